From an optimization exercise on the open Yosys and OpenROAD flow, aimed at a short achievable clock period and few clock cycles; shortcuts taken in it are not production practice.
Only simulation tests tie the RTL to the original design; equivalence was not proved.
Runs are listed by start time; runs that overlapped did not see each other's results, and the first one shown may already differ from the original design.
The series may have gaps, and a smaller design here may also do less where the tests do not look.

`design/flow/design.v`:
```
package mips_pkg;
    localparam int NUM_REGS          = 32;
    localparam int MEM_WORDS         = 32;
    localparam int INSTR_QUEUE_DEPTH = 4;   
    typedef logic [31:0]                   word_t;       
    typedef logic [31:0]                   instr_t;
    typedef logic [$clog2(NUM_REGS)-1:0]   reg_addr_t;
    typedef logic [$clog2(MEM_WORDS)-1:0]  mem_addr_t;   
    typedef logic [15:0]                   imm_t;
    typedef enum logic [5:0]
    {
        OP_RTYPE = 6'b000000,
        OP_ADDI  = 6'b001000,
        OP_LW    = 6'b100011,
        OP_SW    = 6'b101011
    } opcode_e;
    typedef enum logic [5:0]
    {
        FN_ADD = 6'b100000,
        FN_SUB = 6'b100010,
        FN_AND = 6'b100100,
        FN_OR  = 6'b100101,
        FN_SLT = 6'b101010
    } funct_e;
    typedef enum logic [2:0]
    {
        ALU_AND = 3'b000,
        ALU_OR  = 3'b001,
        ALU_ADD = 3'b010,
        ALU_NOP = 3'b100,   
        ALU_SUB = 3'b110,
        ALU_SLT = 3'b111    
    } alu_op_e;
endpackage
`timescale 1ns/1ns
module mips_decode
(
    input  logic                clk,
    input  logic                reset,
    input  logic                instr_valid,
    input  mips_pkg::instr_t    instr,
    input  mips_pkg::word_t     rs_data,
    input  mips_pkg::word_t     rt_data,
    input  mips_pkg::reg_addr_t mem_dest,
    input  logic                mem_reg_write,
    output logic                instr_credit,
    output mips_pkg::reg_addr_t rs_addr,
    output mips_pkg::reg_addr_t rt_addr,
    output logic                ex_valid,
    output logic                ex_use_imm,
    output logic                ex_reg_write,
    output logic                ex_mem_read,
    output logic                ex_mem_write,
    output mips_pkg::alu_op_e   ex_alu_op,
    output mips_pkg::reg_addr_t ex_dest,
    output mips_pkg::word_t     ex_rs_data,
    output mips_pkg::word_t     ex_rt_data,
    output mips_pkg::word_t     ex_imm
);
    typedef logic [$clog2(mips_pkg::INSTR_QUEUE_DEPTH)-1:0] qptr_t;
    typedef logic [$clog2(mips_pkg::INSTR_QUEUE_DEPTH):0]   qcount_t;
    mips_pkg::instr_t    queue_mem [0:mips_pkg::INSTR_QUEUE_DEPTH-1];
    qptr_t     wr_ptr;
    qptr_t     rd_ptr;
    qcount_t   count;
    mips_pkg::instr_t    head;
    mips_pkg::imm_t      imm_field;
    mips_pkg::word_t     imm_ext;
    mips_pkg::alu_op_e   fn_op;
    mips_pkg::alu_op_e   dec_alu_op;
    mips_pkg::reg_addr_t dec_dest;
    logic      dec_use_imm;
    logic      dec_reg_write;
    logic      dec_mem_read;
    logic      dec_mem_write;
    logic      use_rs;
    logic      use_rt;
    logic      ex_hit;
    logic      mem_hit;
    logic      rs_hazard;
    logic      rt_hazard;
    logic      issue;
    always_ff @(posedge clk)
    begin
        if (instr_valid)
            queue_mem[wr_ptr] <= instr;
    end
    always_ff @(posedge clk)
    begin
        if (reset)
        begin
            wr_ptr <= '0;
            rd_ptr <= '0;
            count  <= '0;
        end
        else
        begin
            if (instr_valid)
                wr_ptr <= wr_ptr + qptr_t'(1);
            if (issue)
                rd_ptr <= rd_ptr + qptr_t'(1);
            case ({instr_valid, issue})
                2'b10:   count <= count + qcount_t'(1);
                2'b01:   count <= count - qcount_t'(1);
                default: count <= count;   
            endcase
        end
    end
    assign head         = queue_mem[rd_ptr];
    assign rs_addr      = head[25:21];
    assign rt_addr      = head[20:16];
    assign imm_field    = head[15:0];
    assign imm_ext      = {{16{imm_field[15]}}, imm_field};
    assign instr_credit = issue;   
    always_comb
    begin
        case (head[5:0])
            mips_pkg::FN_ADD:  fn_op = mips_pkg::ALU_ADD;
            mips_pkg::FN_SUB:  fn_op = mips_pkg::ALU_SUB;
            mips_pkg::FN_AND:  fn_op = mips_pkg::ALU_AND;
            mips_pkg::FN_OR:   fn_op = mips_pkg::ALU_OR;
            mips_pkg::FN_SLT:  fn_op = mips_pkg::ALU_SLT;
            default: fn_op = mips_pkg::ALU_NOP;
        endcase
    end
    always_comb
    begin
        dec_alu_op    = mips_pkg::ALU_NOP;   
        dec_use_imm   = 1'b0;
        dec_reg_write = 1'b0;
        dec_mem_read  = 1'b0;
        dec_mem_write = 1'b0;
        dec_dest      = rt_addr;
        use_rs        = 1'b0;
        use_rt        = 1'b0;
        case (head[31:26])
            mips_pkg::OP_RTYPE:
            begin
                if (fn_op != mips_pkg::ALU_NOP)
                begin
                    dec_alu_op    = fn_op;
                    dec_reg_write = 1'b1;
                    dec_dest      = head[15:11];   
                    use_rs        = 1'b1;
                    use_rt        = 1'b1;
                end
            end
            mips_pkg::OP_ADDI, mips_pkg::OP_LW:
            begin
                dec_alu_op    = mips_pkg::ALU_ADD;
                dec_use_imm   = 1'b1;
                dec_reg_write = 1'b1;
                dec_mem_read  = (head[31:26] == mips_pkg::OP_LW);
                use_rs        = 1'b1;
            end
            mips_pkg::OP_SW:
            begin
                dec_alu_op    = mips_pkg::ALU_ADD;
                dec_use_imm   = 1'b1;
                dec_mem_write = 1'b1;
                use_rs        = 1'b1;
                use_rt        = 1'b1;   
            end
            default:
            begin
                dec_alu_op = mips_pkg::ALU_NOP;
            end
        endcase
    end
    assign ex_hit    = ex_valid && ex_reg_write && (ex_dest != '0);
    assign mem_hit   = mem_reg_write && (mem_dest != '0);
    assign rs_hazard = use_rs && ((ex_hit && ex_dest == rs_addr) ||
                                  (mem_hit && mem_dest == rs_addr));
    assign rt_hazard = use_rt && ((ex_hit && ex_dest == rt_addr) ||
                                  (mem_hit && mem_dest == rt_addr));
    assign issue     = (count != '0) && !rs_hazard && !rt_hazard;
    always_ff @(posedge clk)
    begin
        if (reset)
        begin
            ex_valid     <= 1'b0;
            ex_reg_write <= 1'b0;
            ex_mem_read  <= 1'b0;
            ex_mem_write <= 1'b0;
        end
        else
        begin
            ex_valid     <= issue;   
            ex_reg_write <= issue && dec_reg_write;
            ex_mem_read  <= issue && dec_mem_read;
            ex_mem_write <= issue && dec_mem_write;
        end
    end
    always_ff @(posedge clk)
    begin
        if (issue)
        begin
            ex_alu_op  <= dec_alu_op;
            ex_use_imm <= dec_use_imm;
            ex_dest    <= dec_dest;
            ex_rs_data <= rs_data;
            ex_rt_data <= rt_data;
            ex_imm     <= imm_ext;
        end
    end
endmodule
`timescale 1ns/1ns
module mips_reg_file
(
    input  logic                clk,
    input  logic                reset,
    input  mips_pkg::reg_addr_t rs_addr,
    input  mips_pkg::reg_addr_t rt_addr,
    input  logic                wb_valid,
    input  mips_pkg::reg_addr_t wb_reg,
    input  mips_pkg::word_t     wb_data,
    output mips_pkg::word_t     rs_data,
    output mips_pkg::word_t     rt_data
);
    mips_pkg::word_t regs [0:mips_pkg::NUM_REGS-1];
    function automatic mips_pkg::word_t read_port(input mips_pkg::reg_addr_t addr,
                                        input mips_pkg::word_t     stored,
                                        input logic      wvalid,
                                        input mips_pkg::reg_addr_t waddr,
                                        input mips_pkg::word_t     wdata);
        if (addr == '0)
            read_port = '0;   
        else if (wvalid && waddr == addr)
            read_port = wdata;
        else
            read_port = stored;
    endfunction
    always_ff @(posedge clk)
    begin
        if (reset)
        begin
            for (int i = 0; i < mips_pkg::NUM_REGS; i++)
                regs[i] <= 32'(i);   
        end
        else if (wb_valid && wb_reg != '0)
            regs[wb_reg] <= wb_data;
    end
    assign rs_data = read_port(rs_addr, regs[rs_addr], wb_valid, wb_reg, wb_data);
    assign rt_data = read_port(rt_addr, regs[rt_addr], wb_valid, wb_reg, wb_data);
endmodule
`timescale 1ns/1ns
module mips_execute
(
    input  logic                clk,
    input  logic                reset,
    input  logic                ex_valid,
    input  mips_pkg::alu_op_e   ex_alu_op,
    input  logic                ex_use_imm,
    input  logic                ex_reg_write,
    input  logic                ex_mem_read,
    input  logic                ex_mem_write,
    input  mips_pkg::reg_addr_t ex_dest,
    input  mips_pkg::word_t     ex_rs_data,
    input  mips_pkg::word_t     ex_rt_data,
    input  mips_pkg::word_t     ex_imm,
    output logic                mem_valid,
    output logic                mem_reg_write,
    output logic                mem_read,
    output logic                mem_write,
    output mips_pkg::reg_addr_t mem_dest,
    output mips_pkg::word_t     mem_alu_result,
    output mips_pkg::word_t     mem_store_data
);
    mips_pkg::word_t operand_b;
    mips_pkg::word_t alu_result;
    assign operand_b = ex_use_imm ? ex_imm : ex_rt_data;   
    always_comb
    begin
        case (ex_alu_op)
            mips_pkg::ALU_AND: alu_result = ex_rs_data & operand_b;
            mips_pkg::ALU_OR:  alu_result = ex_rs_data | operand_b;
            mips_pkg::ALU_ADD: alu_result = ex_rs_data + operand_b;
            mips_pkg::ALU_SUB: alu_result = ex_rs_data - operand_b;
            mips_pkg::ALU_SLT: alu_result = {31'b0, ex_rs_data < operand_b};   
            default: alu_result = '0;
        endcase
    end
    always_ff @(posedge clk)
    begin
        if (reset)
        begin
            mem_valid     <= 1'b0;
            mem_reg_write <= 1'b0;
            mem_read      <= 1'b0;
            mem_write     <= 1'b0;
        end
        else
        begin
            mem_valid     <= ex_valid;
            mem_reg_write <= ex_valid && ex_reg_write;   
            mem_read      <= ex_valid && ex_mem_read;
            mem_write     <= ex_valid && ex_mem_write;
        end
    end
    always_ff @(posedge clk)
    begin
        mem_dest       <= ex_dest;
        mem_alu_result <= alu_result;
        mem_store_data <= ex_rt_data;
    end
endmodule
`timescale 1ns/1ns
module mips_result
(
    input  logic                clk,
    input  logic                reset,
    input  logic                mem_valid,
    input  logic                mem_reg_write,
    input  logic                mem_read,
    input  logic                mem_write,
    input  mips_pkg::reg_addr_t mem_dest,
    input  mips_pkg::word_t     mem_alu_result,
    input  mips_pkg::word_t     mem_store_data,
    output logic                wb_valid,
    output mips_pkg::reg_addr_t wb_reg,
    output mips_pkg::word_t     wb_data
);
    mips_pkg::word_t     data_mem [0:mips_pkg::MEM_WORDS-1];
    mips_pkg::mem_addr_t mem_index;
    mips_pkg::word_t     load_data;
    mips_pkg::word_t     wb_data_next;
    assign mem_index    = mem_alu_result[$clog2(mips_pkg::MEM_WORDS)-1:0];
    assign load_data    = data_mem[mem_index];
    assign wb_data_next = mem_read ? load_data : mem_alu_result;
    always_ff @(posedge clk)
    begin
        if (reset)
        begin
            for (int i = 0; i < mips_pkg::MEM_WORDS; i++)
                data_mem[i] <= 32'(i);   
        end
        else if (mem_valid && mem_write)
            data_mem[mem_index] <= mem_store_data;
    end
    always_ff @(posedge clk)
    begin
        if (reset)
            wb_valid <= 1'b0;
        else
            wb_valid <= mem_valid && mem_reg_write && (mem_dest != '0);   
    end
    always_ff @(posedge clk)
    begin
        wb_reg  <= mem_dest;
        wb_data <= wb_data_next;
    end
endmodule
`timescale 1ns/1ns
module mips_pipe_top
(
    input  logic                clk,
    input  logic                reset,
    input  logic                instr_valid,
    input  mips_pkg::instr_t    instr,
    output logic                instr_credit,
    output logic                wb_valid,
    output mips_pkg::reg_addr_t wb_reg,
    output mips_pkg::word_t     wb_data
);
    mips_pkg::reg_addr_t rs_addr;
    mips_pkg::reg_addr_t rt_addr;
    mips_pkg::word_t     rs_data;
    mips_pkg::word_t     rt_data;
    logic      ex_valid;
    logic      ex_use_imm;
    logic      ex_reg_write;
    logic      ex_mem_read;
    logic      ex_mem_write;
    mips_pkg::alu_op_e   ex_alu_op;
    mips_pkg::reg_addr_t ex_dest;
    mips_pkg::word_t     ex_rs_data;
    mips_pkg::word_t     ex_rt_data;
    mips_pkg::word_t     ex_imm;
    logic      mem_valid;
    logic      mem_reg_write;
    logic      mem_read;
    logic      mem_write;
    mips_pkg::reg_addr_t mem_dest;
    mips_pkg::word_t     mem_alu_result;
    mips_pkg::word_t     mem_store_data;
    mips_decode   decode_i   (.*);
    mips_reg_file reg_file_i (.*);
    mips_execute  execute_i  (.*);
    mips_result   result_i   (.*);
endmodule
```
`design/flow/run.sh`:
```
#!/bin/bash
# synth_recipe.tcl (not shown) runs the flow's synth.tcl, then flattens the netlist and writes it again
# the make line also repeats each setting of config.mk as NAME=value (left out here)
make -C /OpenROAD-flow-scripts/flow DESIGN_CONFIG=/design/flow/config.mk WORK_HOME=/design/flow/orfs CLKGATE_MAP_FILE= SYNTH_SCRIPT=/design/flow/synth_recipe.tcl finish
```
`design/flow/config.mk`:
```
export PLATFORM = sky130hd
export DESIGN_NAME = mips_pipe_top
export DESIGN_NICKNAME = mips_pipe_top
export VERILOG_FILES = /design/flow/design.v
export SDC_FILE = /design/flow/constraint.sdc
export NUM_CORES = 4
export LEC_CHECK = 0
export CAP_MARGIN = 20
export CORE_MARGIN = 2
export CORE_UTILIZATION = 40
export SLEW_MARGIN = 20
```
`design/flow/constraint.sdc`:
```
create_clock -name core_clock -period 6.5 [get_ports {clk}]
set_input_delay 1.3000 -clock core_clock [delete_from_list [all_inputs] [get_ports {clk}]]
set_output_delay 1.3000 -clock core_clock [all_outputs]
set_load 0.01 [all_outputs]
```
==> metrics.md, run 1 <==
| Metric | Value |
|---|---|
| FFs w/ async S/R, synth | 0 |
| Post-synthesis register bit count | 2389 |
| Max stage delay on crit path | ~1.1 ns |
| Slew @ Worst Pin | 1.25 ns |
| CP required | 5.20 ns |
| Top cell type's share of synthesized area | 0.575 |
| Routed WL | roughly 390000 um |
| Setup bufs post-CTS | 0 |
| Total of max-cap violations | 0 |
| Hold Fails Final Rpt | 0 |
| Cell count after synthesis | 8385 |
| Post-synth EDFFs | 2265 |
| Average vias per placed instance | 6.01 |
| Die Y | 548 um |
| Clk_skew | 0.0571 ns |
| Clk root buf | clkbuf_16 |
| TritonCTS clock tree | built |
| Clock transition at the registers of the reported paths | roughly 0.06 ns |
| Tmin final | 5.79 ns |
| Via count | 74107 |
| Area Growth Syn to Fin | 10.6% |
| Crit-path cells | mux4_4 > xnor2_1 > nand4_1 > nor3_1 > o22ai_1 > o21ai_2 > a21oi_4 > clkdlybuf4s50_1 |
| Top flop regs | reg_file_i.regs x1024, result_i.data_mem x1024, decode_i.queue_mem x128 |
| Fmax | about 170 MHz |
| Number of global-route vias before repair | 73786 |
| Initial drt markers | 9506 |
| Most instantiated cells after synthesis | 2265 x edfxtp_1, 1996 x and2_1, 676 x mux4_2 |
| Hold/Removal Path Class | reg -> reg |
| Placed cell count | 11881 |
| Drt pass-1 iters | 7 |
| Dpl hpwl | 238000 um |
| Die span in x | 548 um |
| Ys flop type | edfxtp_1 |
| Cts hold-fix bufs | 0 |
| CP startpoint kind | flip-flop |
| CP Buf/Inv Count | 1 |
| Sequential fraction of the synthesis area | 0.596 |
| Fin nets | roughly 8400 |
| Max clock buf depth | 4 |
| GRT Total Usage | 0.253 |
| Top delay family on crit path | multiplexers |
| Average wire per standard cell | 31.3 um |
| RSZ-0062 raised after global routing | false |
| DIE AREA | around 300000 sq um |
| Ranking of synthesized cells by area | edfxtp_1 58%, mux4_2 13%, and2_1 11% |
| Critical Path AT | 4.49 ns |
| GP Congestion | 0.930 |
| Synthesis Warnings | 4 |
| Max Slew Vio Count | 0 |
| IO Port Bufs | 73 |
| Run status | complete, no violations |
| CP max-delay cell | mux4_4 |
| Core Rows | ~200 |
| First-pass GRT wire length | roughly 550000 um |
| TNS Setup | 0 ns |
| Syn Area/Cell | between 10 and 15 sq um |
| Filler cell count | 25948 |
| CTS H-Tree Depth | 4 |
| Flop2flop setup slack | 1.49 ns |
| Slew Limit Headroom | 0.169 |
| Nature of the critical path endpoint | primary output |
| GRT overflow | 0 |
| I/O Pins | 74 |
| Post-synthesis cell type count | 92 |
| Setup CP Type | reg -> out |
| Initial antenna violation count | 31 |
| Crit-path max FO | 31 |
| Finish-stage setup viols | 0 |
| Initial Utilization | 0.402 |
| Largest net degree at the start of global routing | 126 |
| Core ar. | 294000 sq um |
| Fin crit share | 0.891 |
| Area leader, netlist | edfxtp_1 |
| CTS Buf Count | 245 |
| Cell Count, Final, Fillers Out | 12333 |
| Cts repair resizes | 0 |
| CTS Sinks | 2389 |
| Most frequent cell after synthesis | edfxtp_1 |
| Cell Area, Synth | 118000 sq um |
| Skew-Pair Late Insertion Delay | around 0.94 ns |
| ANT nets after route | 0 |
| Share of cells above drive strength 1 | 0.182 |
| DRC errors left | 0 |
[layout make-up]
class,instances,area (sq um),area share
multi-input combinational,5069,43900,0.336
tap,3919,4900,0.0375
sequential,2389,70500,0.539
inverter,126,473,0.00362
clock buffer,316,6560,0.0502
clock inverter,129,1140,0.00875
timing repair buffer,380,3240,0.0248
antenna,5,12.5,0.0000957
[worst paths after layout]
| path | from | depth (start not counted) | endpoint |
|---|---|---|---|
| setup / recovery | flip-flop | 8 | instr_credit |
| hold / removal | decode_i.ex_rt_data[12] | 0 | execute_i.mem_store_data[12] |
| setup reg to reg | flip-flop | 9 | decode_i.ex_rs_data[2] |
| hold reg to reg | decode_i.ex_rt_data[12] | 0 | execute_i.mem_store_data[12] |
[stage by stage]
| stage | hold WS [ns] | setup WS (ns) | utilization | cell area, sq um |
|---|---|---|---|---|
| 2_1_floorplan | 0.347 | 0.408 | - | 118000 |
| 3_3_place_gp | 0.353 | 1.52 | 0.418 | 123000 |
| 5_1_grt | 0.386 | 0.440 | 0.445 | 131000 |
| 4_1_cts | 0.370 | 0.569 | 0.445 | 131000 |
| 6_report | 0.370 | 0.707 | 0.445 | 131000 |
| 3_5_place_dp | 0.356 | 1.54 | 0.418 | 123000 |
[cell usage in the layout, fill, tap and decap left out, types with 160 or more instances in the layout]
| cell | n |
|---|---|
| a211oi_1 | 170 |
| a21oi_1 | 161 |
| and2_1 | 1996 |
| buf_4 | 289 |
| clkbuf_16 | 249 |
| edfxtp_1 | 2265 |
| mux2i_1 | 192 |
| mux4_2 | 670 |
| nand2_1 | 401 |
| or3_1 | 160 |
[kinds of logic (layout without fill, tap and decap cells)]
kind of cell             Yosys count  after routing  share of synthesized area
AND/OR/NAND/NOR                 3006           3006                      0.146
flip-flops                      2389           2389                      0.596
AO/OA/AOI/OAI                    972            972                     0.0581
buffers and inverters            958            951                     0.0354
multiplexers                     899            899                      0.149
adder cells (fa/ha/maj)          104            104                     0.0112
XOR/XNOR                          56             56                    0.00415
other                              1             37                  0.0000317
[worst reg2reg max path, stage by stage (launching register included)]
cell      delay (ns)
dfxtp_2         1.01
mux4_4          0.74
buf_4           0.53
buf_4           0.80
mux4_2          0.64
and2_1          0.17
a211oi_1        0.36
a31oi_1         0.16
a21oi_1         0.22
a211oi_1        0.08
[routing by layer]
layer,track usage,part of all wire
met5,0,0.00012
met2,0.409,0.47
met1,0.326,0.38
met3,0.0453,0.090
met4,0.129,0.059
Testbench counts, summed over its fixed seeds: cycles 7,856.
Power of run 1 is not shown: the default activity estimate is doubtful for this run.
==> run 2: changes to the inputs <==
==> design/flow/design.v (replaced) <==
package mips_pkg;
    localparam int NUM_REGS  = 32;
    localparam int MEM_WORDS = 32;
    typedef logic [31:0]                   word_t;       
    typedef logic [31:0]                   instr_t;
    typedef logic [$clog2(NUM_REGS)-1:0]   reg_addr_t;
    typedef logic [$clog2(MEM_WORDS)-1:0]  mem_addr_t;   
    localparam logic [5:0] OP_RTYPE = 6'b000000;
    localparam logic [5:0] OP_ADDI  = 6'b001000;
    localparam logic [5:0] OP_LW    = 6'b100011;
    localparam logic [5:0] OP_SW    = 6'b101011;
    localparam logic [5:0] FN_ADD = 6'b100000;
    localparam logic [5:0] FN_SUB = 6'b100010;
    localparam logic [5:0] FN_AND = 6'b100100;
    localparam logic [5:0] FN_OR  = 6'b100101;
    localparam logic [5:0] FN_SLT = 6'b101010;
endpackage
`timescale 1ns/1ns
module mips_decode
(
    input  logic                clk,
    input  logic                reset,
    input  logic                id_valid,
    input  mips_pkg::instr_t    id_instr,
    input  mips_pkg::word_t     rs_data,
    input  mips_pkg::word_t     rt_data,
    input  logic                r_write,
    input  mips_pkg::reg_addr_t r_dest,
    input  mips_pkg::word_t     r_data,
    output mips_pkg::reg_addr_t rs_addr,
    output mips_pkg::reg_addr_t rt_addr,
    output logic                ex_write,
    output logic                ex_store,
    output mips_pkg::reg_addr_t ex_dest,
    output logic                ex_sel_add,
    output logic                ex_sel_and,
    output logic                ex_sel_or,
    output logic                ex_sel_slt,
    output logic                ex_sel_load,
    output logic                ex_inv,
    output logic                ex_fwd_a,
    output logic                ex_fwd_b,
    output logic                ex_fwd_sd,
    output mips_pkg::word_t     ex_a,
    output mips_pkg::word_t     ex_b,
    output mips_pkg::word_t     ex_sd,
    output mips_pkg::mem_addr_t ex_imm5
);
    logic [5:0]          op;
    logic [5:0]          fn;
    logic                is_r;
    logic                is_addi;
    logic                is_lw;
    logic                is_sw;
    logic                use_imm;
    logic                writes;
    mips_pkg::reg_addr_t dest;
    mips_pkg::word_t     imm_ext;
    logic                inv;
    logic                hit_ex_rs;
    logic                hit_ex_rt;
    logic                hit_r_rs;
    logic                hit_r_rt;
    mips_pkg::word_t     rs_val;
    mips_pkg::word_t     rt_val;
    assign op      = id_instr[31:26];
    assign fn      = id_instr[5:0];
    assign rs_addr = id_instr[25:21];
    assign rt_addr = id_instr[20:16];
    assign imm_ext = {{16{id_instr[15]}}, id_instr[15:0]};
    assign is_r    = (op == mips_pkg::OP_RTYPE) &&
                     (fn == mips_pkg::FN_ADD || fn == mips_pkg::FN_SUB ||
                      fn == mips_pkg::FN_AND || fn == mips_pkg::FN_OR  ||
                      fn == mips_pkg::FN_SLT);
    assign is_addi = (op == mips_pkg::OP_ADDI);
    assign is_lw   = (op == mips_pkg::OP_LW);
    assign is_sw   = (op == mips_pkg::OP_SW);
    assign use_imm = is_addi || is_lw || is_sw;
    assign dest    = is_r ? id_instr[15:11] : id_instr[20:16];
    assign writes  = (is_r || is_addi || is_lw) && (dest != '0);   
    assign inv     = is_r && (fn == mips_pkg::FN_SUB || fn == mips_pkg::FN_SLT);
    assign hit_ex_rs = ex_write && (ex_dest == rs_addr);
    assign hit_ex_rt = ex_write && (ex_dest == rt_addr);
    assign hit_r_rs  = r_write && (r_dest == rs_addr);
    assign hit_r_rt  = r_write && (r_dest == rt_addr);
    assign rs_val    = hit_r_rs ? r_data : rs_data;
    assign rt_val    = hit_r_rt ? r_data : rt_data;
    always_ff @(posedge clk)
    begin
        if (reset)
        begin
            ex_write <= 1'b0;
            ex_store <= 1'b0;
        end
        else
        begin
            ex_write <= id_valid && writes;
            ex_store <= id_valid && is_sw;
        end
    end
    always_ff @(posedge clk)
    begin
        ex_dest     <= dest;
        ex_sel_add  <= is_addi || (is_r && (fn == mips_pkg::FN_ADD || fn == mips_pkg::FN_SUB));
        ex_sel_and  <= is_r && fn == mips_pkg::FN_AND;
        ex_sel_or   <= is_r && fn == mips_pkg::FN_OR;
        ex_sel_slt  <= is_r && fn == mips_pkg::FN_SLT;
        ex_sel_load <= is_lw;
        ex_inv      <= inv;
        ex_fwd_a    <= hit_ex_rs;
        ex_fwd_b    <= hit_ex_rt && !use_imm;
        ex_fwd_sd   <= hit_ex_rt;
        ex_a        <= rs_val;
        ex_b        <= use_imm ? imm_ext : (inv ? ~rt_val : rt_val);
        ex_sd       <= rt_val;
        ex_imm5     <= id_instr[4:0];
    end
endmodule
`timescale 1ns/1ns
module mips_reg_file
(
    input  logic                clk,
    input  logic                reset,
    input  mips_pkg::reg_addr_t rs_addr,
    input  mips_pkg::reg_addr_t rt_addr,
    input  logic                r_write,
    input  mips_pkg::reg_addr_t r_dest,
    input  mips_pkg::word_t     r_data,
    output mips_pkg::word_t     rs_data,
    output mips_pkg::word_t     rt_data
);
    mips_pkg::word_t regs [1:mips_pkg::NUM_REGS-1];
    always_ff @(posedge clk)
    begin
        if (reset)
        begin
            for (int i = 1; i < mips_pkg::NUM_REGS; i++)
                regs[i] <= 32'(i);   
        end
        else if (r_write)
            regs[r_dest] <= r_data;   
    end
    assign rs_data = (rs_addr == '0) ? '0 : regs[rs_addr];
    assign rt_data = (rt_addr == '0) ? '0 : regs[rt_addr];
endmodule
`timescale 1ns/1ns
module mips_execute
(
    input  logic                clk,
    input  logic                reset,
    input  logic                ex_write,
    input  logic                ex_store,
    input  mips_pkg::reg_addr_t ex_dest,
    input  logic                ex_sel_add,
    input  logic                ex_sel_and,
    input  logic                ex_sel_or,
    input  logic                ex_sel_slt,
    input  logic                ex_sel_load,
    input  logic                ex_inv,
    input  logic                ex_fwd_a,
    input  logic                ex_fwd_b,
    input  logic                ex_fwd_sd,
    input  mips_pkg::word_t     ex_a,
    input  mips_pkg::word_t     ex_b,
    input  mips_pkg::word_t     ex_sd,
    input  mips_pkg::mem_addr_t ex_imm5,
    input  mips_pkg::word_t     load_data,
    output mips_pkg::mem_addr_t mem_index,
    output mips_pkg::word_t     store_data,
    output logic                r_write,
    output mips_pkg::reg_addr_t r_dest,
    output mips_pkg::word_t     r_data
);
    mips_pkg::word_t a;
    mips_pkg::word_t b;
    logic [33:0]     sum;
    mips_pkg::word_t result;
    assign a          = ex_fwd_a  ? r_data : ex_a;
    assign b          = ex_fwd_b  ? (r_data ^ {32{ex_inv}}) : ex_b;
    assign store_data = ex_fwd_sd ? r_data : ex_sd;
    assign mem_index  = a[4:0] + ex_imm5;   
    assign sum = {1'b0, a, 1'b1} + {1'b0, b, ex_inv};
    assign result = ({32{ex_sel_add}}  & sum[32:1])
                  | ({32{ex_sel_and}}  & (a & b))
                  | ({32{ex_sel_or}}   & (a | b))
                  | ({32{ex_sel_slt}}  & {31'b0, !sum[33]})
                  | ({32{ex_sel_load}} & load_data);
    always_ff @(posedge clk)
    begin
        if (reset)
            r_write <= 1'b0;
        else
            r_write <= ex_write;
    end
    always_ff @(posedge clk)
    begin
        r_dest <= ex_dest;
        r_data <= result;
    end
endmodule
`timescale 1ns/1ns
module mips_result
(
    input  logic                clk,
    input  logic                reset,
    input  logic                ex_store,
    input  mips_pkg::mem_addr_t mem_index,
    input  mips_pkg::word_t     store_data,
    output mips_pkg::word_t     load_data
);
    mips_pkg::word_t data_mem [0:mips_pkg::MEM_WORDS-1];
    assign load_data = data_mem[mem_index];
    always_ff @(posedge clk)
    begin
        if (reset)
        begin
            for (int i = 0; i < mips_pkg::MEM_WORDS; i++)
                data_mem[i] <= 32'(i);   
        end
        else if (ex_store)
            data_mem[mem_index] <= store_data;
    end
endmodule
`timescale 1ns/1ns
module mips_pipe_top
(
    input  logic                clk,
    input  logic                reset,
    input  logic                instr_valid,
    input  mips_pkg::instr_t    instr,
    output logic                instr_credit,
    output logic                wb_valid,
    output mips_pkg::reg_addr_t wb_reg,
    output mips_pkg::word_t     wb_data
);
    logic                id_valid;
    mips_pkg::instr_t    id_instr;
    mips_pkg::reg_addr_t rs_addr;
    mips_pkg::reg_addr_t rt_addr;
    mips_pkg::word_t     rs_data;
    mips_pkg::word_t     rt_data;
    logic                ex_write;
    logic                ex_store;
    mips_pkg::reg_addr_t ex_dest;
    logic                ex_sel_add;
    logic                ex_sel_and;
    logic                ex_sel_or;
    logic                ex_sel_slt;
    logic                ex_sel_load;
    logic                ex_inv;
    logic                ex_fwd_a;
    logic                ex_fwd_b;
    logic                ex_fwd_sd;
    mips_pkg::word_t     ex_a;
    mips_pkg::word_t     ex_b;
    mips_pkg::word_t     ex_sd;
    mips_pkg::mem_addr_t ex_imm5;
    mips_pkg::mem_addr_t mem_index;
    mips_pkg::word_t     store_data;
    mips_pkg::word_t     load_data;
    logic                r_write;
    mips_pkg::reg_addr_t r_dest;
    mips_pkg::word_t     r_data;
    always_ff @(posedge clk)
    begin
        if (reset)
            id_valid <= 1'b0;
        else
            id_valid <= instr_valid;
    end
    always_ff @(posedge clk)
    begin
        if (instr_valid)
            id_instr <= instr;
    end
    assign instr_credit = id_valid;   
    assign wb_valid     = r_write;
    assign wb_reg       = r_dest;
    assign wb_data      = r_data;
    mips_decode   decode_i   (.*);
    mips_reg_file reg_file_i (.*);
    mips_execute  execute_i  (.*);
    mips_result   result_i   (.*);
endmodule
==> run 2 against run 1 <==
Against the previous run: still clean on timing, DRC and antenna; cell count shrank 9.1%; design area shrank 7.1%; register-to-register slack lost 0.57 ns; core utilization grew 0.38 points; routed wire length shrank 3.5%; critical path type is now reg -> reg; highest routed layer unchanged.
==> metrics.md, run 2 <==
| Metric | Value |
|---|---|
| Max Slew Vio Count | 0 (unchanged) |
| Clk_skew | 0.0659 ns (+0.00874 ns) |
| Ys flop type | edfxtp_1 |
| Die span in x | 526 um (-3.9%) |
| Setup CP Type | reg -> reg |
| Finish-stage setup viols | 0 (unchanged) |
| Most instantiated cells after synthesis | 2080 x edfxtp_1, 1103 x nor2_1, 914 x and2_1 |
| Cell count after synthesis | 7653 (-8.7%) |
| Post-synthesis register bit count | 2246 (-6.0%) |
| Tmin final | 5.58 ns (-0.209 ns) |
| Max stage delay on crit path | 0.93 ns (-0.14 ns) |
| Dpl hpwl | 230000 um (-3.1%) |
| Most frequent cell after synthesis | edfxtp_1 |
| Filler cell count | 23861 (-8.0%) |
| Post-synth EDFFs | 2080 (-8.2%) |
| CP startpoint kind | flip-flop |
| TritonCTS clock tree | built |
| Sequential fraction of the synthesis area | 0.603 (+0.00664) |
| DIE AREA | 277000 sq um (-7.7%) |
| Slew Limit Headroom | 0.130 (-0.0390) |
| GP Congestion | 0.916 (-1.5%) |
| Hold Fails Final Rpt | 0 (unchanged) |
| CP Buf/Inv Count | 3 (+2) |
| Average wire per standard cell | 33.2 um (+6.3%) |
| CTS Buf Count | 236 (-3.7%) |
| Fin crit share | 0.859 (-0.0321) |
| Top cell type's share of synthesized area | 0.573 (-0.00283) |
| Largest net degree at the start of global routing | 92 (-27%) |
| Commonest non-fill, non-tap cell in the layout | edfxtp_1 |
| Number of global-route vias before repair | 68522 (-7.1%) |
| Top delay family on crit path | compound AO/OA/AOI/OAI gates |
| RSZ-0062 raised after global routing | false |
| Area leader, netlist | edfxtp_1 |
| Critical Path AT | 6.37 ns (+1.88 ns) |
| Die Y | 526 um (-3.9%) |
| Syn Area/Cell | 14.3 sq um (+1.1%) |
| Share of cells above drive strength 1 | 0.216 (+0.0334) |
| Commonest cells after routing, fill and taps aside | 2080 x edfxtp_1, 1070 x nor2_1, 914 x and2_1 |
| Core ar. | 271000 sq um (-7.8%) |
| I/O Pins | 74 (unchanged) |
| Core Rows | 191 (-4.0%) |
| Initial Utilization | 0.403 (+0.000547) |
| Area Growth Syn to Fin | 11.4% |
| Cts repair resizes | 0 (unchanged) |
| CTS Sinks | 2246 (-6.0%) |
| Setup bufs post-CTS | 0 (unchanged) |
| Fmax | 179 MHz (+3.7%) |
| ANT nets after route | 0 (unchanged) |
| Initial antenna violation count | 20 (-35%) |
| Nature of the critical path endpoint | flip-flop |
| GRT overflow | 0 (unchanged) |
| Fin nets | 7547 (-9.6%) |
| Hold/Removal Path Class | reg -> reg |
| FFs w/ async S/R, synth | 0 (unchanged) |
| Skew-Pair Late Insertion Delay | 0.93 ns (about the same) |
| Initial drt markers | 9294 (-2.2%) |
| Ranking of synthesized cells by area | edfxtp_1 57%, mux4_2 17%, and2_1 5.2% |
| Most common cell type on the critical path | buf_4 |
| Post-synthesis cell type count | 74 (-20%) |
| Run status | complete, no violations |
| TNS Setup | 0 ns (unchanged) |
| Max clock buf depth | 4 (unchanged) |
| Drt pass-1 iters | 8 (+1) |
| Via count | 68877 (-7.1%) |
| Average vias per placed instance | 6.15 (+2.3%) |
| Crit-path max FO | 31 (unchanged) |
| Clk root buf | clkbuf_16 |
| Cell Area, Synth | 109000 sq um (-7.7%) |
| Clock transition at the registers of the reported paths | 0.06 ns (about the same) |
| Top flop regs | reg_file_i.regs x1024, result_i.data_mem x1024 |
| Crit-path cells | buf_4 > mux2i_1 > inv_1 > fa_4 > a21o_1 > a21oi_1 > xor2_4 > buf_4 > nand2_1 > o22ai_1 > a22oi_1 > a221o_1 |
| DRC errors left | 0 (unchanged) |
| First-pass GRT wire length | 521000 um (-4.4%) |
| CP max-delay cell | o22ai_1 |
| Total of max-cap violations | 0 (unchanged) |
| Cts hold-fix bufs | 0 (unchanged) |
| CTS H-Tree Depth | 4 (unchanged) |
| CP required | 7.29 ns (+2.09 ns) |
| GRT Total Usage | 0.265 (+0.0118) |
| Slew @ Worst Pin | 1.29 ns (+0.0448 ns) |
| IO Port Bufs | 73 (unchanged) |
| Synthesis Warnings | 5 (+1) |
| Routed WL | 372000 um (-3.5%) |
==> run 2: path summary, 6_finish.rpt <==
check,startpoint,endpoint,slack [ns],cells past startpoint
worst min register to register,decode_i.ex_dest[4],execute_i.r_dest[4],0.40,0
worst min-delay path,decode_i.ex_dest[4],execute_i.r_dest[4],0.40,0
worst max register to register,decode_i.ex_fwd_a,execute_i.r_data[21],0.92,12
worst max-delay path,decode_i.ex_fwd_a,execute_i.r_data[21],0.92,12
==> run 2: area by class of cell <==
class / instances / area (sq um) / share of cell area
Multi-Input combinational cell: 4549 / 40600 / 0.334
Antenna cell: 7 / 17.5 / 0.000144
Inverter: 81 / 304 / 0.00250
Sequential cell: 2246 / 65800 / 0.542
Clock inverter: 119 / 1080 / 0.00886
Tap cell: 3570 / 4470 / 0.0367
Clock buffer: 307 / 6380 / 0.0525
Timing Repair Buffer: 327 / 2900 / 0.0239
==> run 2: cells by family (layout without fill, tap and decap cells) <==
family,after synthesis,after routing,share of synthesized area
buffers and inverters,858,834,0.0321
other,0,7,0
AO/OA/AOI/OAI,610,610,0.0362
AND/OR/NAND/NOR,2739,2739,0.122
multiplexers,1030,1030,0.190
XOR/XNOR,99,99,0.00802
flip-flops,2246,2246,0.603
adder cells (fa/ha/maj),71,71,0.00828
==> run 2: worst register-to-register path: cells and delay by family (launching register included) <==
family / cells / cell delay (ns)
AOI/OAI and AO/OA: 5 / 2.47
xor gates and xnor gates: 1 / 0.24
adders and majority gates: 1 / 0.53
buffers and inverters: 3 / 0.96
DFF: 1 / 0.34
muxes: 1 / 0.37
and+or+nand+nor: 1 / 0.55
==> run 2: metal layers <==
metal	share of wire	vias up	global-route usage
met2	0.48	3870	0.434
met1	0.36	35984	0.331
met4	0.060	6	0.135
met3	0.097	863	0.0565
li1	-	28154	-
met5	0.00010	-	0
==> run 2: metrics by stage <==
step	util	cells	hold slack, ns	area [sq um]	setup WS [ns]
2_1_floorplan	-	7653	0.370	109000	1.91
3_3_place_gp	0.421	10772	0.388	114000	1.07
3_5_place_dp	0.421	10772	0.382	114000	1.14
4_1_cts	0.448	11198	0.396	122000	1.11
5_1_grt	0.449	11199	0.409	122000	0.918
6_report	0.449	11206	0.398	122000	0.916
Testbench counts for the RTL of run 2, summed over its fixed seeds: cycles 4,824.
Power of run 2 is not shown: the default activity estimate is doubtful for this run.
==> run 3: changes to the inputs <==
==> design/flow/design.v (replaced) <==
package mips_pkg;
    localparam int NUM_REGS  = 32;
    localparam int MEM_WORDS = 32;
    typedef logic [31:0]                   word_t;       
    typedef logic [31:0]                   instr_t;
    typedef logic [$clog2(NUM_REGS)-1:0]   reg_addr_t;
    typedef logic [$clog2(MEM_WORDS)-1:0]  mem_addr_t;   
    localparam logic [5:0] OP_RTYPE = 6'b000000;
    localparam logic [5:0] OP_ADDI  = 6'b001000;
    localparam logic [5:0] OP_LW    = 6'b100011;
    localparam logic [5:0] OP_SW    = 6'b101011;
    localparam logic [5:0] FN_ADD = 6'b100000;
    localparam logic [5:0] FN_SUB = 6'b100010;
    localparam logic [5:0] FN_AND = 6'b100100;
    localparam logic [5:0] FN_OR  = 6'b100101;
    localparam logic [5:0] FN_SLT = 6'b101010;
endpackage
`timescale 1ns/1ns
module mips_decode
(
    input  logic                clk,
    input  logic                reset,
    input  logic                instr_valid,
    input  mips_pkg::instr_t    instr,
    input  mips_pkg::word_t     rs_data,
    input  mips_pkg::word_t     rt_data,
    input  logic                r_write,
    input  mips_pkg::reg_addr_t r_dest,
    output logic [31:0]         rs_sel,
    output logic [31:0]         rt_sel,
    output logic                rs_from_r,
    output logic                rt_from_r,
    output logic                rs_from_w,
    output logic                rt_from_w,
    output logic                id_valid,
    output logic [159:0]        id_cmp,
    output logic                ex_write,
    output logic                ex_store,
    output mips_pkg::reg_addr_t ex_dest,
    output logic [15:0]         ex_sel,
    output logic                ex_slt,
    output logic                ex_fwd_a,
    output logic                ex_fwd_sd,
    output mips_pkg::word_t     ex_a,
    output mips_pkg::word_t     ex_a2,
    output mips_pkg::word_t     ex_b,
    output logic                ex_inv,
    output mips_pkg::word_t     ex_sd,
    output logic [31:0]         ex_word_a
);
    logic [5:0]          op;
    logic [5:0]          fn;
    mips_pkg::reg_addr_t rs;
    mips_pkg::reg_addr_t rt;
    logic                is_r;
    logic                d_add;
    logic                d_sub;
    logic                d_and;
    logic                d_or;
    logic                d_slt;
    logic                d_addi;
    logic                d_lw;
    logic                d_sw;
    mips_pkg::reg_addr_t d_dest;
    logic                d_writes;
    logic                hit_id_rs;
    logic                hit_id_rt;
    logic                hit_ex_rs;
    logic                hit_ex_rt;
    logic                hit_r_rs;
    logic                hit_r_rt;
    assign op     = instr[31:26];
    assign fn     = instr[5:0];
    assign rs     = instr[25:21];
    assign rt     = instr[20:16];
    assign is_r   = (op == mips_pkg::OP_RTYPE);
    assign d_add  = is_r && (fn == mips_pkg::FN_ADD);
    assign d_sub  = is_r && (fn == mips_pkg::FN_SUB);
    assign d_and  = is_r && (fn == mips_pkg::FN_AND);
    assign d_or   = is_r && (fn == mips_pkg::FN_OR);
    assign d_slt  = is_r && (fn == mips_pkg::FN_SLT);
    assign d_addi = (op == mips_pkg::OP_ADDI);
    assign d_lw   = (op == mips_pkg::OP_LW);
    assign d_sw   = (op == mips_pkg::OP_SW);
    assign d_dest = is_r ? instr[15:11] : instr[20:16];
    assign d_writes = (d_add || d_sub || d_and || d_or || d_slt || d_addi || d_lw) &&
                      (d_dest != '0);   
    logic                id_wr;
    mips_pkg::reg_addr_t id_dest;
    logic                id_add;
    logic                id_sub;
    logic                id_and;
    logic                id_or;
    logic                id_slt;
    logic                id_addi;
    logic                id_lw;
    logic                id_sw;
    logic                id_rs_ex;
    logic                id_rt_ex;
    logic [15:0]         id_imm;
    assign hit_id_rs = id_wr    && (id_dest == rs);
    assign hit_id_rt = id_wr    && (id_dest == rt);
    assign hit_ex_rs = ex_write && (ex_dest == rs);
    assign hit_ex_rt = ex_write && (ex_dest == rt);
    assign hit_r_rs  = r_write  && (r_dest  == rs);
    assign hit_r_rt  = r_write  && (r_dest  == rt);
    always_ff @(posedge clk)
    begin
        if (reset)
        begin
            id_valid <= 1'b0;
            id_wr    <= 1'b0;
        end
        else
        begin
            id_valid <= instr_valid;
            id_wr    <= instr_valid && d_writes;
        end
    end
    always_ff @(posedge clk)
    begin
        id_dest   <= d_dest;
        id_add    <= d_add;
        id_sub    <= d_sub;
        id_and    <= d_and;
        id_or     <= d_or;
        id_slt    <= d_slt;
        id_addi   <= d_addi;
        id_lw     <= d_lw;
        id_sw     <= d_sw;
        id_imm    <= instr[15:0];
        id_rs_ex  <= hit_id_rs;
        id_rt_ex  <= hit_id_rt;
        rs_from_r <= hit_ex_rs;
        rt_from_r <= hit_ex_rt;
        rs_from_w <= hit_r_rs && !hit_ex_rs;
        rt_from_w <= hit_r_rt && !hit_ex_rt;
        for (int j = 0; j < mips_pkg::NUM_REGS; j++)
        begin
            rs_sel[j] <= (j != 0) && (rs == 5'(j)) && !hit_ex_rs && !hit_r_rs;
            rt_sel[j] <= (j != 0) && (rt == 5'(j)) && !hit_ex_rt && !hit_r_rt;
        end
    end
    logic                use_imm;
    logic                inv;
    logic                fa;
    logic                fb;
    logic                c_ab;
    logic                c_rb;
    logic                c_ar;
    logic                c_rr;
    mips_pkg::word_t     imm_ext;
    logic [31:0]         word_a;
    assign use_imm = id_addi || id_lw || id_sw;
    assign inv     = id_sub || id_slt;
    assign imm_ext = {{16{id_imm[15]}}, id_imm};
    assign fa   = id_rs_ex;
    assign fb   = id_rt_ex && !use_imm;
    assign c_ab = !fa && !fb;
    assign c_rb =  fa && !fb;
    assign c_ar = !fa &&  fb;
    assign c_rr =  fa &&  fb;
    always_comb
    begin
        for (int j = 0; j < mips_pkg::MEM_WORDS; j++)
        begin
            id_cmp[5*j +: 5] = 5'(j) - id_imm[4:0];
            word_a[j]        = (rs_data[4:0] == id_cmp[5*j +: 5]);
        end
    end
    always_ff @(posedge clk)
    begin
        if (reset)
        begin
            ex_write <= 1'b0;
            ex_store <= 1'b0;
        end
        else
        begin
            ex_write <= id_wr;
            ex_store <= id_valid && id_sw;
        end
    end
    always_ff @(posedge clk)
    begin
        ex_dest    <= id_dest;
        ex_sel[0]  <= c_ab && (id_add || id_sub || id_addi);
        ex_sel[1]  <= c_rb && (id_add || id_sub || id_addi);
        ex_sel[2]  <= c_ar && id_add;
        ex_sel[3]  <= c_ar && id_sub;
        ex_sel[4]  <= c_rr && id_add;
        ex_sel[5]  <= c_ab && id_and;
        ex_sel[6]  <= c_rb && id_and;
        ex_sel[7]  <= c_ar && id_and;
        ex_sel[8]  <= c_ab && id_or;
        ex_sel[9]  <= c_rb && id_or;
        ex_sel[10] <= c_ar && id_or;
        ex_sel[11] <= c_rr && (id_and || id_or);
        ex_sel[12] <= c_ab && id_slt;
        ex_sel[13] <= c_rb && id_slt;
        ex_sel[14] <= c_ar && id_slt;
        ex_sel[15] <= id_lw;
        ex_slt     <= id_slt;
        ex_fwd_a   <= fa;
        ex_fwd_sd  <= id_rt_ex;
        ex_a       <= rs_data;
        ex_a2      <= inv ? ~rs_data : rs_data;
        ex_b       <= use_imm ? imm_ext : (inv ? ~rt_data : rt_data);
        ex_inv     <= inv;
        ex_sd      <= rt_data;
        ex_word_a  <= word_a;
    end
endmodule
`timescale 1ns/1ns
module mips_reg_file
(
    input  logic                clk,
    input  logic                reset,
    input  logic [31:0]         rs_sel,
    input  logic [31:0]         rt_sel,
    input  logic                rs_from_r,
    input  logic                rt_from_r,
    input  logic                rs_from_w,
    input  logic                rt_from_w,
    input  mips_pkg::word_t     r_data,
    input  logic [31:0]         w_we,
    input  mips_pkg::word_t     w_data,
    output mips_pkg::word_t     rs_data,
    output mips_pkg::word_t     rt_data
);
    mips_pkg::word_t regs [1:mips_pkg::NUM_REGS-1];
    always_ff @(posedge clk)
    begin
        for (int i = 1; i < mips_pkg::NUM_REGS; i++)
        begin
            if (reset)
                regs[i] <= 32'(i);   
            else if (w_we[i])
                regs[i] <= w_data;
        end
    end
    always_comb
    begin
        rs_data = ({32{rs_from_r}} & r_data) | ({32{rs_from_w}} & w_data);
        rt_data = ({32{rt_from_r}} & r_data) | ({32{rt_from_w}} & w_data);
        for (int i = 1; i < mips_pkg::NUM_REGS; i++)
        begin
            rs_data = rs_data | ({32{rs_sel[i]}} & regs[i]);
            rt_data = rt_data | ({32{rt_sel[i]}} & regs[i]);
        end
    end
endmodule
`timescale 1ns/1ns
module mips_execute
(
    input  logic                clk,
    input  logic                reset,
    input  logic                ex_write,
    input  mips_pkg::reg_addr_t ex_dest,
    input  logic [15:0]         ex_sel,
    input  logic                ex_slt,
    input  logic                ex_fwd_a,
    input  logic                ex_fwd_sd,
    input  mips_pkg::word_t     ex_a,
    input  mips_pkg::word_t     ex_a2,
    input  mips_pkg::word_t     ex_b,
    input  logic                ex_inv,
    input  mips_pkg::word_t     ex_sd,
    input  logic [31:0]         ex_word_a,
    input  logic [159:0]        id_cmp,
    input  mips_pkg::word_t     load_data,
    output logic [31:0]         mem_word,
    output mips_pkg::word_t     store_data,
    output logic                r_write,
    output mips_pkg::reg_addr_t r_dest,
    output mips_pkg::word_t     r_data
);
    logic [33:0]     s_ab;
    logic [33:0]     s_rb;
    logic [32:0]     s_ar;
    logic            lt;
    mips_pkg::word_t value;
    logic [31:0]     word_r;
    logic [31:0]     word_r_next;
    assign s_ab = {1'b0, ex_a,   1'b1} + {1'b0, ex_b, ex_inv};
    assign s_rb = {1'b0, r_data, 1'b1} + {1'b0, ex_b, ex_inv};
    assign s_ar = {1'b0, ex_a2} + {1'b0, r_data};
    assign value = ({32{ex_sel[0]}}  & s_ab[32:1])
                 | ({32{ex_sel[1]}}  & s_rb[32:1])
                 | ({32{ex_sel[2]}}  & s_ar[31:0])
                 | ({32{ex_sel[3]}}  & ~s_ar[31:0])
                 | ({32{ex_sel[4]}}  & {r_data[30:0], 1'b0})
                 | ({32{ex_sel[5]}}  & (ex_a & ex_b))
                 | ({32{ex_sel[6]}}  & (r_data & ex_b))
                 | ({32{ex_sel[7]}}  & (ex_a2 & r_data))
                 | ({32{ex_sel[8]}}  & (ex_a | ex_b))
                 | ({32{ex_sel[9]}}  & (r_data | ex_b))
                 | ({32{ex_sel[10]}} & (ex_a2 | r_data))
                 | ({32{ex_sel[11]}} & r_data)
                 | ({32{ex_sel[15]}} & load_data);
    assign lt = (ex_sel[12] && !s_ab[33])
             || (ex_sel[13] && !s_rb[33])
             || (ex_sel[14] && s_ar[32]);
    assign mem_word   = ex_fwd_a ? word_r : ex_word_a;
    assign store_data = ex_fwd_sd ? r_data : ex_sd;
    always_comb
    begin
        for (int j = 0; j < mips_pkg::MEM_WORDS; j++)
        begin
            if (ex_slt)
                word_r_next[j] = (id_cmp[5*j +: 5] == {4'b0, lt});
            else
                word_r_next[j] = (value[4:0] == id_cmp[5*j +: 5]);
        end
    end
    always_ff @(posedge clk)
    begin
        if (reset)
            r_write <= 1'b0;
        else
            r_write <= ex_write;
    end
    always_ff @(posedge clk)
    begin
        r_dest <= ex_dest;
        r_data <= {value[31:1], value[0] | lt};
        word_r <= word_r_next;
    end
endmodule
`timescale 1ns/1ns
module mips_result
(
    input  logic                clk,
    input  logic                reset,
    input  logic                ex_store,
    input  logic [31:0]         mem_word,
    input  mips_pkg::word_t     store_data,
    input  logic                r_write,
    input  mips_pkg::reg_addr_t r_dest,
    input  mips_pkg::word_t     r_data,
    output mips_pkg::word_t     load_data,
    output logic [31:0]         w_we,
    output mips_pkg::word_t     w_data
);
    mips_pkg::word_t data_mem [0:mips_pkg::MEM_WORDS-1];
    always_comb
    begin
        load_data = '0;
        for (int j = 0; j < mips_pkg::MEM_WORDS; j++)
            load_data = load_data | ({32{mem_word[j]}} & data_mem[j]);
    end
    always_ff @(posedge clk)
    begin
        for (int j = 0; j < mips_pkg::MEM_WORDS; j++)
        begin
            if (reset)
                data_mem[j] <= 32'(j);   
            else if (ex_store && mem_word[j])
                data_mem[j] <= store_data;
        end
    end
    always_ff @(posedge clk)
    begin
        for (int j = 0; j < mips_pkg::NUM_REGS; j++)
        begin
            if (reset)
                w_we[j] <= 1'b0;
            else
                w_we[j] <= r_write && (r_dest == 5'(j));
        end
    end
    always_ff @(posedge clk)
    begin
        w_data <= r_data;
    end
endmodule
`timescale 1ns/1ns
module mips_pipe_top
(
    input  logic                clk,
    input  logic                reset,
    input  logic                instr_valid,
    input  mips_pkg::instr_t    instr,
    output logic                instr_credit,
    output logic                wb_valid,
    output mips_pkg::reg_addr_t wb_reg,
    output mips_pkg::word_t     wb_data
);
    logic [31:0]         rs_sel;
    logic [31:0]         rt_sel;
    logic                rs_from_r;
    logic                rt_from_r;
    logic                rs_from_w;
    logic                rt_from_w;
    mips_pkg::word_t     rs_data;
    mips_pkg::word_t     rt_data;
    logic                id_valid;
    logic [159:0]        id_cmp;
    logic                ex_write;
    logic                ex_store;
    mips_pkg::reg_addr_t ex_dest;
    logic [15:0]         ex_sel;
    logic                ex_slt;
    logic                ex_fwd_a;
    logic                ex_fwd_sd;
    mips_pkg::word_t     ex_a;
    mips_pkg::word_t     ex_a2;
    mips_pkg::word_t     ex_b;
    logic                ex_inv;
    mips_pkg::word_t     ex_sd;
    logic [31:0]         ex_word_a;
    logic [31:0]         mem_word;
    mips_pkg::word_t     store_data;
    mips_pkg::word_t     load_data;
    logic                r_write;
    mips_pkg::reg_addr_t r_dest;
    mips_pkg::word_t     r_data;
    logic [31:0]         w_we;
    mips_pkg::word_t     w_data;
    assign instr_credit = id_valid;   
    assign wb_valid     = r_write;
    assign wb_reg       = r_dest;
    assign wb_data      = r_data;
    mips_decode   decode_i   (.*);
    mips_reg_file reg_file_i (.*);
    mips_execute  execute_i  (.*);
    mips_result   result_i   (.*);
endmodule
--- a/design/flow/config.mk
+++ b/design/flow/config.mk
@@ -7,5 +7,9 @@
 export LEC_CHECK = 0
 export CAP_MARGIN = 20
 export CORE_MARGIN = 2
-export CORE_UTILIZATION = 40
+export CORE_UTILIZATION = 45
+export CTS_CLUSTER_DIAMETER = 80
+export CTS_CLUSTER_SIZE = 24
+export SETUP_SLACK_MARGIN = 3.8
 export SLEW_MARGIN = 20
+export TNS_END_PERCENT = 100
==> run 3 against run 2 <==
Against the previous run: synthesized area down 1.3%; first-iteration DRC count up 100%; setup slack better by 2.1 ns; via count up 49%; design area up 1.9%; core utilization up 7.2 points; routed wire length up 44%; count of clock-buffer cells in the layout down 142; global-route usage up 14 points; register-to-register slack better by 2.1 ns; largest cell class is now multi-input gates; fmax up 62%; critical path type unchanged; sequential share of layout area down 14 points; still clean on timing, DRC and antenna.
==> metrics.md, run 3 <==
| Metric | Value |
|---|---|
| Run status | complete, no violations |
| Flop2flop setup slack | 3.05 ns (+2.13 ns) |
| Syn Area/Cell | 9.25 sq um (-35%) |
| Crit. Startpoint | execute_i.r_data[0] |
| GRT Total Usage | 0.409 (+0.145) |
| PnR worst setup slack | 3.05 ns (+2.13 ns) |
| Drt pass-1 iters | 12 (+4) |
| Initial Utilization | 0.453 (+0.0502) |
| CP startpoint kind | flip-flop |
| Max clock buf depth | 3 (-1) |
| Critical Path Sink | execute_i.word_r[2] |
| Average vias per placed instance | 7.03 (+14%) |
| CTS H-Tree Depth | 4 (unchanged) |
| Area leader, netlist | dfxtp_1 |
| ANT nets after route | 0 (unchanged) |
| Max Slew Vio Count | 0 (unchanged) |
| Sequential fraction of the synthesis area | 0.453 (-0.150) |
| Core ar. | 238000 sq um (-12%) |
| CTS Buf Count | 134 (-43%) |
| Worst r2r dst | execute_i.word_r[2] |
| I/O Pins | 74 (unchanged) |
| Cell count after synthesis | 11638 (+52%) |
| Max FFs per register | 1024 |
| Die span in x | 493 um (-6.3%) |
| Crit-path cells | ha_4 > fa_2 > a211oi_4 > o31ai_4 > o2111ai_4 > and2_4 > o221a_4 > or3_4 > a32oi_4 > buf_12 > buf_12 > xnor2_4 > buf_12 > nor3_2 |
| Post-DP Area | 111000 sq um (-2.5%) |
| WHS Path Cells | 0 (unchanged) |
| Post-synthesis register bit count | 2435 (+8.4%) |
| Post-synth EDFFs | 0 (-100%) |
| Share of cells above drive strength 1 | 0.144 (-0.0712) |
| Initial drt markers | 18853 (+100%) |
| Setup CP Type | reg -> reg |
| Area Growth Syn to Fin | 15.0% |
| TritonCTS clock tree | built |
| Die Y | 493 um (-6.3%) |
| Ys flop type | dfxtp_1 |
| CTS Sinks | 2435 (+8.4%) |
| Min Hold Slack | 0.367 ns (-0.0310 ns) |
| Finish-stage setup viols | 0 (unchanged) |
| Dpl hpwl | 297000 um (+29%) |
| Register area | 49200 sq um (-25%) |
| Clk_skew | 0.0439 ns (-0.0219 ns) |
| Max stage delay on crit path | 0.41 ns (-0.52 ns) |
| Slew @ Worst Pin | 1.26 ns (-0.0327 ns) |
| GP Congestion | 0.988 (+7.9%) |
| IO Port Bufs | 73 (unchanged) |
| Filler cell count | 21520 (-9.8%) |
| Cell Area, Synth | 108000 sq um (-1.3%) |
| Average wire per standard cell | 36.6 um (+10%) |
| Crit-path max FO | 4 (-87%) |
| Worst r2r src | execute_i.r_data[0] |
| Total of max-cap violations | 0 (unchanged) |
| DIE AREA | 243000 sq um (-12%) |
| Cells on worst reg2reg path | 14 (+2) |
| Initial antenna violation count | 17 (-15%) |
| Core Rows | 179 (-6.3%) |
| Clock transition at the registers of the reported paths | 0.09 ns (+0.03 ns) |
| Routed WL | 536000 um (+44%) |
| Hold/Removal Path Class | reg -> reg |
| Fin nets | 11598 (+54%) |
| Area of the multi-input gates | 57500 sq um (+42%) |
| RSZ-0062 raised after global routing | true |
| Number of global-route vias before repair | 94472 (+38%) |
| Top cell type's share of synthesized area | 0.453 (-0.120) |
| Fmax | 290 MHz (+62%) |
| CP max-delay cell | fa_2 |
| Slew Limit Headroom | 0.161 (+0.0309) |
| Most frequent cell after synthesis | dfxtp_1 |
| CP required | 7.24 ns (-0.05 ns) |
| Fin crit share | 0.531 (-0.328) |
| Skew-Pair Late Insertion Delay | 0.87 ns (-0.06 ns) |
| Largest net degree at the start of global routing | 219 (+140%) |
| Hold Fails Final Rpt | 0 (unchanged) |
| Design Area, Final | 124000 sq um (+1.9%) |
| FFs w/ async S/R, synth | 0 (unchanged) |
| Via count | 102682 (+49%) |
| Post-synthesis cell type count | 96 (+30%) |
| Most common cell type on the critical path | buf_12 |
| Commonest non-fill, non-tap cell in the layout | dfxtp_1 |
| Commonest cells after routing, fill and taps aside | 2281 x dfxtp_1, 2126 x nor2_1, 953 x a211oi_1 |
| Most instantiated cells after synthesis | 2435 x dfxtp_1, 2139 x nor2_1, 980 x clkbuf_1 |
| Ranking of synthesized cells by area | dfxtp_1 45%, mux2i_1 9.0%, nor2_1 7.5% |
| Critical Path AT | 4.19 ns (-2.18 ns) |
| Largest Register | result_i.data_mem |
| Synthesis Warnings | 6 (+1) |
| TNS Setup | 0 ns (unchanged) |
| Top flop regs | result_i.data_mem x1024, reg_file_i.regs x992 |
| First-pass GRT wire length | 722000 um (+39%) |
| Nature of the critical path endpoint | flip-flop |
| DP Worst Slack | 1.73 ns (+0.592 ns) |
| DRC errors left | 0 (unchanged) |
| Clk root buf | clkbuf_16 |
| Tmin final | 3.45 ns (-2.13 ns) |
| GRT overflow | 0 (unchanged) |
==> run 3: layer usage <==
metal  global-route usage  vias to the layer above  part of all wire
met1                0.490                    49061              0.35
met3                0.134                     2836              0.14
met2                0.608                     8576              0.41
met5                    0                        -           0.00063
li1                     -                    42187                 -
met4                0.313                       22             0.098
==> run 3: critical path, delay by kind of cell (launching register included) <==
family | cells | cell delay (ns)
buf+inv | 3 | 0.45
fa+ha+maj | 2 | 0.57
xor+xnor | 1 | 0.28
flops | 1 | 0.37
compound gates | 5 | 1.18
simple gates | 3 | 0.47
==> run 3: area by class of cell <==
type / count / area share
clock inverters: 52 / 0.00553
inverters: 167 / 0.00518
clock buffers: 165 / 0.0297
flip-flops and latches: 2435 / 0.397
well taps: 3167 / 0.0320
multi-input cells: 7868 / 0.464
repair buffers: 750 / 0.0658
diodes: 12 / 0.000242
==> run 3: how the worst min path moves through the flow <==
stage | endpoint | startpoint | slack, ns
after floorplan | decode_i.ex_sel[15] | decode_i.id_lw | 0.33
after global placement | decode_i.ex_sel[15] | decode_i.id_lw | 0.35
after detailed placement | decode_i.ex_sel[15] | decode_i.id_lw | 0.36
after CTS | decode_i.ex_sel[15] | decode_i.id_lw | 0.37
after global routing | decode_i.ex_sel[15] | decode_i.id_lw | 0.37
final | decode_i.ex_sel[15] | decode_i.id_lw | 0.37
==> run 3: logic make-up (layout without fill, tap and decap cells) <==
logic type                 after synthesis  after routing  synth area share
and+or+nand+nor                       3191           3210             0.129
xor gates and xnor gates               240            241            0.0203
AOI/OAI and AO/OA                     3198           3198             0.232
other                                    0             12                 0
adders and majority gates              207            207            0.0243
buffers and inverters                 1360           1134            0.0480
DFF                                   2435           2435             0.453
muxes                                 1007           1012            0.0944
==> run 3: what timing repair did <==
| action | 4_1_cts | 5_1_grt |
|---|---|---|
| hold buffers | 0 | 0 |
| gates resized for setup | 856 | 323 |
| endpoints found under the setup margin | 1104 | 457 |
| setup buffers | 264 | 107 |
| gates cloned | 20 | 19 |
| pin swaps | 165 | 152 |
==> run 3: stage by stage <==
step | utilization | std cells
after floorplan | - | 11638
after global placement | 0.467 | 13971
after detailed placement | 0.468 | 13974
after CTS | 0.510 | 14475
after global routing | 0.521 | 14607
final | 0.521 | 14616
Testbench counts for the RTL of run 3, summed over its fixed seeds: cycles 4,824.
Power of run 3 is not shown: the default activity estimate is doubtful for this run.
==> run 4: changes to the inputs <==
--- a/design/flow/design.v
+++ b/design/flow/design.v
@@ -34,12 +34,14 @@
     output logic                rt_from_w,
     output logic                id_valid,
     output logic [159:0]        id_cmp,
+    output logic [31:0]         id_zero,
+    output logic [31:0]         id_one,
+    output logic                id_fwd_a,
     output logic                ex_write,
     output logic                ex_store,
     output mips_pkg::reg_addr_t ex_dest,
     output logic [15:0]         ex_sel,
     output logic                ex_slt,
-    output logic                ex_fwd_a,
     output logic                ex_fwd_sd,
     output mips_pkg::word_t     ex_a,
     output mips_pkg::word_t     ex_a2,
@@ -154,7 +156,8 @@
     assign use_imm = id_addi || id_lw || id_sw;
     assign inv     = id_sub || id_slt;
     assign imm_ext = {{16{id_imm[15]}}, id_imm};
-    assign fa   = id_rs_ex;
+    assign fa       = id_rs_ex;
+    assign id_fwd_a = fa;
     assign fb   = id_rt_ex && !use_imm;
     assign c_ab = !fa && !fb;
     assign c_rb =  fa && !fb;
@@ -165,6 +168,8 @@
         for (int j = 0; j < mips_pkg::MEM_WORDS; j++)
         begin
             id_cmp[5*j +: 5] = 5'(j) - id_imm[4:0];
+            id_zero[j]       = (id_imm[4:0] == 5'(j));          
+            id_one[j]        = (id_imm[4:0] == 5'(j) - 5'd1);   
             word_a[j]        = (rs_data[4:0] == id_cmp[5*j +: 5]);
         end
     end
@@ -201,14 +206,13 @@
         ex_sel[14] <= c_ar && id_slt;
         ex_sel[15] <= id_lw;
         ex_slt     <= id_slt;
-        ex_fwd_a   <= fa;
         ex_fwd_sd  <= id_rt_ex;
         ex_a       <= rs_data;
         ex_a2      <= inv ? ~rs_data : rs_data;
         ex_b       <= use_imm ? imm_ext : (inv ? ~rt_data : rt_data);
         ex_inv     <= inv;
         ex_sd      <= rt_data;
-        ex_word_a  <= word_a;
+        ex_word_a  <= fa ? '0 : word_a;   
     end
 endmodule
 `timescale 1ns/1ns
@@ -259,7 +263,6 @@
     input  mips_pkg::reg_addr_t ex_dest,
     input  logic [15:0]         ex_sel,
     input  logic                ex_slt,
-    input  logic                ex_fwd_a,
     input  logic                ex_fwd_sd,
     input  mips_pkg::word_t     ex_a,
     input  mips_pkg::word_t     ex_a2,
@@ -268,6 +271,9 @@
     input  mips_pkg::word_t     ex_sd,
     input  logic [31:0]         ex_word_a,
     input  logic [159:0]        id_cmp,
+    input  logic [31:0]         id_zero,
+    input  logic [31:0]         id_one,
+    input  logic                id_fwd_a,
     input  mips_pkg::word_t     load_data,
     output logic [31:0]         mem_word,
     output mips_pkg::word_t     store_data,
@@ -301,14 +307,16 @@
     assign lt = (ex_sel[12] && !s_ab[33])
              || (ex_sel[13] && !s_rb[33])
              || (ex_sel[14] && s_ar[32]);
-    assign mem_word   = ex_fwd_a ? word_r : ex_word_a;
+    assign mem_word   = word_r | ex_word_a;
     assign store_data = ex_fwd_sd ? r_data : ex_sd;
     always_comb
     begin
         for (int j = 0; j < mips_pkg::MEM_WORDS; j++)
         begin
-            if (ex_slt)
-                word_r_next[j] = (id_cmp[5*j +: 5] == {4'b0, lt});
+            if (!id_fwd_a)
+                word_r_next[j] = 1'b0;
+            else if (ex_slt)
+                word_r_next[j] = lt ? id_one[j] : id_zero[j];
             else
                 word_r_next[j] = (value[4:0] == id_cmp[5*j +: 5]);
         end
@@ -396,12 +404,14 @@
     mips_pkg::word_t     rt_data;
     logic                id_valid;
     logic [159:0]        id_cmp;
+    logic [31:0]         id_zero;
+    logic [31:0]         id_one;
+    logic                id_fwd_a;
     logic                ex_write;
     logic                ex_store;
     mips_pkg::reg_addr_t ex_dest;
     logic [15:0]         ex_sel;
     logic                ex_slt;
-    logic                ex_fwd_a;
     logic                ex_fwd_sd;
     mips_pkg::word_t     ex_a;
     mips_pkg::word_t     ex_a2;
==> run 4 against run 3 <==
Against the previous run: synthesized area increased by 0.51%; fmax shrank 5.2%; count of clock-buffer cells in the layout is 5 lower; die area is 0.51% higher; design area fell by 2.0%; core utilization down 1.5 points; cell count is 0.27% lower; critical path depth increased by 1; via count fell by 1.2%; non-clock buffer count shrank 163; first-iteration DRC count is 7.5% lower; still clean on timing, DRC and antenna.
==> metrics.md, run 4 <==
| Metric | Value |
|---|---|
| Ranking of synthesized cells by area | dfxtp_1 45%, mux2i_1 9.1%, nor2_1 7.4% |
| Cells on worst reg2reg path | 15 (+1) |
| Tmin final | 3.64 ns (+0.191 ns) |
| Max stage delay on crit path | 0.41 ns (about the same) |
| Cell count after synthesis | 11789 (+1.3%) |
| CTS Buf Count | 134 (unchanged) |
| TritonCTS clock tree | built |
| DIE AREA | 244000 sq um (+0.51%) |
| Initial Utilization | 0.451 (-0.00149) |
| Core ar. | 240000 sq um (+0.84%) |
| Sequential fraction of the synthesis area | 0.450 (-0.00248) |
| Fmax | 275 MHz (-5.2%) |
| Most frequent cell after synthesis | dfxtp_1 |
| CTS Sinks | 2434 (-0.041%) |
| Largest net degree at the start of global routing | 219 (unchanged) |
| Worst r2r src | decode_i.ex_b[11] |
| Initial drt markers | 17436 (-7.5%) |
| Average wire per standard cell | 35.0 um (-4.4%) |
| Setup CP Type | reg -> reg |
| Area leader, netlist | dfxtp_1 |
| Crit-path max FO | 7 (+3) |
| FFs w/ async S/R, synth | 0 (unchanged) |
| CP required | 7.23 ns (about the same) |
| Cell Area, Synth | 108000 sq um (+0.51%) |
| Drt pass-1 iters | 14 (+2) |
| Clock transition at the registers of the reported paths | 0.09 ns (about the same) |
| Area Growth Syn to Fin | 12.2% |
| Hold endpoint | decode_i.ex_sel[15] |
| Die Y | 494 um (+0.25%) |
| Filler cell count | 22080 (+2.6%) |
| Total of max-cap violations | 0 (unchanged) |
| Post-synthesis cell type count | 86 (-10%) |
| Clk_skew | 0.0470 ns (+0.00309 ns) |
| Routed WL | 510000 um (-4.7%) |
| Crit-path cells | inv_1 > ha_2 > a21oi_4 > o221ai_2 > a2111oi_2 > nand3_2 > a21oi_2 > o21ai_0 > nor4bb_4 > buf_4 > buf_4 > buf_12 > clkbuf_16 > or2_2 > a22o_1 |
| Number of global-route vias before repair | 94397 (-0.079%) |
| Fin crit share | 0.560 (+0.0294) |
| HP Start | decode_i.id_lw |
| Min Hold Slack | 0.377 ns (+0.00933 ns) |
| Flop2flop setup slack | 2.86 ns (-0.19 ns) |
| Critical Path AT | 4.37 ns (+0.18 ns) |
| Slew @ Worst Pin | 1.30 ns (+0.0412 ns) |
| WHS Path Cells | 0 (unchanged) |
| IO Port Bufs | 73 (unchanged) |
| Average vias per placed instance | 6.96 (-0.93%) |
| Via count | 101452 (-1.2%) |
| Hold/Removal Path Class | reg -> reg |
| Die span in x | 494 um (+0.25%) |
| GRT overflow | 0 (unchanged) |
| Clk root buf | clkbuf_16 |
| ANT nets after route | 0 (unchanged) |
| Max Slew Vio Count | 0 (unchanged) |
| Most instantiated cells after synthesis | 2434 x dfxtp_1, 2142 x nor2_1, 1054 x clkbuf_1 |
| Finish-stage setup viols | 0 (unchanged) |
| Synthesis Warnings | 6 (unchanged) |
| Max FFs per register | 1024 (unchanged) |
| GP Congestion | 0.963 (-2.5%) |
| Largest Register | result_i.data_mem |
| DRC errors left | 0 (unchanged) |
| Post-synth EDFFs | 0 (unchanged) |
| Commonest cells after routing, fill and taps aside | 2271 x dfxtp_1, 2130 x nor2_1, 954 x a211oi_1 |
| Top flop regs | result_i.data_mem x1024, reg_file_i.regs x992 |
| Slew Limit Headroom | 0.134 (-0.0274) |
| Max clock buf depth | 3 (unchanged) |
| Most common cell type on the critical path | buf_4 |
| Syn Area/Cell | 9.18 sq um (-0.78%) |
| Skew-Pair Late Insertion Delay | 0.86 ns (about the same) |
| GRT Total Usage | 0.396 (-0.0134) |
| Crit. Startpoint | decode_i.ex_b[11] |
| TNS Setup | 0 ns (unchanged) |
| Core Rows | 180 (+0.56%) |
| Top cell type's share of synthesized area | 0.450 (-0.00248) |
| Initial antenna violation count | 21 (+4) |
| Run status | complete, no violations |
| Fin nets | 11543 (-0.47%) |
| First-pass GRT wire length | 706000 um (-2.3%) |
| CP max-delay cell | a2111oi_2 |
| Commonest non-fill, non-tap cell in the layout | dfxtp_1 |
| CTS H-Tree Depth | 4 (unchanged) |
| Worst r2r dst | execute_i.word_r[9] |
| Nature of the critical path endpoint | flip-flop |
| Cts hold-fix bufs | 0 (unchanged) |
| Post-synthesis register bit count | 2434 (-0.041%) |
| Share of cells above drive strength 1 | 0.122 (-0.0222) |
| I/O Pins | 74 (unchanged) |
| Hold Fails Final Rpt | 0 (unchanged) |
| Ys flop type | dfxtp_1 |
| CP startpoint kind | flip-flop |
| Dpl hpwl | 288000 um (-3.1%) |
| RSZ-0062 raised after global routing | true |
[run 4: cell count changes after synthesis, moves of 22 or more]
cell and delta:
clkbuf_1 +74, o21ai_0 +46, buf_1 -35, a22oi_1 -31
and3_1 +27, or2_1 +24, a221oi_1 +22, xnor2_1 +22
[run 4: critical path: cells and delay by family (launching register included)]
kind	cells	cell delay, ns
AO/OA/AOI/OAI	6	1.35
buffers and inverters	5	0.71
AND/OR/NAND/NOR	3	0.70
flip-flops	1	0.38
adder cells (fa/ha/maj)	1	0.36
[run 4: worst max-delay path by stage]
stage,to,cells after the start,slack [ns]
final,execute_i.word_r[9],15,2.86
after detailed placement,execute_i.word_r[25],11,2.21
after global routing,execute_i.word_r[31],13,2.84
after CTS,execute_i.word_r[31],13,2.97
after global placement,execute_i.word_r[31],11,2.32
after floorplan,execute_i.word_r[31],12,3.37
[run 4: logic make-up (layout without fill, tap and decap cells)]
logic type	after synthesis	in the layout	synth area share
AOI/OAI and AO/OA	3227	3227	0.232
adders and majority gates	215	215	0.0251
xor gates and xnor gates	248	248	0.0202
and+or+nand+nor	3258	3261	0.131
muxes	994	1005	0.0921
buffers and inverters	1413	982	0.0494
DFF	2434	2434	0.450
other	0	19	0
[run 4: layout make-up]
type,instances,area (sq um),area share
clock buffer,160,3630,0.0299
tap,3185,3990,0.0328
multi-input combinational,7956,57200,0.471
timing repair buffer,587,6020,0.0496
antenna,19,47.5,0.000392
clock inverter,55,694,0.00572
inverter,180,687,0.00566
sequential,2434,49200,0.405
[run 4: per-layer routing]
layer | wire, um | up-vias | GRT usage | share of wire
met4 | 43600 | 4 | 0.273 | 0.085
met1 | 186000 | 48667 | 0.487 | 0.37
li1 | - | 42206 | - | -
met3 | 65400 | 2537 | 0.118 | 0.13
met2 | 215000 | 8038 | 0.592 | 0.42
met5 | 34 | - | 0.000978 | 0.000067
[run 4: through the flow]
step / util / worst slack (ns) / cell area [sq um] / std cells
floorplan: - / 3.37 / 109000 / 11789
global placement: 0.464 / 2.32 / 111000 / 14076
detailed placement: 0.465 / 2.21 / 111000 / 14081
CTS: 0.498 / 2.97 / 119000 / 14468
global route: 0.506 / 2.84 / 121000 / 14558
finish: 0.506 / 2.86 / 121000 / 14576
[run 4: repair_timing]
action | in CTS | in global routing
setup buffers | 155 | 79
setup endpoints to repair | 782 | 314
resized for setup | 757 | 264
gates cloned | 17 | 9
pin swaps | 101 | 98
Testbench counts for the RTL of run 4, summed over its fixed seeds: cycles 4,824.
Power of run 4 is not shown: the default activity estimate is doubtful for this run.
==> run 5: changes to the inputs <==
--- a/design/flow/design.v
+++ b/design/flow/design.v
@@ -42,6 +42,7 @@
     output mips_pkg::reg_addr_t ex_dest,
     output logic [15:0]         ex_sel,
     output logic                ex_slt,
+    output logic                ex_other,
     output logic                ex_fwd_sd,
     output mips_pkg::word_t     ex_a,
     output mips_pkg::word_t     ex_a2,
@@ -206,6 +207,7 @@
         ex_sel[14] <= c_ar && id_slt;
         ex_sel[15] <= id_lw;
         ex_slt     <= id_slt;
+        ex_other   <= id_and || id_or || (c_rr && id_sub);   
         ex_fwd_sd  <= id_rt_ex;
         ex_a       <= rs_data;
         ex_a2      <= inv ? ~rs_data : rs_data;
@@ -263,6 +265,7 @@
     input  mips_pkg::reg_addr_t ex_dest,
     input  logic [15:0]         ex_sel,
     input  logic                ex_slt,
+    input  logic                ex_other,
     input  logic                ex_fwd_sd,
     input  mips_pkg::word_t     ex_a,
     input  mips_pkg::word_t     ex_a2,
@@ -286,11 +289,19 @@
     logic [32:0]     s_ar;
     logic            lt;
     mips_pkg::word_t value;
+    mips_pkg::word_t other;
     logic [31:0]     word_r;
     logic [31:0]     word_r_next;
     assign s_ab = {1'b0, ex_a,   1'b1} + {1'b0, ex_b, ex_inv};
     assign s_rb = {1'b0, r_data, 1'b1} + {1'b0, ex_b, ex_inv};
     assign s_ar = {1'b0, ex_a2} + {1'b0, r_data};
+    assign other = ({32{ex_sel[5]}}  & (ex_a & ex_b))
+                 | ({32{ex_sel[6]}}  & (r_data & ex_b))
+                 | ({32{ex_sel[7]}}  & (ex_a2 & r_data))
+                 | ({32{ex_sel[8]}}  & (ex_a | ex_b))
+                 | ({32{ex_sel[9]}}  & (r_data | ex_b))
+                 | ({32{ex_sel[10]}} & (ex_a2 | r_data))
+                 | ({32{ex_sel[11]}} & r_data);
     assign value = ({32{ex_sel[0]}}  & s_ab[32:1])
                  | ({32{ex_sel[1]}}  & s_rb[32:1])
                  | ({32{ex_sel[2]}}  & s_ar[31:0])
@@ -313,12 +324,15 @@
     begin
         for (int j = 0; j < mips_pkg::MEM_WORDS; j++)
         begin
-            if (!id_fwd_a)
-                word_r_next[j] = 1'b0;
-            else if (ex_slt)
-                word_r_next[j] = lt ? id_one[j] : id_zero[j];
-            else
-                word_r_next[j] = (value[4:0] == id_cmp[5*j +: 5]);
+            word_r_next[j] = id_fwd_a &&
+                ((ex_sel[0]  && s_ab[5:1] == id_cmp[5*j +: 5])
+              || (ex_sel[1]  && s_rb[5:1] == id_cmp[5*j +: 5])
+              || (ex_sel[2]  && s_ar[4:0] == id_cmp[5*j +: 5])
+              || (ex_sel[3]  && ~s_ar[4:0] == id_cmp[5*j +: 5])
+              || (ex_sel[4]  && {r_data[3:0], 1'b0} == id_cmp[5*j +: 5])
+              || (ex_sel[15] && load_data[4:0] == id_cmp[5*j +: 5])
+              || (ex_slt     && (lt ? id_one[j] : id_zero[j]))
+              || (ex_other   && other[4:0] == id_cmp[5*j +: 5]));
         end
     end
     always_ff @(posedge clk)
@@ -412,6 +426,7 @@
     mips_pkg::reg_addr_t ex_dest;
     logic [15:0]         ex_sel;
     logic                ex_slt;
+    logic                ex_other;
     logic                ex_fwd_sd;
     mips_pkg::word_t     ex_a;
     mips_pkg::word_t     ex_a2;
==> run 5 against run 4 <==
Against the previous run: highest routed layer unchanged; fmax up 12%; non-clock buffer count up 154; sequential share of layout area down 2.4 points; routed wire length up 8.4%; worst hold slack worse by 0.0048 ns; synthesized cell count up 5.8%.
==> metrics.md, run 5 <==
| Metric | Value |
|---|---|
| Run status | complete, no violations |
| Hold/Removal Path Class | reg -> reg |
| Largest net degree at the start of global routing | 238 (+8.7%) |
| DIE AREA | 254000 sq um (+4.0%) |
| Number of global-route vias before repair | 99996 (+5.9%) |
| Drt pass-1 iters | 15 (+1) |
| Max stage delay on crit path | 0.42 ns (about the same) |
| Finish-stage setup viols | 0 (unchanged) |
| Nature of the critical path endpoint | flip-flop |
| Core ar. | 249000 sq um (+3.7%) |
| Initial antenna violation count | 22 (+4.8%) |
| Via count | 108177 (+6.6%) |
| Skew-Pair Late Insertion Delay | 0.86 ns (about the same) |
| Share of cells above drive strength 1 | 0.147 (+0.0243) |
| First-pass GRT wire length | 761000 um (+7.7%) |
| GP Congestion | 0.998 (+3.6%) |
| DRC errors left | 0 (unchanged) |
| Most frequent cell after synthesis | dfxtp_1 |
| Area Growth Syn to Fin | 14.9% |
| Post-synthesis cell type count | 95 (+10%) |
| CP Buf/Inv Count | 3 (-2) |
| Post-synth EDFFs | 0 (unchanged) |
| ANT nets after route | 0 (unchanged) |
| Clk_skew | 0.0552 ns (+0.00821 ns) |
| Fmax | 307 MHz (+12%) |
| Fin crit share | 0.501 (-0.0596) |
| Most instantiated cells after synthesis | 2435 x dfxtp_1, 2177 x nor2_1, 1050 x clkbuf_1 |
| I/O Pins | 74 (unchanged) |
| Filler cell count | 22741 (+3.0%) |
| Synthesis Warnings | 6 (unchanged) |
| Post-layout util | 0.520 (+0.0139) |
| Flop2flop setup slack | 3.24 ns (+0.39 ns) |
| Routed WL | 553000 um (+8.4%) |
| GRT overflow | 0 (unchanged) |
| CP max-delay cell | dfxtp_4 |
| Syn Area/Cell | 9.03 sq um (-1.7%) |
| Worst r2r dst | execute_i.word_r[11] |
| Critical Path AT | 4.01 ns (-0.36 ns) |
| TNS Setup | 0 ns (unchanged) |
| Max clock buf depth | 3 (unchanged) |
| Cell Area, Synth | 113000 sq um (+4.0%) |
| FFs w/ async S/R, synth | 0 (unchanged) |
| IO Port Bufs | 73 (unchanged) |
| Sequential fraction of the synthesis area | 0.433 (-0.0171) |
| GRT Total Usage | 0.409 (+0.0134) |
| Worst path depth | 13 (-2) |
| Design Area, Final | 129000 sq um (+6.5%) |
| CTS H-Tree Depth | 4 (unchanged) |
| Cell count after synthesis | 12469 (+5.8%) |
| Clk root buf | clkbuf_16 |
| Top delay family on crit path | compound AO/OA/AOI/OAI gates |
| Post-DP Area | 116000 sq um (+4.2%) |
| Crit-path max FO | 7 (unchanged) |
| Max FFs per register | 1024 (unchanged) |
| Post-synthesis register bit count | 2435 (+0.041%) |
| Worst r2r src | execute_i.r_data[0] |
| Crit-path cells | inv_4 > ha_4 > a211oi_4 > o21ai_1 > or3b_4 > a31o_4 > o311a_4 > o31ai_4 > nand4bb_4 > buf_12 > buf_12 > mux2i_4 > o32ai_2 |
| Top cell type's share of synthesized area | 0.433 (-0.0171) |
| Largest Register | result_i.data_mem |
| Setup CP Type | reg -> reg |
| Dpl hpwl | 318000 um (+10%) |
| Cells on worst reg2reg path | 13 (-2) |
| Die span in x | 504 um (+2.0%) |
| Most common cell type on the critical path | buf_12 |
| Initial drt markers | 19348 (+11%) |
| TritonCTS clock tree | built |
| Commonest cells after routing, fill and taps aside | 2238 x dfxtp_1, 2156 x nor2_1, 959 x mux2i_1 |
| CP required | 7.26 ns (+0.03 ns) |
| Clock transition at the registers of the reported paths | 0.09 ns (about the same) |
| Ranking of synthesized cells by area | dfxtp_1 43%, mux2i_1 8.8%, nor2_1 7.3% |
| Hold Fails Final Rpt | 0 (unchanged) |
| Die Y | 504 um (+2.0%) |
| Slew @ Worst Pin | 1.37 ns (+0.0676 ns) |
| Area leader, netlist | dfxtp_1 |
| CP startpoint kind | flip-flop |
| Max Slew Vio Count | 0 (unchanged) |
| Cts hold-fix bufs | 0 (unchanged) |
| Average vias per placed instance | 6.97 (about the same) |
| RSZ-0062 raised after global routing | true |
| Fin nets | 12361 (+7.1%) |
| Critical Path Sink | execute_i.word_r[11] |
| CTS Sinks | 2435 (+0.041%) |
| Top flop regs | result_i.data_mem x1024, reg_file_i.regs x992 |
| Total of max-cap violations | 0 (unchanged) |
| Tmin final | 3.26 ns (-0.387 ns) |
| Core Rows | 183 (+1.7%) |
| Commonest non-fill, non-tap cell in the layout | dfxtp_1 |
| Initial Utilization | 0.453 (+0.00137) |
| Ys flop type | dfxtp_1 |
| Slew Limit Headroom | 0.0888 (-0.0450) |
| Crit. Startpoint | execute_i.r_data[0] |
| CTS Buf Count | 134 (unchanged) |
| Average wire per standard cell | 35.6 um (+1.7%) |
[run 5: cell types whose count changed after synthesis, moves of 35 or more]
cell	previous run	this run
o21ai_0	161	297
nor2_1	2142	2177
nor3_1	92	165
or2_2	12	52
xnor2_1	170	223
nand2_1	263	324
nand3_1	150	194
nand2b_1	31	66
[run 5: kinds of logic after synthesis]
logic type,share of synthesized area
flops,0.433
fa+ha+maj,0.0241
compound gates,0.234
buf+inv,0.0483
simple gates,0.141
mux,0.0906
xor+xnor,0.0293
[run 5: worst reg2reg max path, stage by stage (launching register included)]
cell and delay [ns]:
dfxtp_4 0.42, inv_4 0.07, ha_4 0.27, a211oi_4 0.08
o21ai_1 0.14, or3b_4 0.42, a31o_4 0.26, o311a_4 0.34
o31ai_4 0.22, nand4bb_4 0.14, buf_12 0.17, buf_12 0.17
mux2i_4 0.20, o32ai_2 0.27
[run 5: what timing repair did]
item	4_1_cts	5_1_grt
endpoints found under the setup margin	762	372
setup buffers	262	80
hold endpoints to repair	0	0
resized for setup	1095	338
pin swaps	182	147
gates cloned	19	7
[run 5: worst min path at each step]
stage,slack (ns),start,endpoint,cells past startpoint
6_report,0.37,decode_i.id_lw,decode_i.ex_sel[15],0
5_1_grt,0.37,decode_i.id_lw,decode_i.ex_sel[15],0
4_1_cts,0.37,decode_i.id_lw,decode_i.ex_sel[15],0
3_5_place_dp,0.35,decode_i.id_lw,decode_i.ex_sel[15],0
3_3_place_gp,0.35,decode_i.id_lw,decode_i.ex_sel[15],0
2_1_floorplan,0.33,decode_i.id_lw,decode_i.ex_sel[15],0
[run 5: through the flow]
step / std cells / hold WS (ns) / worst slack, ns
after floorplan: 12469 / 0.332 / 3.41
after global placement: 14926 / 0.349 / 1.96
after detailed placement: 14931 / 0.349 / 1.82
after CTS: 15422 / 0.371 / 3.26
after global routing: 15518 / 0.374 / 3.19
final: 15531 / 0.372 / 3.24
[run 5: layout make-up]
cell class	count	area (sq um)	share of cell area
diodes	16	40.0	0.000310
clock buffers	153	3500	0.0271
clock inverters	57	743	0.00575
inverters	186	759	0.00587
multi-input cells	8613	62900	0.486
flip-flops and latches	2435	49200	0.381
well taps	3330	4170	0.0322
repair buffers	741	7980	0.0617
[run 5: metal layers]
metal	vias up	global-route usage	wire, um
met1	52009	0.493	198000
met2	8376	0.611	231000
met3	2669	0.130	72500
li1	45091	-	-
met5	-	0.00225	232
met4	32	0.303	51300
Testbench counts for the RTL of run 5, summed over its fixed seeds: cycles 4,824.
Power of run 5 is not shown: the default activity estimate is doubtful for this run.
==> run 6: changes to the inputs <==
--- a/design/flow/config.mk
+++ b/design/flow/config.mk
@@ -7,9 +7,10 @@
 export LEC_CHECK = 0
 export CAP_MARGIN = 20
 export CORE_MARGIN = 2
-export CORE_UTILIZATION = 45
+export CORE_UTILIZATION = 50
 export CTS_CLUSTER_DIAMETER = 80
 export CTS_CLUSTER_SIZE = 24
+export PLACE_DENSITY = 0.7
 export SETUP_SLACK_MARGIN = 3.8
 export SLEW_MARGIN = 20
 export TNS_END_PERCENT = 100
==> run 6 against run 5 <==
Against the previous run: register-to-register slack lost 0.04 ns; fmax fell by 1.1%; routed wire length decreased by 3.8%.
==> metrics.md, run 6 <==
| Metric | Value |
|---|---|
| Run status | complete, no violations |
| Area Growth Syn to Fin | 13.6% |
| CP startpoint kind | flip-flop |
| IO Port Bufs | 73 (unchanged) |
| TritonCTS clock tree | built |
| Initial antenna violation count | 20 (-9.1%) |
| Commonest cells after routing, fill and taps aside | 2253 x dfxtp_1, 2160 x nor2_1, 959 x mux2i_1 |
| CP max-delay cell | a2111o_1 |
| Die Y | 478 um (-5.1%) |
| Setup CP Type | reg -> reg |
| Die span in x | 478 um (-5.1%) |
| Register area | 49200 sq um (-0.18%) |
| Ys flop type | dfxtp_1 |
| Worst r2r src | decode_i.ex_b[0] |
| Worst path depth | 11 (-2) |
| Slew @ Worst Pin | 1.35 ns (-0.0142 ns) |
| Skew-Pair Late Insertion Delay | 0.88 ns (+0.02 ns) |
| Initial drt markers | 20569 (+6.3%) |
| Number of global-route vias before repair | 101034 (+1.0%) |
| CP required | 7.26 ns (about the same) |
| Post-synthesis register bit count | 2435 (unchanged) |
| WHS Path Cells | 0 (unchanged) |
| Average vias per placed instance | 7.23 (+3.8%) |
| Cts hold-fix bufs | 0 (unchanged) |
| Largest Register | result_i.data_mem |
| I/O Pins | 74 (unchanged) |
| Core ar. | 224000 sq um (-9.8%) |
| Fin nets | 12316 (-0.36%) |
| CTS Sinks | 2435 (unchanged) |
| Share of cells above drive strength 1 | 0.139 (-0.00785) |
| Core Rows | 174 (-4.9%) |
| ANT nets after route | 0 (unchanged) |
| Syn Area/Cell | 9.03 sq um (unchanged) |
| Critical Path AT | 4.05 ns (+0.04 ns) |
| Fin crit share | 0.506 (+0.00554) |
| Max clock buf depth | 3 (unchanged) |
| Clk_skew | 0.0577 ns (+0.00249 ns) |
| Max stage delay on crit path | 0.45 ns (+0.03 ns) |
| Top delay family on crit path | compound AO/OA/AOI/OAI gates |
| Crit-path max FO | 4 (-3) |
| FFs w/ async S/R, synth | 0 (unchanged) |
| Worst r2r dst | execute_i.word_r[13] |
| Synthesis Warnings | 6 (unchanged) |
| Commonest non-fill, non-tap cell in the layout | dfxtp_1 |
| Max Slew Vio Count | 0 (unchanged) |
| Dpl hpwl | 298000 um (-6.0%) |
| Clock transition at the registers of the reported paths | 0.10 ns (about the same) |
| Fmax | 304 MHz (-1.1%) |
| RSZ-0062 raised after global routing | true |
| Hold/Removal Path Class | reg -> reg |
| Most frequent cell after synthesis | dfxtp_1 |
| Sequential fraction of the synthesis area | 0.433 (unchanged) |
| GRT overflow | 0 (unchanged) |
| Cells on worst reg2reg path | 11 (-2) |
| Top flop regs | result_i.data_mem x1024, reg_file_i.regs x992 |
| Area leader, netlist | dfxtp_1 |
| Initial Utilization | 0.502 (+0.0493) |
| Average wire per standard cell | 35.2 um (-1.3%) |
| Nature of the critical path endpoint | flip-flop |
| Area of the multi-input gates | 62700 sq um (-0.24%) |
| Crit-path cells | buf_6 > fa_2 > xor2_2 > xnor2_2 > nand3_1 > nand2b_1 > nor3b_1 > a2111o_1 > a311oi_1 > o21ai_1 > a221o_1 |
| CTS Buf Count | 130 (-3.0%) |
| Filler cell count | 19592 (-14%) |
| GRT Total Usage | 0.438 (+0.0290) |
| DIE AREA | 229000 sq um (-9.9%) |
| HP Start | decode_i.id_lw |
| Routed WL | 532000 um (-3.8%) |
| Largest net degree at the start of global routing | 214 (-10%) |
| Slew Limit Headroom | 0.0982 (+0.00946) |
| Cell Area, Synth | 113000 sq um (unchanged) |
| Top cell type's share of synthesized area | 0.433 (unchanged) |
| GP Congestion | 0.985 (-1.3%) |
| CTS H-Tree Depth | 4 (unchanged) |
| Post-synthesis cell type count | 95 (unchanged) |
| Max FFs per register | 1024 (unchanged) |
| Ranking of synthesized cells by area | dfxtp_1 43%, mux2i_1 8.8%, nor2_1 7.3% |
| Via count | 109427 (+1.2%) |
| TNS Setup | 0 ns (unchanged) |
| Hold Fails Final Rpt | 0 (unchanged) |
| Total of max-cap violations | 0 (unchanged) |
| Flop2flop setup slack | 3.21 ns (-0.04 ns) |
| CP Buf/Inv Count | 1 (-2) |
| Clk root buf | clkbuf_16 |
| Finish-stage setup viols | 0 (unchanged) |
| Post-synth EDFFs | 0 (unchanged) |
| First-pass GRT wire length | 738000 um (-3.0%) |
| Hold endpoint | decode_i.ex_sel[15] |
| DRC errors left | 0 (unchanged) |
| Tmin final | 3.29 ns (+0.0360 ns) |
| Cell count after synthesis | 12469 (unchanged) |
| Most instantiated cells after synthesis | 2435 x dfxtp_1, 2177 x nor2_1, 1050 x clkbuf_1 |
| Drt pass-1 iters | 13 (-2) |
## run 6: final cells by class
type | count | share of cell area
tap | 2992 | 0.0293
multi-input combinational | 8617 | 0.491
inverter | 186 | 0.00566
clock buffer | 150 | 0.0273
sequential | 2435 | 0.385
clock inverter | 34 | 0.00399
antenna | 21 | 0.000411
timing repair buffer | 696 | 0.0579
## run 6: worst register-to-register path, cell delays in order, from the launching register on
cell and delay [ns]:
dfxtp_4 0.38, buf_6 0.13, fa_2 0.38, xor2_2 0.41, xnor2_2 0.18, nand3_1 0.26
nand2b_1 0.20, nor3b_1 0.08, a2111o_1 0.45, a311oi_1 0.23, o21ai_1 0.15, a221o_1 0.32
## run 6: worst max path at each step
stage | start | endpoint | slack [ns]
after floorplan | execute_i.r_data[2] | execute_i.word_r[15] | 3.41
after global placement | execute_i.r_data[4] | execute_i.word_r[3] | 1.88
after detailed placement | execute_i.r_data[0] | execute_i.word_r[3] | 1.83
after CTS | execute_i.r_data[10] | execute_i.word_r[7] | 3.20
after global routing | decode_i.ex_sel[6] | execute_i.word_r[23] | 3.14
final | decode_i.ex_b[0] | execute_i.word_r[13] | 3.21
## run 6: cells by family (layout without fill, tap and decap cells)
group / Yosys count / count (layout) / share of synthesized area
simple gates: 3580 / 3583 / 0.141
compound gates: 3445 / 3445 / 0.234
flops: 2435 / 2435 / 0.433
buf+inv: 1432 / 1066 / 0.0483
mux: 1013 / 1024 / 0.0906
xor+xnor: 349 / 350 / 0.0293
fa+ha+maj: 215 / 215 / 0.0241
other cells: 0 / 21 / 0
## run 6: stage by stage
stage	setup WS [ns]	hold WS [ns]	util	std cells	area (sq um)
floorplan	3.41	0.332	-	12469	113000
global placement	1.88	0.347	0.515	14574	115000
CTS	3.20	0.367	0.560	15032	125000
global route	3.14	0.388	0.570	15111	128000
finish	3.21	0.366	0.570	15131	128000
detailed placement	1.83	0.352	0.515	14576	115000
## run 6: what timing repair did
action	in CTS	in global routing
gates resized for setup	1012	327
endpoints found under the setup margin	824	288
pin swaps	133	129
setup buffers	248	64
endpoints found under the hold margin	0	0
cloned	24	7
## run 6: metal layers
| metal | global-route usage | share of wire | up-vias |
|---|---|---|---|
| li1 | - | - | 44936 |
| met1 | 0.538 | 0.35 | 52012 |
| met2 | 0.636 | 0.41 | 9448 |
| met3 | 0.155 | 0.15 | 3011 |
| met4 | 0.311 | 0.094 | 20 |
| met5 | 0.000630 | 0.00045 | - |
Power of run 6 is not shown: the default activity estimate is doubtful for this run.
==> run 7: changes to the inputs <==
--- a/design/flow/config.mk
+++ b/design/flow/config.mk
@@ -7,10 +7,10 @@
 export LEC_CHECK = 0
 export CAP_MARGIN = 20
 export CORE_MARGIN = 2
-export CORE_UTILIZATION = 50
+export CORE_UTILIZATION = 45
 export CTS_CLUSTER_DIAMETER = 80
 export CTS_CLUSTER_SIZE = 24
-export PLACE_DENSITY = 0.7
-export SETUP_SLACK_MARGIN = 3.8
+export PLACE_DENSITY = 0.65
+export SETUP_SLACK_MARGIN = 3.5
 export SLEW_MARGIN = 20
 export TNS_END_PERCENT = 100
==> run 7 against run 6 <==
Against the previous run: sequential share of layout area is 0.61 points higher; critical path depth is the same; first-iteration DRC count shrank 5.1%; sequential cell count unchanged; clock skew fell by 0.0092 ns; fmax decreased by 2.7%; non-clock buffer count down 118; worst hold slack improved by 0.0033 ns; via count shrank 1.4%; count of clock-buffer cells in the layout is 4 higher; highest routed layer unchanged; critical path type unchanged; register-to-register slack worse by 0.09 ns; still clean on timing, DRC and antenna; synthesized cell count unchanged.
==> metrics.md, run 7 <==
| Metric | Value |
|---|---|
| Run status | complete, no violations |
| Synthesis Warnings | 6 (unchanged) |
| Adder-Cell Fraction of Synth Area | 0.0241 (unchanged) |
| Die Y | 504 um (+5.4%) |
| Max FFs per register | 1024 (unchanged) |
| GRT Total Usage | 0.389 (-0.0495) |
| TNS Setup | 0 ns (unchanged) |
| Total of max-cap violations | 0 (unchanged) |
| Finish-stage setup viols | 0 (unchanged) |
| Area Growth Syn to Fin | 11.6% |
| CP max-delay cell | buf_4 |
| CTS Buf Count | 132 (+1.5%) |
| Largest family of logic cells by synthesized area | compound AO/OA/AOI/OAI gates |
| DIE AREA | 254000 sq um (+11%) |
| Max clock buf depth | 3 (unchanged) |
| CP required | 7.25 ns (about the same) |
| GP Congestion | 0.972 (-1.3%) |
| IO Port Bufs | 73 (unchanged) |
| WHS Path Cells | 0 (unchanged) |
| Cts hold-fix bufs | 0 (unchanged) |
| Clock transition at the registers of the reported paths | 0.10 ns (about the same) |
| Skew-Pair Late Insertion Delay | 0.87 ns (about the same) |
| Compound-Gate Fraction of Synth Area | 0.234 (unchanged) |
| Routed WL | 527000 um (-1.0%) |
| Die span in x | 504 um (+5.4%) |
| Slew @ Worst Pin | 1.38 ns (+0.0264 ns) |
| Most instantiated cells after synthesis | 2435 x dfxtp_1, 2177 x nor2_1, 1050 x clkbuf_1 |
| RSZ-0062 raised after global routing | true |
| Core Rows | 183 (+5.2%) |
| Top flop regs | result_i.data_mem x1024, reg_file_i.regs x992 |
| Cell Area, Synth | 113000 sq um (unchanged) |
| Post-synthesis register bit count | 2435 (unchanged) |
| Register area | 49100 sq um (-0.16%) |
| Area of the multi-input gates | 61800 sq um (-1.5%) |
| Fin crit share | 0.520 (+0.0141) |
| CP Buf/Inv Count | 3 (+2) |
| Setup CP Type | reg -> reg |
| Cells on worst reg2reg path | 11 (unchanged) |
| Fin nets | 12201 (-0.93%) |
| Hold Fails Final Rpt | 0 (unchanged) |
| Crit-path max FO | 35 (+31) |
| TritonCTS clock tree | built |
| Via count | 107887 (-1.4%) |
| Area leader, netlist | dfxtp_1 |
| Worst r2r src | decode_i.ex_sel[0] |
| FFs w/ async S/R, synth | 0 (unchanged) |
| HP Start | decode_i.id_lw |
| XOR/XNOR Fraction of Synth Area | 0.0293 (unchanged) |
| First-pass GRT wire length | 729000 um (-1.2%) |
| DRC errors left | 0 (unchanged) |
| CP startpoint kind | flip-flop |
| Initial antenna violation count | 26 (+30%) |
| Ys flop type | dfxtp_1 |
| Mux share of post-synthesis cell area | 0.0906 (unchanged) |
| Top delay family on crit path | buffers and inverters |
| Worst r2r dst | execute_i.word_r[23] |
| Core ar. | 249000 sq um (+11%) |
| Flop2flop setup slack | 3.12 ns (-0.09 ns) |
| Cell count after synthesis | 12469 (unchanged) |
| Top cell type's share of synthesized area | 0.433 (unchanged) |
| Met3 Usage GRT | 0.120 (-0.0345) |
| Largest Register | result_i.data_mem |
| Gr busiest metal | met2 |
| Syn Area/Cell | 9.03 sq um (unchanged) |
| Crit-path cells | buf_4 > clkinvlp_4 > nor2_1 > nand2b_1 > nor3_1 > a32oi_2 > mux2i_2 > a2111oi_2 > buf_4 > mux2_4 > o221ai_2 |
| Average vias per placed instance | 7.02 (-2.9%) |
| Share of cells above drive strength 1 | 0.118 (-0.0212) |
| GRT overflow | 0 (unchanged) |
| Fmax | 296 MHz (-2.7%) |
| GR Util met2 | 0.577 (-0.0583) |
| Most common cell type on the critical path | buf_4 |
| Most frequent cell after synthesis | dfxtp_1 |
| Nature of the critical path endpoint | flip-flop |
| Ranking of synthesized cells by area | dfxtp_1 43%, mux2i_1 8.8%, nor2_1 7.3% |
| Post-synth EDFFs | 0 (unchanged) |
| Max stage delay on crit path | 0.57 ns (+0.12 ns) |
| Initial drt markers | 19515 (-5.1%) |
| Tmin final | 3.38 ns (+0.0918 ns) |
| Post-synthesis cell type count | 95 (unchanged) |
| I/O Pins | 74 (unchanged) |
| Dpl hpwl | 299000 um (+0.22%) |
| Clk root buf | clkbuf_16 |
| Drt pass-1 iters | 13 (unchanged) |
| Simple-gate share of the synthesized area | 0.141 (unchanged) |
| Sequential fraction of the synthesis area | 0.433 (unchanged) |
| Largest net degree at the start of global routing | 246 (+15%) |
| Number of global-route vias before repair | 99907 (-1.1%) |
| Commonest non-fill, non-tap cell in the layout | dfxtp_1 |
| Hold/Removal Path Class | reg -> reg |
| Average wire per standard cell | 34.3 um (-2.5%) |
| Initial Utilization | 0.453 (-0.0493) |
| Commonest cells after routing, fill and taps aside | 2282 x dfxtp_1, 2167 x nor2_1, 960 x mux2i_1 |
| GR Util met1 | 0.479 (-0.0596) |
| CTS H-Tree Depth | 4 (unchanged) |
| CTS Sinks | 2435 (unchanged) |
| Filler cell count | 22873 (+17%) |
| Hold endpoint | decode_i.ex_sel[15] |
| Slew Limit Headroom | 0.0807 (-0.0176) |
| Critical Path AT | 4.13 ns (+0.08 ns) |
| ANT nets after route | 0 (unchanged) |
| Clk_skew | 0.0485 ns (-0.00920 ns) |
| Max Slew Vio Count | 0 (unchanged) |
## run 7: cell types whose count changed in the layout (fill, tap and decap cells not counted), moves of 23 or more
cell,change
a221oi_1,+34
dfxtp_1,+29
buf_6,-70
buf_4,-23
buf_8,-23
a221oi_2,-33
## run 7: worst max path at each step
stage | startpoint | slack (ns) | end | depth (start not counted)
after floorplan | execute_i.r_data[2] | 3.41 | execute_i.word_r[15] | 15
after global placement | execute_i.r_data[7] | 1.69 | execute_i.word_r[3] | 13
after detailed placement | execute_i.r_data[7] | 1.69 | execute_i.word_r[3] | 13
after CTS | execute_i.r_data[3] | 3.16 | execute_i.word_r[23] | 13
after global routing | decode_i.ex_sel[0] | 3.13 | execute_i.word_r[23] | 11
final | decode_i.ex_sel[0] | 3.12 | execute_i.word_r[23] | 11
## run 7: final cells by class
cell class              instances  area share
well taps                    3330      0.0332
diodes                         20    0.000398
inverters                     186     0.00593
flip-flops and latches       2435       0.391
clock buffers                 154      0.0280
multi-input cells            8618       0.492
repair buffers                578      0.0449
clock inverters                46     0.00490
## run 7: cell families after synthesis
logic type / after synthesis
AO/OA/AOI/OAI: 3445
AND/OR/NAND/NOR: 3580
adder cells (fa/ha/maj): 215
buffers and inverters: 1432
XOR/XNOR: 349
multiplexers: 1013
flip-flops: 2435
## run 7: per-stage QoR
stage / worst slack [ns] / cell area, sq um / cells / hold WS (ns) / utilization
global route: 3.13 / 126000 / 15348 / 0.387 / 0.505
detailed placement: 1.69 / 116000 / 14925 / 0.349 / 0.466
CTS: 3.16 / 123000 / 15250 / 0.370 / 0.496
global placement: 1.69 / 116000 / 14925 / 0.348 / 0.466
finish: 3.12 / 126000 / 15367 / 0.369 / 0.505
floorplan: 3.41 / 113000 / 12469 / 0.332 / -
## run 7: worst reg2reg max path, stage by stage (launching register included)
cell        delay, ns
dfxtp_1          0.32
buf_4            0.57
clkinvlp_4       0.33
nor2_1           0.26
nand2b_1         0.26
nor3_1           0.41
a32oi_2          0.13
mux2i_2          0.27
a2111oi_2        0.08
buf_4            0.16
mux2_4           0.27
o221ai_2         0.20
## run 7: metal layers
metal | wire length (um) | vias up
li1 | - | 44758
met1 | 190000 | 51609
met2 | 218000 | 8674
met3 | 71200 | 2826
met4 | 46900 | 20
met5 | 375 | -
## run 7: what timing repair did
action / 4_1_cts / 5_1_grt
endpoints found under the setup margin: 238 / 248
pin swaps: 72 / 58
setup buffers: 112 / 79
gates resized for setup: 613 / 278
cloned: 13 / 10
Power of run 7 is not shown: the default activity estimate is doubtful for this run.

==> port drivers added, routing unchanged <==
Ports are ideal in the flow. The routed layouts listed here were re-timed in OpenROAD.
Step 1, drivers: a clkbuf_16 drives clk and a buf_2 each remaining input, both assumed.
Step 2, shift: input delay + t, output delay - t, t = (earliest + latest rising clock arrival at the registers) / 2. This alone moves slack from input paths to output paths.
Three values: no drivers, after step 1, after step 2; two values: the first two.
run | t, ns | setup slack, ns | worst data-port slew with drivers (ns)
run 1 | 1.008 | 0.707 / 0.610 / 1.493 | 0.05
run 2 | 0.994 | 0.916 / 0.916 / 0.916 | 0.13
run 3 | 0.955 | 3.049 / 3.049 / 2.904 | 0.09
run 4 | 0.934 | 2.858 / 2.858 / 2.858 | 0.08
run 5 | 0.934 | 3.245 / 3.245 / 3.013 | 0.10
run 6 | 0.936 | 3.209 / 3.209 / 2.875 | 0.09
run 7 | 0.946 | 3.117 / 3.117 / 2.865 | 0.09
After both steps every run listed still meets setup and hold. For run 6, which loses most, drivers alone change the setup slack by 0.000 ns; drivers and shift together by -0.334 ns.
